What follows belongs to an exercise in optimizing a design on an open flow for small area; a production flow would make more cautious choices. Function was checked by simulation only, so behaviour that the tests miss may differ from the original. The runs stand in the order in which they began. Some may have run side by side, so a run need not build on the results above it, and the first need not be the original design. Some runs may be left out. An edit can pass the tests and still lose a function that they never use.

<file path="flow/run.sh">
#!/bin/bash
# synth_recipe.tcl (not shown) runs the flow's synth.tcl, then flattens the netlist and writes it again
# the make line also repeats each setting of config.mk as NAME=value (left out here)
make -C /OpenROAD-flow-scripts/flow DESIGN_CONFIG=/design/flow/config.mk WORK_HOME=/design/flow/orfs CLKGATE_MAP_FILE= SYNTH_SCRIPT=/design/flow/synth_recipe.tcl finish
</file>
<file path="flow/config.mk">
export PLATFORM = sky130hd
export DESIGN_NAME = multiport_regfile
export DESIGN_NICKNAME = multiport_regfile
export VERILOG_FILES = /design/flow/design.v
export SDC_FILE = /design/flow/constraint.sdc
export NUM_CORES = 4
export LEC_CHECK = 0
export CAP_MARGIN = 20
export CORE_MARGIN = 2
export CORE_UTILIZATION = 40
export SLEW_MARGIN = 20
</file>
<file path="flow/constraint.sdc">
create_clock -name core_clock -period 6.0 [get_ports {clk}]
set_input_delay 1.2000 -clock core_clock [delete_from_list [all_inputs] [get_ports {clk}]]
set_output_delay 1.2000 -clock core_clock [all_outputs]
set_load 0.01 [all_outputs]
</file>
<file path="flow/design.v">
module multiport_regfile #(
    parameter int                 DATA_W   = 32,
    parameter int                 NUM_REGS = 32,
    parameter int                 AW       = $clog2(NUM_REGS),
    parameter int                 SP_IDX   = 2,
    parameter logic [DATA_W-1:0]  SP_INIT  = 32'h0000_2ffc
) (
    input  logic              clk,
    input  logic              reset,
    input  logic [AW-1:0]     rs1,
    input  logic [AW-1:0]     rs2,
    output logic [DATA_W-1:0] rs1_dout,
    output logic [DATA_W-1:0] rs2_dout,
    input  logic              wa_en,
    input  logic [AW-1:0]     wa_rd,
    input  logic [DATA_W-1:0] wa_din,
    input  logic              wb_en,
    input  logic [AW-1:0]     wb_rd,
    input  logic [DATA_W-1:0] wb_din,
    output logic              ready,
    output logic              wr_conflict
);
    localparam logic [0:0]        ST_CLEAR  = 1'b0;
    localparam logic [0:0]        ST_READY  = 1'b1;
    localparam logic [AW-1:0]     ZERO_IDX  = {AW{1'b0}};
    localparam logic [AW-1:0]     LAST_IDX  = AW'(NUM_REGS - 1);
    localparam logic [AW-1:0]     SP_IDX_A  = AW'(SP_IDX);
    localparam logic [DATA_W-1:0] ZERO_DATA = {DATA_W{1'b0}};
    logic [0:0]        state_r;
    logic [AW-1:0]     idx_r;
    logic              wr_conflict_r;
    logic [DATA_W-1:0] regs_r [NUM_REGS];
    logic              ready_s;
    logic              wa_ok_s;
    logic              wb_ok_s;
    logic              conflict_s;
    logic [DATA_W-1:0] rs1_s;
    logic [DATA_W-1:0] rs2_s;
    assign ready_s    = (state_r == ST_READY);
    assign wa_ok_s    = ready_s && !reset && wa_en && (wa_rd != ZERO_IDX);
    assign wb_ok_s    = ready_s && !reset && wb_en && (wb_rd != ZERO_IDX);
    assign conflict_s = wa_ok_s && wb_ok_s && (wa_rd == wb_rd);
    always_ff @(posedge clk) begin
        if (reset) begin
            state_r       <= ST_CLEAR;
            idx_r         <= ZERO_IDX;
            wr_conflict_r <= 1'b0;
        end else begin
            case (state_r)
                ST_CLEAR: begin
                    idx_r <= idx_r + AW'(1);
                    if (idx_r == LAST_IDX) begin
                        state_r <= ST_READY;
                    end
                end
                ST_READY: begin
                    state_r <= ST_READY;
                end
                default: begin
                    state_r <= ST_CLEAR;
                    idx_r   <= ZERO_IDX;
                end
            endcase
            wr_conflict_r <= conflict_s;
        end
    end
    always_ff @(posedge clk) begin
        if (!reset) begin
            if (state_r == ST_CLEAR) begin
                regs_r[idx_r] <= (idx_r == SP_IDX_A) ? SP_INIT : ZERO_DATA;
            end else begin
                if (wa_ok_s) begin
                    regs_r[wa_rd] <= wa_din;
                end
                if (wb_ok_s) begin
                    regs_r[wb_rd] <= wb_din;
                end
            end
        end
    end
    always_comb begin
        rs1_s = ZERO_DATA;
        rs2_s = ZERO_DATA;
        if (!ready_s) begin
            rs1_s = ZERO_DATA;
        end else if (rs1 == ZERO_IDX) begin
            rs1_s = ZERO_DATA;
        end else begin
            rs1_s = regs_r[rs1];
        end
        if (!ready_s) begin
            rs2_s = ZERO_DATA;
        end else if (rs2 == ZERO_IDX) begin
            rs2_s = ZERO_DATA;
        end else begin
            rs2_s = regs_r[rs2];
        end
    end
    assign rs1_dout    = rs1_s;
    assign rs2_dout    = rs2_s;
    assign ready       = ready_s;
    assign wr_conflict = wr_conflict_r;
endmodule
</file>
==> results of run 1 <==
==> critical path, delay by kind of cell <==
kind / cells / cell delay, ns
buffers and inverters: 4 / 1.71
AOI/OAI and AO/OA: 1 / 0.83
and+or+nand+nor: 2 / 0.77
==> per-stage QoR <==
step	hold WS (ns)	utilization [%]	worst slack, ns	area (um^2)	cells
2_1_floorplan	0.546	-	0.990	57700	5366
3_3_place_gp	0.581	43.4	0.514	62300	7057
3_5_place_dp	0.588	43.5	0.474	62400	7061
4_1_cts	0.596	45.8	0.464	65700	7259
5_1_grt	0.648	45.9	0.230	65800	7265
6_report	0.586	45.9	0.259	65800	7268
==> placed cells by master (no fill, tap or decap), types with 65 or more instances in the layout <==
cell	synthesis	routed
edfxtp_1	994	994
nand2_1	803	799
o21ai_0	688	657
mux2i_1	577	569
nor2_1	361	355
a21oi_1	349	349
buf_4	14	234
mux4_2	195	195
a22oi_1	188	188
o22ai_1	186	186
clkdlybuf4s50_1	0	144
clkbuf_16	0	112
nand4_1	65	65
==> flip-flops by register name (all words and copies together) (netlist names) <==
signal         count
state_r            1
wr_conflict_r      1
idx_r              5
regs_r           994
==> path summary, 6_finish.rpt <==
kind | from | depth (start not counted) | endpoint
setup / recovery | rs2[3] | 7 | rs2_dout[9]
setup reg to reg | state_r | 8 | regs_r[6][26]
hold / removal | idx_r[1] | 2 | idx_r[1]
hold reg to reg | idx_r[1] | 2 | idx_r[1]
==> layer usage <==
| metal | vias up | wire length (um) | global-route usage, % | part of all wire [%] |
|---|---|---|---|---|
| met5 | - | 91 | 0 | 0.040 |
| met4 | 14 | 13200 | 14.8 | 5.8 |
| met3 | 648 | 31300 | 8.56 | 14 |
| met2 | 3501 | 100000 | 46.0 | 44 |
| met1 | 23100 | 85000 | 40.6 | 37 |
| li1 | 20000 | - | - | - |
==> kinds of logic after synthesis <==
logic type | after synthesis | share of synthesized area [%]
AOI/OAI and AO/OA | 1556 | 15.3
xor gates and xnor gates | 7 | 0.106
adders and majority gates | 3 | 0.0651
buffers and inverters | 655 | 4.83
DFF | 1001 | 52.0
muxes | 777 | 17.7
and+or+nand+nor | 1367 | 10.0
==> layout make-up <==
class                           instances  area, um^2  share of cell area [%]
Sequential cell                      1001       30000                    45.6
Tap cell                             1903        2380                    3.62
Timing Repair Buffer                  441        4390                    6.67
Multi-Input combinational cell       3710       25700                    39.0
Clock inverter                         52         403                   0.612
Antenna cell                            4        10.0                  0.0152
Clock buffer                          146        2910                    4.42
Inverter                               11        41.3                  0.0627
==> results.toml, run 1 <==
[route]
detail_route.first_pass.iterations = 7
avgViaCountPerCell = 6.51
dr_total_vias = 47300
postRouteWirelength_mm = 230
drt.antenna.violating_nets = 0
routedWlPerCell_um = 31.6
detail_route.iter0.violations = 7267
drc = 0

[sta]
timing_hold_violations_final = 0
setup_viol = 0
rsz0062_at_grt = "false"
timing.final.crit_period_ns = 5.74
clock_skew_after_layout_ns = 0.0395
finalSetupTns_ns = 0
slew_violations = 0
fmaxAchievable_ghz = 0.174
worst_pin_slew_ns = 1.23
slew_headroom_pct = 17.8
final_min_period_over_clock_period_pct = 95.7

[cts]
postCtsSetupRepairBufs = 0
clock_path_buffers = 3
tritoncts_num_sinks = 1001
cts.htree.levels = 3
cts_hold_buffers = 0
worstSkewPairLatency_ns = 0.76
cts.root.buffer_cell = "clkbuf_16"
clkTransAtPathRegs_ns = 0.06
cts.repair.resized = 0
cts_tree = "done"
tritoncts.num_buffers = 110

[logic_synthesis]
synth_warnings = 1
synth_seq_cells = 1001
synth_fp_nets = 5457
synth_cell_type_count = 67
synthesis.area_per_instance_um2 = 10.8
synth.top_cell.area_share_pct = 51.7
most_common_cell_in_the_synthesized_netlist = "edfxtp_1"
synth_top_cells_by_area = "edfxtp_1 52%, mux2i_1 10%, mux4_2 7.6%"
synth_largest_area_cell = "edfxtp_1"
synth_common_cells = "994 x edfxtp_1, 803 x nand2_1, 688 x o21ai_0, 577 x mux2i_1, 401 x clkbuf_1"
postSynth.topFlopCell = "edfxtp_1"
synth_enable_flop_cells = 994
asyncSetResetFlopFracSynth_pct = 0
netlist_area_mm2 = 0.0577
postSynthCellCount = 5366
yosysSeqAreaShare_pct = 52.0

[setup_path]
endpoint_kind = "primary output"
cp_data_arrival_time_ns = 4.54
path_cells = "clkdlybuf4s50_1 > buf_4 > inv_1 > and2_2 > a22oi_1 > nand4_1 > clkdlybuf4s50_1"
start_kind = "primary input"
cp_common_cell = "clkdlybuf4s50_1"
crit_fanout = 31
critPathRequiredTime_ns = 4.80
critical-path-max-stage-delay_ns = 0.83
critPathSlowestCell = "a22oi_1"
reg2reg_slack_ns = 2.06
worstSetupPathType = "primary input to primary output"

[die]
rows = 139
initial_utilization_pct = 40.2
dieArea_mm2 = 0.147
floorplan.die.width_um = 384
fp.dieH_um = 384
pin_count = 154
design.core.area_mm2 = 0.143

[place]
gpl.final_weighted_congestion = 0.985
post-dp-hpwl_mm = 144
port_buffers = 153

[finish]
area.growth.synth_to_final_pct = 14.1
finalNetCount = 5366
layout-drive-gt1-share_pct = 14.0
nFillCells = 13000

[hold_path]
hold_path_class = "register to register"

[global_route]
gr-total-overflow = 0
vias_in_the_first_global_route = 44700
largest_net_degree_at_the_start_of_global_routing = 58
global_route.usage.total_pct = 30.6
grt_antenna_before_repair = 15
grt_first_pass_wirelength_mm = 325

[run]
maxCapViolations = 0

[run_status]
run_status = "finished clean"
Power of run 1 is not shown: the default activity estimate is doubtful for this run.
==> run 2: changes to the inputs <==
==> flow/design.v (replaced) <==
module rf_cell (
    input  logic clk,
    input  logic sa,
    input  logic sb,
    input  logic h,
    input  logic da,
    input  logic db,
    output logic v
);
    logic q_n;
    assign v = ~q_n;
    always_ff @(posedge clk) q_n <= ~((sa & da) | (sb & db) | (h & v));
endmodule
module rf_ao3 (
    input  logic [2:0] sel,
    input  logic [2:0] d,
    output logic       y_n
);
    assign y_n = ~|(sel & d);
endmodule
module rf_rd (
    input  logic [30:0] sel,
    input  logic [30:0] d,
    output logic        y
);
    logic [9:0] p_n;
    for (genvar g = 0; g < 10; g++) begin : g_ao
        rf_ao3 u_ao (.sel(sel[3*g +: 3]), .d(d[3*g +: 3]), .y_n(p_n[g]));
    end
    assign y = ~&{p_n, ~(sel[30] & d[30])};
endmodule
module rf_and2 (
    input  logic a,
    input  logic b,
    output logic y
);
    assign y = a & b;
endmodule
module rf_nand2 (
    input  logic a,
    input  logic b,
    output logic y
);
    assign y = ~(a & b);
endmodule
module rf_and3 (
    input  logic a,
    input  logic b,
    input  logic c,
    output logic y
);
    assign y = a & b & c;
endmodule
module multiport_regfile #(
    parameter int                 DATA_W   = 32,
    parameter int                 NUM_REGS = 32,
    parameter int                 AW       = $clog2(NUM_REGS),
    parameter int                 SP_IDX   = 2,
    parameter logic [DATA_W-1:0]  SP_INIT  = 32'h0000_2ffc
) (
    input  logic              clk,
    input  logic              reset,
    input  logic [AW-1:0]     rs1,
    input  logic [AW-1:0]     rs2,
    output logic [DATA_W-1:0] rs1_dout,
    output logic [DATA_W-1:0] rs2_dout,
    input  logic              wa_en,
    input  logic [AW-1:0]     wa_rd,
    input  logic [DATA_W-1:0] wa_din,
    input  logic              wb_en,
    input  logic [AW-1:0]     wb_rd,
    input  logic [DATA_W-1:0] wb_din,
    output logic              ready,
    output logic              wr_conflict
);
    localparam logic [AW-1:0]     ZERO_IDX  = {AW{1'b0}};
    localparam logic [AW-1:0]     LAST_IDX  = AW'(NUM_REGS - 1);
    localparam logic [DATA_W-1:0] ZERO_DATA = {DATA_W{1'b0}};
    localparam int                NR        = NUM_REGS - 1;
    localparam int                HALF      = DATA_W / 2;
    logic              ready_r;
    logic [AW-1:0]     idx_r;
    logic              wr_conflict_r;
    logic [DATA_W-1:0] da_s, db_s;
    logic [3:0]        wa_hi, wb_hi, r1_hi, r2_hi;
    logic [7:0]        wa_lo, wb_lo, r1_lo, r2_lo;
    logic [NR-1:0]     dec_a_n, dec_b_n;
    logic [NR-1:0]     sel_a_s [2];
    logic [NR-1:0]     sel_b_s [2];
    logic [NR-1:0]     hold_s  [2];
    logic [NR-1:0]     rd1_s   [2];
    logic [NR-1:0]     rd2_s   [2];
    logic              sel_b_sp_s;
    logic [NR-1:0]     q_s [DATA_W];
    always_ff @(posedge clk) begin
        if (reset) begin
            ready_r       <= 1'b0;
            idx_r         <= ZERO_IDX;
            wr_conflict_r <= 1'b0;
        end else begin
            if (!ready_r) begin
                idx_r <= idx_r + AW'(1);
                if (idx_r == LAST_IDX) ready_r <= 1'b1;
            end
            wr_conflict_r <= ready_r && wa_en && wb_en && (wa_rd == wb_rd) && (wa_rd != ZERO_IDX);
        end
    end
    assign da_s = wa_din;
    assign db_s = wb_din | (ready_r ? ZERO_DATA : SP_INIT);
    always_comb begin
        for (int j = 0; j < 4; j++) begin
            wa_hi[j]   = ready_r && wa_en && (wa_rd[4:3] == 2'(j));
            wb_hi[j]   = ready_r && wb_en && (wb_rd[4:3] == 2'(j));
            r1_hi[j]   = ready_r && (rs1[4:3] == 2'(j));
            r2_hi[j]   = ready_r && (rs2[4:3] == 2'(j));
        end
        for (int k = 0; k < 8; k++) begin
            wa_lo[k]   = (wa_rd[2:0] == 3'(k));
            wb_lo[k]   = (wb_rd[2:0] == 3'(k));
            r1_lo[k]   = (rs1[2:0] == 3'(k));
            r2_lo[k]   = (rs2[2:0] == 3'(k));
        end
    end
    for (genvar r = 0; r < NR; r++) begin : g_dec
        localparam int HI = (r + 1) / 8;
        localparam int LO = (r + 1) % 8;
        rf_nand2 u_dan (.a(wa_hi[HI]),   .b(wa_lo[LO]),   .y(dec_a_n[r]));
        rf_nand2 u_dbn (.a(wb_hi[HI]),   .b(wb_lo[LO]),   .y(dec_b_n[r]));
        for (genvar hf = 0; hf < 2; hf++) begin : g_half
            rf_and3 u_sa  (.a(wa_hi[HI]),  .b(wa_lo[LO]),  .c(dec_b_n[r]), .y(sel_a_s[hf][r]));
            rf_and2 u_sb  (.a(wb_hi[HI]),  .b(wb_lo[LO]),  .y(sel_b_s[hf][r]));
            rf_and3 u_h   (.a(dec_a_n[r]), .b(dec_b_n[r]), .c(ready_r), .y(hold_s[hf][r]));
            rf_and2 u_rd1 (.a(r1_hi[HI]),  .b(r1_lo[LO]),  .y(rd1_s[hf][r]));
            rf_and2 u_rd2 (.a(r2_hi[HI]),  .b(r2_lo[LO]),  .y(rd2_s[hf][r]));
        end
    end
    rf_nand2 u_sbsp (.a(dec_b_n[SP_IDX-1]), .b(ready_r), .y(sel_b_sp_s));
    for (genvar r = 0; r < NR; r++) begin : g_reg
        for (genvar b = 0; b < DATA_W; b++) begin : g_bit
            logic sb_c;
            if (r == SP_IDX - 1 && SP_INIT[b]) begin : g_sp
                assign sb_c = sel_b_sp_s;
            end else begin : g_nsp
                assign sb_c = sel_b_s[b / HALF][r];
            end
            rf_cell u_cell (
                .clk (clk),
                .sa  (sel_a_s[b / HALF][r]),
                .sb  (sb_c),
                .h   (hold_s[b / HALF][r]),
                .da  (da_s[b]),
                .db  (db_s[b]),
                .v   (q_s[b][r])
            );
        end
    end
    for (genvar b = 0; b < DATA_W; b++) begin : g_rd
        rf_rd u_rd1 (.sel(rd1_s[b / HALF]), .d(q_s[b]), .y(rs1_dout[b]));
        rf_rd u_rd2 (.sel(rd2_s[b / HALF]), .d(q_s[b]), .y(rs2_dout[b]));
    end
    assign ready       = ready_r;
    assign wr_conflict = wr_conflict_r;
endmodule
==> flow/flow/run.sh (new file) <==
#!/bin/bash
# Standard layout with two changes: port buffers start as the smallest buffer
# (sky130_fd_sc_hd__buf_1; the resizer still sizes them), and the clock tree uses
# clkbuf_16 sink buffers over larger clusters, without dummy loads.
set -euo pipefail
export BUFFER_PORTS_ARGS="-buffer_cell sky130_fd_sc_hd__buf_1"
export CTS_ARGS="-sink_clustering_enable -repair_clock_nets -buf_list sky130_fd_sc_hd__clkbuf_16 -sink_clustering_size 24 -sink_clustering_max_diameter 60 -dont_use_dummy_load"
bash standard.sh finish > make_finish.log 2>&1
==> flow/standard.sh (new file) <==
#!/bin/bash
# synth_recipe.tcl (not shown) runs the flow's synth.tcl, then flattens the netlist and writes it again
# the make line also repeats each setting of config.mk as NAME=value (left out here)
make -C /OpenROAD-flow-scripts/flow DESIGN_CONFIG=/design/flow/config.mk WORK_HOME=/design/flow/orfs CLKGATE_MAP_FILE= SYNTH_SCRIPT=/design/flow/synth_recipe.tcl "${@:-finish}"
--- a/flow/config.mk
+++ b/flow/config.mk
@@ -7,5 +7,9 @@
 export LEC_CHECK = 0
 export CAP_MARGIN = 20
+export CELL_PAD_IN_SITES_DETAIL_PLACEMENT = 1
+export CELL_PAD_IN_SITES_GLOBAL_PLACEMENT = 1
 export CORE_MARGIN = 2
 export CORE_UTILIZATION = 40
 export SLEW_MARGIN = 20
+export SYNTH_HIERARCHICAL = 1
+export SYNTH_MINIMUM_KEEP_SIZE = 0
removed: flow/run.sh
==> run 2 against run 1 <==
Net effect: sequential cell count fell by 2; first-iteration DRC count rose by 110%; sequential share of layout area fell by 6.2 points; cell count fell by 15%; setup slack got worse by 0.012 ns; critical path type unchanged; critical endpoint is now rs2_dout[8]; count of clock-buffer cells in the layout fell by 39; synthesized cell count fell by 19%.
==> results.toml, run 2 <==
[run_status]
run_status = "finished clean"

[run]
maxCapViolations = 0

[logic_synthesis]
asyncSetResetFlopFracSynth_pct = 0
synth_simple_gate_area_share_pct = 8.30
yosys.area_share.adder_pct = 0.0560
yosysSeqAreaShare_pct = 44.8
postSynthCellCount = 4357
synth_common_cells = "1632 x a222oi_1, 999 x dfxtp_1, 994 x inv_1, 186 x and2_1, 134 x nand2_1"
netlist_area_mm2 = 0.0447
postSynth.topFlopCell = "dfxtp_1"
synth_fp_nets = 4447
yosys-mux-area-fraction_pct = 0.0448
synth_warnings = 14
synth.top_cell.area_share_pct = 44.8
most_common_cell_in_the_synthesized_netlist = "a222oi_1"
synth_cell_type_count = 28
synth_seq_cells = 999
yosys.area_share.xor_xnor_pct = 0.157
synth_enable_flop_cells = 0
synth_comb_area_leader = "compound AO/OA/AOI/OAI gates"
synth_largest_area_cell = "dfxtp_1"
synth_top_cells_by_area = "dfxtp_1 45%, a222oi_1 37%, inv_1 8.4%"
synthesis.area_per_instance_um2 = 10.3
synth_compound_gate_area_share_pct = 38.2

[setup_path]
critPathRequiredTime_ns = 4.80
endpoint_kind = "primary output"
worstSetupPathType = "primary input to primary output"
cp_data_arrival_time_ns = 4.55
reg2reg_slack_ns = 2.11
crit_fanout = 16
start_kind = "primary input"

[route]
dr_total_vias = 50100
detail_route.first_pass.iterations = 17
drt.antenna.violating_nets = 0
postRouteWirelength_mm = 252
routedWlPerCell_um = 40.5
detail_route.iter0.violations = 15600
avgViaCountPerCell = 8.07
drc = 0

[global_route]
largest_net_degree_at_the_start_of_global_routing = 68
global_route.usage.total_pct = 41.6
grt_first_pass_wirelength_mm = 354
vias_in_the_first_global_route = 47000
grt_antenna_before_repair = 18
gr-total-overflow = 0

[sta]
final_min_period_over_clock_period_pct = 95.9
finalSetupTns_ns = 0
clock_skew_after_layout_ns = 0.0515
timing.final.crit_period_ns = 5.75
slew_headroom_pct = 15.4
fmaxAchievable_ghz = 0.174
worst_pin_slew_ns = 1.27
setup_viol = 0
slew_violations = 0
timing_hold_violations_final = 0
rsz0062_at_grt = "false"

[finish]
flip_flop_count_of_the_largest_register_after_layout = 992
nFillCells = 12400
largest_registers = "g.g_bit.u_cell.q_n: 992 flops, idx_r: 5 flops"
area.growth.synth_to_final_pct = 13.6
layout.cells.most_common = "a222oi_1"
area.sequential_mm2 = 0.0200
multi_input_comb_area_mm2 = 0.0210
finalNetCount = 4806
commonest_non_fill_non_tap_cells_in_the_layout = "1632 x a222oi_1, 998 x dfxtp_1, 994 x inv_1"
layout.cells.non_filler = 6214
post_route_standard_cell_area_excluding_fillers_mm2 = 0.0508
largest_register = "g.g_bit.u_cell.q_n"
layout-drive-gt1-share_pct = 6.26

[cts]
cts_tree = "done"
cts.htree.levels = 3
cts.root.buffer_cell = "clkbuf_16"
tritoncts.num_buffers = 107
clock_path_buffers = 3
worstSkewPairLatency_ns = 0.71
cts.repair.resized = 0
postCtsSetupRepairBufs = 0
tritoncts_num_sinks = 999
clkTransAtPathRegs_ns = 0.05
cts_hold_buffers = 0

[hold_path]
hold_path_class = "register to register"

[die]
design.core.area_mm2 = 0.111
initial_utilization_pct = 40.4
dieArea_mm2 = 0.114
fp.dieH_um = 338
rows = 122
floorplan.die.width_um = 338
pin_count = 154

[place]
placed_instance_area_mm2 = 0.0480
post-dp-hpwl_mm = 165
port_buffers = 153
gpl.final_weighted_congestion = 0.990
placed_cells_incl_taps = 6094
-- run 2: cell count changes after synthesis, sizes merged, moves of 195 or more --
cell / delta
a21oi: -350
a222oi: +1632
buf: -232
clkbuf: -403
dfxtp: +992
edfxtp: -994
inv: +983
mux2i: -578
mux4: -195
nand2: -669
nor2: -344
o21ai: -745
-- run 2: worst paths after layout --
kind                               endpoint                            from  cells past startpoint
max reg2reg   g_reg[25].g_bit[6].u_cell.q_n                         ready_r                      6
min reg2reg  g_reg[10].g_bit[13].u_cell.q_n  g_reg[10].g_bit[13].u_cell.q_n                      2
max                             rs2_dout[8]                          rs2[3]                      8
min          g_reg[10].g_bit[13].u_cell.q_n  g_reg[10].g_bit[13].u_cell.q_n                      2
-- run 2: worst max-delay path, stage by stage --
cell and delay [ns]:
buf_1 0.21, and3_1 0.88, buf_4 0.33, and2_1 0.84, a222oi_1 0.28, nand4_1 0.29, a2111o_1 0.31, buf_1 0.19
-- run 2: area by class of cell --
| type | instances | area share, % |
|---|---|---|
| diodes | 12 | 0.0592 |
| clock buffers | 107 | 5.27 |
| inverters | 994 | 7.35 |
| multi-input cells | 2355 | 41.4 |
| flip-flops and latches | 999 | 39.4 |
| well taps | 1488 | 3.67 |
| repair buffers | 259 | 2.86 |
-- run 2: logic make-up (layout without fill, tap and decap cells) --
family / Yosys count / after routing
mux: 2 / 2
buf+inv: 1003 / 1360
fa+ha+maj: 2 / 2
compound gates: 1697 / 1697
simple gates: 646 / 646
other cells: 0 / 12
flops: 999 / 999
xor+xnor: 8 / 8
-- run 2: per-stage QoR --
stage	setup slack, ns	hold slack, ns	util, %
after global placement	0.558	0.486	43.4
after global routing	0.284	0.529	45.8
final	0.247	0.511	45.9
after detailed placement	0.504	0.502	43.4
after CTS	0.504	0.509	45.8
after floorplan	1.80	0.470	-
-- run 2: routing by layer --
| layer | share of wire, % | GRT usage (%) | wire, um | vias up |
|---|---|---|---|---|
| met3 | 13 | 9.56 | 31600 | 716 |
| met4 | 6.4 | 22.1 | 16100 | 20 |
| met1 | 37 | 54.1 | 93600 | 25400 |
| met5 | 0.054 | 0 | 135 | - |
| met2 | 44 | 64.3 | 110000 | 3961 |
| li1 | - | - | - | 20000 |
-- run 2: Yosys stat by module, one instance, submodules excluded --
module,flip-flops and latches,area (um^2),cells inside,times used
multiport_regfile,7,815,112,1
rf_cell,1,33.8,3,992
rf_rd,0,27.5,4,64
rf_ao3,0,10.0,1,640
rf_and2,0,6.26,1,186
rf_and3,0,6.26,1,124
rf_nand2,0,3.75,1,63
Power of run 2 is not shown: the default activity estimate is doubtful for this run.
==> run 3: changes to the inputs <==
==> flow/run.sh (new file) <==
#!/bin/bash
# synth_recipe.tcl (not shown) runs the flow's synth.tcl, then flattens the netlist and writes it again
# the make line also repeats each setting of config.mk as NAME=value (left out here)
make -C /OpenROAD-flow-scripts/flow DESIGN_CONFIG=/design/flow/config.mk WORK_HOME=/design/flow/orfs CLKGATE_MAP_FILE= SYNTH_SCRIPT=/design/flow/synth_recipe.tcl finish
--- a/flow/config.mk
+++ b/flow/config.mk
@@ -11,4 +11,7 @@
 export CORE_MARGIN = 2
 export CORE_UTILIZATION = 40
+export CTS_BUF_LIST = sky130_fd_sc_hd__clkbuf_16
+export CTS_CLUSTER_DIAMETER = 60
+export CTS_CLUSTER_SIZE = 24
 export SLEW_MARGIN = 20
 export SYNTH_HIERARCHICAL = 1
removed: flow/flow/run.sh
removed: flow/standard.sh
==> run 3 against run 2 <==
Net effect: now fails the layout checks on setup timing; fmax is 4.8% lower; die area stayed put; clock skew is 0.014 ns lower; sequential share of layout area is 2.9 points lower; synthesized cell count stayed put; highest routed layer unchanged.
==> results.toml, run 3 <==
[die]
fp.dieH_um = 338
initial_utilization_pct = 40.4
dieArea_mm2 = 0.114
design.core.area_mm2 = 0.111
floorplan.die.width_um = 338
rows = 122
pin_count = 154

[cts]
tritoncts.num_buffers = 106
cts_tree = "done"
clkTransAtPathRegs_ns = 0.06
cts_hold_buffers = 0
worstSkewPairLatency_ns = 0.73
tritoncts_num_sinks = 999
cts.htree.levels = 3
clock_path_buffers = 3
cts.root.buffer_cell = "clkbuf_16"

[route]
met1_length_mm = 91.2
wl_met2_mm = 109
dr_total_vias = 50900
avgViaCountPerCell = 7.80
detail_route.iter0.violations = 15800
postRouteWirelength_mm = 246
route.met3.wl_mm = 29.0
routedWlPerCell_um = 37.7
detail_route.first_pass.iterations = 17
highest_metal_layer_with_signal_wires = "met5"
drc = 0
drt.antenna.violating_nets = 0

[logic_synthesis]
synth_cell_type_count = 28
asyncSetResetFlopFracSynth_pct = 0
synth_fp_nets = 4447
synth.top_cell.area_share_pct = 44.8
netlist_area_mm2 = 0.0447
postSynthCellCount = 4357
synth_largest_area_cell = "dfxtp_1"
yosysSeqAreaShare_pct = 44.8
synth_common_cells = "1632 x a222oi_1, 999 x dfxtp_1, 994 x inv_1, 186 x and2_1, 134 x nand2_1"
synth_enable_flop_cells = 0
synthesis.area_per_instance_um2 = 10.3
synth_seq_cells = 999
synth_warnings = 14
most_common_cell_in_the_synthesized_netlist = "a222oi_1"
synth_top_cells_by_area = "dfxtp_1 45%, a222oi_1 37%, inv_1 8.4%"
postSynth.topFlopCell = "dfxtp_1"

[finish]
finalNetCount = 5039
layout-drive-gt1-share_pct = 11.6
nFillCells = 12300
layout.cells.most_common = "a222oi_1"
area.growth.synth_to_final_pct = 22.6
largest_registers = "g.g_bit.u_cell.q_n: 992 flops, idx_r: 5 flops"
commonest_non_fill_non_tap_cells_in_the_layout = "1632 x a222oi_1, 998 x inv_1, 998 x dfxtp_1"
largest_register = "g.g_bit.u_cell.q_n"
post_route_standard_cell_area_excluding_fillers_mm2 = 0.0548
flip_flop_count_of_the_largest_register_after_layout = 992

[setup_path]
worstSetupPathType = "primary input to primary output"
start_kind = "primary input"
crit_fanout = 16
cp_common_cell = "buf_4"
critPathSlowestCell = "a222oi_1"
critPathRequiredTime_ns = 4.80
path_cells = "clkdlybuf4s50_1 > buf_4 > buf_4 > nor3_1 > buf_4 > and2_1 > a222oi_1 > nand4_1 > buf_4 > a2111o_1 > clkdlybuf4s50_1"
cp_data_arrival_time_ns = 4.85
critical-path-max-stage-delay_ns = 0.80
endpoint_kind = "primary output"

[sta]
timing.final.crit_period_ns = 6.05
slew_headroom_pct = 24.3
fmaxAchievable_ghz = 0.165
timing_hold_violations_final = 0
setup_viol = 6
worst_pin_slew_ns = 1.14
clock_skew_after_layout_ns = 0.0379
slew_violations = 0
final_worst_setup_slack_ns = -0.0453
finalSetupTns_ns = -0.161
final_min_period_over_clock_period_pct = 101

[run_status]
failed_checks = "setup timing"
run_status = "finished with violations"

[place]
port_buffers = 153
gpl.final_weighted_congestion = 0.950
post-dp-hpwl_mm = 161
placed_instance_area_mm2 = 0.0510

[global_route]
largest_net_degree_at_the_start_of_global_routing = 71
gr-total-overflow = 0
grt_first_pass_wirelength_mm = 348
grt_antenna_before_repair = 12
global_route.usage.total_pct = 40.6
vias_in_the_first_global_route = 47400

[hold_path]
hold_path_class = "register to register"

[run]
maxCapViolations = 0
run 3: cell counts after synthesis:
No cell type changed its count.
run 3: per-module statistics from Yosys (local to each module, per instance):
module / copies in the design / flops+latches / cells inside
multiport_regfile: 1 / 7 / 112
rf_rd: 64 / 0 / 4
rf_and3: 124 / 0 / 1
rf_ao3: 640 / 0 / 1
rf_nand2: 63 / 0 / 1
rf_and2: 186 / 0 / 1
rf_cell: 992 / 1 / 3
run 3: what timing repair did:
action                                  in CTS  in global routing
gates resized for setup                      7                 11
endpoints found under the setup margin      31                 25
pin swaps                                    4                  5
setup buffers                                0                  0
run 3: cell type report:
cell class	instances	area [um^2]	share of cell area, %
flip-flops and latches	999	20000	36.5
well taps	1488	1860	3.40
inverters	994	3730	6.81
clock buffers	108	2700	4.93
diodes	4	10.0	0.0183
repair buffers	493	4440	8.10
multi-input cells	2355	21100	38.4
clock inverters	86	972	1.77
run 3: layer usage:
| metal | track usage [%] | up-vias |
|---|---|---|
| li1 | - | 20600 |
| met1 | 52.8 | 25700 |
| met2 | 63.2 | 3911 |
| met3 | 7.09 | 726 |
| met4 | 23.5 | 12 |
| met5 | 0 | - |
run 3: path summary, 6_finish.rpt:
check                               from                              to  slack (ns)  cells after the start
worst max-delay path              rs1[0]                    rs1_dout[26]       -0.05                     11
worst min-delay path            idx_r[4]                        idx_r[4]        0.50                      2
worst max register to register   ready_r  g_reg[28].g_bit[28].u_cell.q_n        2.96                      4
worst min register to register  idx_r[4]                        idx_r[4]        0.50                      2
run 3: cells by family after synthesis:
| family | Yosys count | synth area share [%] |
|---|---|---|
| compound gates | 1697 | 38.2 |
| flops | 999 | 44.8 |
| mux | 2 | 0.0448 |
| buf+inv | 1003 | 8.46 |
| fa+ha+maj | 2 | 0.0560 |
| xor+xnor | 8 | 0.157 |
| simple gates | 646 | 8.30 |
run 3: critical path: cells and delay by family:
| kind | cells | cell delay, ns |
|---|---|---|
| buffers and inverters | 6 | 1.78 |
| AOI/OAI and AO/OA | 2 | 1.15 |
| and+or+nand+nor | 3 | 0.70 |
run 3: metrics by stage:
stage | setup WS (ns) | hold slack (ns) | std cells | util, %
floorplan | 1.80 | 0.470 | 4357 | -
global placement | -0.183 | 0.484 | 6329 | 46.1
detailed placement | -0.220 | 0.497 | 6329 | 46.1
CTS | -0.0436 | 0.508 | 6523 | 49.5
global route | -0.00213 | 0.532 | 6523 | 49.5
finish | -0.0453 | 0.502 | 6527 | 49.5
Power of run 3 is not shown: the default activity estimate is doubtful for this run.
==> run 4: changes to the inputs <==
==> flow/flow/run.sh (new file) <==
#!/bin/bash
# Standard layout with two changes: port buffers start as the smallest buffer
# (sky130_fd_sc_hd__buf_1; the resizer still sizes them), and the clock tree uses
# clkbuf_16 sink buffers over larger clusters, without dummy loads.
set -euo pipefail
export BUFFER_PORTS_ARGS="-buffer_cell sky130_fd_sc_hd__buf_1"
export CTS_ARGS="-sink_clustering_enable -repair_clock_nets -buf_list sky130_fd_sc_hd__clkbuf_16 -sink_clustering_size 24 -sink_clustering_max_diameter 90 -dont_use_dummy_load"
bash standard.sh finish > make_finish.log 2>&1
==> flow/standard.sh (new file) <==
#!/bin/bash
# synth_recipe.tcl (not shown) runs the flow's synth.tcl, then flattens the netlist and writes it again
# the make line also repeats each setting of config.mk as NAME=value (left out here)
make -C /OpenROAD-flow-scripts/flow DESIGN_CONFIG=/design/flow/config.mk WORK_HOME=/design/flow/orfs CLKGATE_MAP_FILE= SYNTH_SCRIPT=/design/flow/synth_recipe.tcl "${@:-finish}"
--- a/flow/config.mk
+++ b/flow/config.mk
@@ -11,7 +11,4 @@
 export CORE_MARGIN = 2
 export CORE_UTILIZATION = 40
-export CTS_BUF_LIST = sky130_fd_sc_hd__clkbuf_16
-export CTS_CLUSTER_DIAMETER = 60
-export CTS_CLUSTER_SIZE = 24
 export SLEW_MARGIN = 20
 export SYNTH_HIERARCHICAL = 1
removed: flow/run.sh
==> run 4 against run 3 <==
Net effect: now clean on timing, DRC and antenna; first-iteration DRC count up 0.35%; core utilization down 4.9 points; area after synthesis unchanged; clock skew up 0.023 ns; synthesized cell count unchanged; register-to-register slack worse by 0.79 ns; setup slack better by 0.35 ns; hold slack better by 0.014 ns; non-clock buffer count down 233; critical endpoint is now rs1_dout[21]; highest routed layer unchanged.
==> results.toml, run 4 <==
[cts]
cts_tree = "done"
tritoncts_num_sinks = 999
cts.htree.levels = 2
cts_hold_buffers = 0
worstSkewPairLatency_ns = 0.72
clock_path_buffers = 3
tritoncts.num_buffers = 51
clkTransAtPathRegs_ns = 0.05
cts.root.buffer_cell = "clkbuf_16"
postCtsSetupRepairBufs = 0
cts.repair.resized = 0

[sta]
slew_headroom_pct = 17.9
finalSetupTns_ns = 0
final_min_period_over_clock_period_pct = 95.0
clock_skew_after_layout_ns = 0.0612
slew_violations = 0
rsz0062_at_grt = "false"
worst_pin_slew_ns = 1.23
timing_hold_violations_final = 0
setup_viol = 0
timing.final.crit_period_ns = 5.70
fmaxAchievable_ghz = 0.175

[setup_path]
critPathRequiredTime_ns = 4.80
crit_fanout = 16
cp-startpoint = "rs1[1]"
reg2reg_slack_ns = 2.17
endpoint_kind = "primary output"
start_kind = "primary input"
cp_data_arrival_time_ns = 4.50
worstSetupPathType = "primary input to primary output"
critical_path.reg2reg.startpoint = "ready_r"

[die]
design.core.area_mm2 = 0.111
dieArea_mm2 = 0.114
pin_count = 154
rows = 122
fp.dieH_um = 338
floorplan.die.width_um = 338
initial_utilization_pct = 40.4

[place]
placed_instance_area_mm2 = 0.0480
port_buffers = 153
gpl.final_weighted_congestion = 0.990
post-dp-hpwl_mm = 165

[finish]
commonest_non_fill_non_tap_cells_in_the_layout = "1632 x a222oi_1, 998 x dfxtp_1, 994 x inv_1"
layout-drive-gt1-share_pct = 5.15
largest_register = "g.g_bit.u_cell.q_n"
area.growth.synth_to_final_pct = 10.5
finalNetCount = 4751
flip_flop_count_of_the_largest_register_after_layout = 992
largest_registers = "g.g_bit.u_cell.q_n: 992 flops, idx_r: 5 flops"
layout.cells.most_common = "a222oi_1"
post_route_standard_cell_area_excluding_fillers_mm2 = 0.0494

[run_status]
run_status = "finished clean"

[route]
detail_route.iter0.violations = 15900
dr_total_vias = 49800
drc = 0
postRouteWirelength_mm = 250
routedWlPerCell_um = 40.5
drt.antenna.violating_nets = 0
detail_route.first_pass.iterations = 17
avgViaCountPerCell = 8.08

[logic_synthesis]
synth.top_cell.area_share_pct = 44.8
synth_largest_area_cell = "dfxtp_1"
synth_common_cells = "1632 x a222oi_1, 999 x dfxtp_1, 994 x inv_1, 186 x and2_1, 134 x nand2_1"
yosysSeqAreaShare_pct = 44.8
most_common_cell_in_the_synthesized_netlist = "a222oi_1"
netlist_area_mm2 = 0.0447
postSynth.topFlopCell = "dfxtp_1"
synth_cell_type_count = 28
synth_seq_cells = 999
asyncSetResetFlopFracSynth_pct = 0
synth_enable_flop_cells = 0
synth_top_cells_by_area = "dfxtp_1 45%, a222oi_1 37%, inv_1 8.4%"
synthesis.area_per_instance_um2 = 10.3
synth_warnings = 14
postSynthCellCount = 4357
synth_fp_nets = 4447

[global_route]
grt_antenna_before_repair = 13
largest_net_degree_at_the_start_of_global_routing = 68
gr-total-overflow = 0
global_route.usage.total_pct = 41.2
grt_first_pass_wirelength_mm = 351
vias_in_the_first_global_route = 46400

[run]
maxCapViolations = 0

[hold_path]
min-delay-start = "g_reg[19].g_bit[19].u_cell.q_n"
hold_path_class = "register to register"
-- run 4: cell types whose count changed in the layout (fill, tap and decap cells not counted), sizes merged, moves of 7 or more --
cell           delta
clkdlybuf4s50   -137
clkinv           -24
inv              -39
bufinv            -7
buf             -148
clkinvlp         -16
-- run 4: critical path, stage by stage --
cell      delay [ns]
buf_1           0.35
and3b_1         0.58
and2_1          0.53
a222oi_1        0.72
nand4_1         0.47
a2111o_1        0.47
buf_1           0.15
-- run 4: modules after synthesis, one instance, submodules excluded --
module / copies in the design / cells inside / flops+latches
multiport_regfile: 1 / 112 / 7
rf_cell: 992 / 3 / 1
rf_rd: 64 / 4 / 0
rf_ao3: 640 / 1 / 0
rf_and2: 186 / 1 / 0
rf_and3: 124 / 1 / 0
rf_nand2: 63 / 1 / 0
-- run 4: kinds of logic (layout without fill, tap and decap cells) --
logic type	count (synthesis)	after routing	synth area share [%]
xor+xnor	8	8	0.157
other cells	0	10	0
simple gates	646	646	8.30
mux	2	2	0.0448
buf+inv	1003	1305	8.46
flops	999	999	44.8
compound gates	1697	1697	38.2
fa+ha+maj	2	2	0.0560
-- run 4: cell type report --
type | instances | area, um^2
Tap cell | 1488 | 1860
Inverter | 994 | 3730
Sequential cell | 999 | 20000
Clock buffer | 51 | 1280
Antenna cell | 10 | 25.0
Multi-Input combinational cell | 2355 | 21000
Timing Repair Buffer | 260 | 1470
Fill cell | 12500 | 61300
-- run 4: routing by layer --
layer	vias up	track usage (%)	wire, um
met3	631	8.81	31900
met1	25300	54.0	92700
met4	17	21.6	15600
met2	3889	63.6	109000
met5	-	0.292	144
li1	19900	-	-
-- run 4: per-stage QoR --
step / cells / setup WS, ns / hold slack [ns] / utilization, %
after floorplan: 4357 / 1.80 / 0.470 / -
after global placement: 6093 / 0.558 / 0.486 / 43.4
after detailed placement: 6094 / 0.504 / 0.502 / 43.4
after CTS: 6145 / 0.504 / 0.514 / 44.6
after global routing: 6147 / 0.298 / 0.531 / 44.6
final: 6157 / 0.302 / 0.516 / 44.6
-- run 4: worst paths after layout --
path,endpoint,cells past startpoint
worst max-delay path,rs1_dout[21],7
worst min-delay path,g_reg[19].g_bit[19].u_cell.q_n,2
worst max register to register,g_reg[25].g_bit[6].u_cell.q_n,7
worst min register to register,g_reg[19].g_bit[19].u_cell.q_n,2
Power of run 4 is not shown: the default activity estimate is doubtful for this run.
==> run 5: changes to the inputs <==
--- a/flow/design.v
+++ b/flow/design.v
@@ -78,5 +78,6 @@
     localparam logic [DATA_W-1:0] ZERO_DATA = {DATA_W{1'b0}};
     localparam int                NR        = NUM_REGS - 1;
-    localparam int                HALF      = DATA_W / 2;
+    localparam int                NSPLIT    = 1;
+    localparam int                HALF      = DATA_W / NSPLIT;
     logic              ready_r;
     logic [AW-1:0]     idx_r;
@@ -86,9 +87,9 @@
     logic [7:0]        wa_lo, wb_lo, r1_lo, r2_lo;
     logic [NR-1:0]     dec_a_n, dec_b_n;
-    logic [NR-1:0]     sel_a_s [2];
-    logic [NR-1:0]     sel_b_s [2];
-    logic [NR-1:0]     hold_s  [2];
-    logic [NR-1:0]     rd1_s   [2];
-    logic [NR-1:0]     rd2_s   [2];
+    logic [NR-1:0]     sel_a_s [NSPLIT];
+    logic [NR-1:0]     sel_b_s [NSPLIT];
+    logic [NR-1:0]     hold_s  [NSPLIT];
+    logic [NR-1:0]     rd1_s   [NSPLIT];
+    logic [NR-1:0]     rd2_s   [NSPLIT];
     logic              sel_b_sp_s;
     logic [NR-1:0]     q_s [DATA_W];
@@ -127,5 +128,5 @@
         rf_nand2 u_dan (.a(wa_hi[HI]),   .b(wa_lo[LO]),   .y(dec_a_n[r]));
         rf_nand2 u_dbn (.a(wb_hi[HI]),   .b(wb_lo[LO]),   .y(dec_b_n[r]));
-        for (genvar hf = 0; hf < 2; hf++) begin : g_half
+        for (genvar hf = 0; hf < NSPLIT; hf++) begin : g_half
             rf_and3 u_sa  (.a(wa_hi[HI]),  .b(wa_lo[LO]),  .c(dec_b_n[r]), .y(sel_a_s[hf][r]));
             rf_and2 u_sb  (.a(wb_hi[HI]),  .b(wb_lo[LO]),  .y(sel_b_s[hf][r]));
==> run 5 against run 4 <==
Net effect: still clean on timing, DRC and antenna; sequential cell count is the same; sequential share of layout area increased by 0.39 points; via count increased by 1.4%; hold slack lost 0.0033 ns; core utilization up 0.44 points; synthesized cell count down 3.6%; die area is 2.1% lower; non-clock buffer count increased by 58; final area fell by 0.96%; global-route usage grew 5.3 points; critical endpoint is now rs2_dout[20].
==> results.toml, run 5 <==
[logic_synthesis]
most_common_cell_in_the_synthesized_netlist = "a222oi_1"
synth_common_cells = "1632 x a222oi_1, 999 x dfxtp_1, 994 x inv_1, 134 x nand2_1, 129 x nand4_1"
postSynthCellCount = 4202
synth_enable_flop_cells = 0
synth_top_cells_by_area = "dfxtp_1 46%, a222oi_1 37%, inv_1 8.5%"
asyncSetResetFlopFracSynth_pct = 0
netlist_area_mm2 = 0.0437
yosysSeqAreaShare_pct = 45.8
synth_fp_nets = 4292
postSynth.topFlopCell = "dfxtp_1"
synth_warnings = 14
synth_cell_type_count = 28
synth_seq_cells = 999
synthesis.area_per_instance_um2 = 10.4
synth.top_cell.area_share_pct = 45.8
synth_largest_area_cell = "dfxtp_1"

[setup_path]
path_cells = "buf_1 > and3b_1 > and2_2 > buf_4 > a222oi_1 > nand4_1 > a2111o_1 > buf_1"
cp_data_arrival_time_ns = 4.59
critical-path-max-stage-delay_ns = 0.84
endpoint_kind = "primary output"
critical-path-top-delay-family = "simple AND/OR/NAND/NOR gates"
critPathRequiredTime_ns = 4.80
worstSetupPathType = "primary input to primary output"
start_kind = "primary input"
sum_of_buffers_and_inverters_on_the_critical_path = 3
crit_fanout = 19
cp_common_cell = "buf_1"
critPathSlowestCell = "a222oi_1"

[sta]
timing_hold_violations_final = 0
worst_pin_slew_ns = 1.32
timing.final.crit_period_ns = 5.79
finalSetupTns_ns = 0
slew_violations = 0
slew_headroom_pct = 12.2
setup_viol = 0
rsz0062_at_grt = "false"
clock_skew_after_layout_ns = 0.0626
fmaxAchievable_ghz = 0.173
final_worst_setup_slack_ns = 0.206
final_min_period_over_clock_period_pct = 96.6

[die]
initial_utilization_pct = 40.3
floorplan.die.width_um = 335
fp.dieH_um = 335
design.core.area_mm2 = 0.109
rows = 121
pin_count = 154
dieArea_mm2 = 0.112

[run_status]
run_status = "finished clean"

[route]
postRouteWirelength_mm = 273
detail_route.iter0.violations = 16500
routedWlPerCell_um = 45.6
drc = 0
dr_total_vias = 50500
avgViaCountPerCell = 8.43
drt.antenna.violating_nets = 0
detail_route.first_pass.iterations = 17

[place]
gpl.final_weighted_congestion = 0.976
post-dp-hpwl_mm = 160
placed_cells_incl_taps = 5923
port_buffers = 153
placement.setup.worst_slack_ns = 0.591

[finish]
commonest_non_fill_non_tap_cells_in_the_layout = "1632 x a222oi_1, 998 x dfxtp_1, 994 x inv_1"
largest_register = "g.g_bit.u_cell.q_n"
flip_flop_count_of_the_largest_register_after_layout = 992
area.sequential_mm2 = 0.0200
layout.cells.non_filler = 5985
layout.cells.most_common = "a222oi_1"
multi_input_comb_area_mm2 = 0.0202
finalNetCount = 4654
area.growth.synth_to_final_pct = 11.9
nFillCells = 12000
layout-drive-gt1-share_pct = 9.01
largest_registers = "g.g_bit.u_cell.q_n: 992 flops, idx_r: 5 flops"

[global_route]
largest_net_degree_at_the_start_of_global_routing = 54
gr-total-overflow = 0
grt_first_pass_wirelength_mm = 374
vias_in_the_first_global_route = 48100
global_route.usage.total_pct = 46.5
grt_antenna_before_repair = 14

[run]
maxCapViolations = 0

[cts]
cts.htree.levels = 2
tritoncts.num_buffers = 51
postCtsSetupRepairBufs = 0
cts_hold_buffers = 0
cts.root.buffer_cell = "clkbuf_16"
tritoncts_num_sinks = 999
cts_tree = "done"
worstSkewPairLatency_ns = 0.72
clock_path_buffers = 3
cts.repair.resized = 0
clkTransAtPathRegs_ns = 0.10

[hold_path]
hold_path_class = "register to register"
## run 5: cell count changes after synthesis, sizes merged
cell / delta
and3: -62
and2: -93
## run 5: Yosys stat by module, one instance, submodules excluded
module             cells  copies in the design
rf_cell                3                   992
rf_ao3                 1                   640
rf_nand2               1                    63
rf_rd                  4                    64
multiport_regfile    112                     1
rf_and2                1                    93
rf_and3                1                    62
## run 5: cells by family (layout without fill, tap and decap cells)
| kind of cell | count (synthesis) | count (layout) | synth area share [%] |
|---|---|---|---|
| AOI/OAI and AO/OA | 1697 | 1697 | 39.1 |
| muxes | 2 | 2 | 0.0458 |
| DFF | 999 | 999 | 45.8 |
| buffers and inverters | 1003 | 1363 | 8.65 |
| and+or+nand+nor | 491 | 491 | 6.26 |
| adders and majority gates | 2 | 2 | 0.0573 |
| xor gates and xnor gates | 8 | 8 | 0.160 |
| other | 0 | 9 | 0 |
## run 5: area by class of cell
cell class	count	share of cell area [%]
antenna	9	0.0461
timing repair buffer	318	3.99
tap	1414	3.62
sequential	999	40.9
multi-input combinational	2200	41.2
inverter	994	7.63
clock buffer	51	2.61
## run 5: worst paths after layout
check | from | endpoint | slack [ns] | depth (start not counted)
setup / recovery | rs2[4] | rs2_dout[20] | 0.21 | 8
hold / removal | idx_r[4] | idx_r[4] | 0.51 | 2
setup reg to reg | ready_r | g_reg[26].g_bit[11].u_cell.q_n | 2.35 | 7
hold reg to reg | idx_r[4] | idx_r[4] | 0.51 | 2
## run 5: worst reg2reg max path, delay by kind of cell, from the launching register on
family / cells / cell delay (ns)
AO/OA/AOI/OAI: 1 / 0.12
flip-flops: 1 / 0.67
buffers and inverters: 3 / 1.27
AND/OR/NAND/NOR: 3 / 1.41
## run 5: metrics by stage
stage	utilization (%)	hold slack (ns)	instance area (um^2)
global placement	43.8	0.489	47500
finish	45.1	0.513	48900
CTS	45.0	0.514	48800
floorplan	-	0.470	43700
global route	45.0	0.535	48900
detailed placement	43.8	0.495	47500
## run 5: metal layers
layer,up-vias,global-route usage [%],part of all wire [%]
met2,4656,67.4,41
met5,-,0.564,0.033
met4,12,30.8,7.7
met1,25300,58.4,35
li1,19500,-,-
met3,977,15.8,16
Power of run 5 is not shown: the default activity estimate is doubtful for this run.
==> run 6: changes to the inputs <==
--- a/flow/design.v
+++ b/flow/design.v
@@ -78,6 +78,5 @@
     localparam logic [DATA_W-1:0] ZERO_DATA = {DATA_W{1'b0}};
     localparam int                NR        = NUM_REGS - 1;
-    localparam int                NSPLIT    = 1;
-    localparam int                HALF      = DATA_W / NSPLIT;
+    localparam int                HALF      = DATA_W / 2;
     logic              ready_r;
     logic [AW-1:0]     idx_r;
@@ -87,9 +86,7 @@
     logic [7:0]        wa_lo, wb_lo, r1_lo, r2_lo;
     logic [NR-1:0]     dec_a_n, dec_b_n;
-    logic [NR-1:0]     sel_a_s [NSPLIT];
-    logic [NR-1:0]     sel_b_s [NSPLIT];
-    logic [NR-1:0]     hold_s  [NSPLIT];
-    logic [NR-1:0]     rd1_s   [NSPLIT];
-    logic [NR-1:0]     rd2_s   [NSPLIT];
+    logic [NR-1:0]     sel_a_s, sel_b_s, hold_s;
+    logic [NR-1:0]     rd1_s   [2];
+    logic [NR-1:0]     rd2_s   [2];
     logic              sel_b_sp_s;
     logic [NR-1:0]     q_s [DATA_W];
@@ -128,8 +125,8 @@
         rf_nand2 u_dan (.a(wa_hi[HI]),   .b(wa_lo[LO]),   .y(dec_a_n[r]));
         rf_nand2 u_dbn (.a(wb_hi[HI]),   .b(wb_lo[LO]),   .y(dec_b_n[r]));
-        for (genvar hf = 0; hf < NSPLIT; hf++) begin : g_half
-            rf_and3 u_sa  (.a(wa_hi[HI]),  .b(wa_lo[LO]),  .c(dec_b_n[r]), .y(sel_a_s[hf][r]));
-            rf_and2 u_sb  (.a(wb_hi[HI]),  .b(wb_lo[LO]),  .y(sel_b_s[hf][r]));
-            rf_and3 u_h   (.a(dec_a_n[r]), .b(dec_b_n[r]), .c(ready_r), .y(hold_s[hf][r]));
+        rf_and3 u_sa (.a(wa_hi[HI]),  .b(wa_lo[LO]),  .c(dec_b_n[r]), .y(sel_a_s[r]));
+        rf_and2 u_sb (.a(wb_hi[HI]),  .b(wb_lo[LO]),  .y(sel_b_s[r]));
+        rf_and3 u_h  (.a(dec_a_n[r]), .b(dec_b_n[r]), .c(ready_r), .y(hold_s[r]));
+        for (genvar hf = 0; hf < 2; hf++) begin : g_half
             rf_and2 u_rd1 (.a(r1_hi[HI]),  .b(r1_lo[LO]),  .y(rd1_s[hf][r]));
             rf_and2 u_rd2 (.a(r2_hi[HI]),  .b(r2_lo[LO]),  .y(rd2_s[hf][r]));
@@ -143,11 +140,11 @@
                 assign sb_c = sel_b_sp_s;
             end else begin : g_nsp
-                assign sb_c = sel_b_s[b / HALF][r];
+                assign sb_c = sel_b_s[r];
             end
             rf_cell u_cell (
                 .clk (clk),
-                .sa  (sel_a_s[b / HALF][r]),
+                .sa  (sel_a_s[r]),
                 .sb  (sb_c),
-                .h   (hold_s[b / HALF][r]),
+                .h   (hold_s[r]),
                 .da  (da_s[b]),
                 .db  (db_s[b]),
==> run 6 against run 5 <==
Net effect: sequential share of layout area about the same; cell count increased by 1.3%; fmax increased by 0.82%; setup slack improved by 0.047 ns; global-route usage decreased by 1.6 points; clock skew decreased by 0.026 ns; first-iteration DRC count increased by 1.1%; area after synthesis increased by 0.89%; via count decreased by 0.92%; synthesized cell count increased by 1.5%; critical endpoint is now rs2_dout[0]; largest cell class unchanged; highest routed layer unchanged.
==> results.toml, run 6 <==
[run_status]
run_status = "finished clean"

[logic_synthesis]
postSynth.topFlopCell = "dfxtp_1"
synth_common_cells = "1632 x a222oi_1, 999 x dfxtp_1, 994 x inv_1, 155 x and2_1, 134 x nand2_1"
postSynthCellCount = 4264
netlist_area_mm2 = 0.0441
synth_enable_flop_cells = 0
synth_top_cells_by_area = "dfxtp_1 45%, a222oi_1 37%, inv_1 8.5%"
most_common_cell_in_the_synthesized_netlist = "a222oi_1"
synth_seq_cells = 999
synth_warnings = 11
synth_largest_area_cell = "dfxtp_1"
synth_fp_nets = 4354
synth_cell_type_count = 28
synthesis.area_per_instance_um2 = 10.3
asyncSetResetFlopFracSynth_pct = 0
synth.top_cell.area_share_pct = 45.4
yosysSeqAreaShare_pct = 45.4

[finish]
largest_register = "g.g_bit.u_cell.q_n"
nFillCells = 12200
largest_registers = "g.g_bit.u_cell.q_n: 992 flops, idx_r: 5 flops"
commonest_non_fill_non_tap_cells_in_the_layout = "1632 x a222oi_1, 998 x dfxtp_1, 994 x inv_1"
flip_flop_count_of_the_largest_register_after_layout = 992
layout.cells.most_common = "a222oi_1"
finalNetCount = 4673
area.growth.synth_to_final_pct = 11.0
layout-drive-gt1-share_pct = 6.64

[place]
post-dp-hpwl_mm = 162
placement.setup.worst_slack_ns = 0.486
port_buffers = 153
gpl.final_weighted_congestion = 0.974

[global_route]
largest_net_degree_at_the_start_of_global_routing = 55
global_route.usage.total_pct = 44.9
vias_in_the_first_global_route = 46900
grt_first_pass_wirelength_mm = 366
grt_antenna_before_repair = 16
gr-total-overflow = 0

[setup_path]
start_kind = "primary input"
endpoint_kind = "primary output"
cp_common_cell = "buf_1"
critPathSlowestCell = "a2111o_1"
critical-path-top-delay-family = "simple AND/OR/NAND/NOR gates"
path_cells = "buf_1 > and3b_1 > and2_1 > a222oi_1 > nand4_1 > a2111o_1 > buf_1"
critical-path-max-stage-delay_ns = 0.62
critPathRequiredTime_ns = 4.80
crit_fanout = 16
cp_data_arrival_time_ns = 4.55
sum_of_buffers_and_inverters_on_the_critical_path = 2
worstSetupPathType = "primary input to primary output"

[route]
detail_route.iter0.violations = 16600
drc = 0
drt.antenna.violating_nets = 0
postRouteWirelength_mm = 265
avgViaCountPerCell = 8.25
detail_route.first_pass.iterations = 17
routedWlPerCell_um = 43.8
dr_total_vias = 50000

[sta]
setup_viol = 0
slew_violations = 0
timing.final.crit_period_ns = 5.75
finalSetupTns_ns = 0
worst_pin_slew_ns = 1.32
final_min_period_over_clock_period_pct = 95.8
final_worst_setup_slack_ns = 0.253
final.hold.worst_slack_ns = 0.515
rsz0062_at_grt = "false"
slew_headroom_pct = 12.3
fmaxAchievable_ghz = 0.174
timing_hold_violations_final = 0
clock_skew_after_layout_ns = 0.0370

[cts]
worstSkewPairLatency_ns = 0.71
tritoncts_num_sinks = 999
cts_tree = "done"
postCtsSetupRepairBufs = 0
cts_hold_buffers = 0
cts.htree.levels = 2
clkTransAtPathRegs_ns = 0.08
cts.root.buffer_cell = "clkbuf_16"
clock_path_buffers = 3
tritoncts.num_buffers = 53
cts.repair.resized = 0

[die]
dieArea_mm2 = 0.113
fp.dieH_um = 336
floorplan.die.width_um = 336
initial_utilization_pct = 40.4
design.core.area_mm2 = 0.109
pin_count = 154
rows = 121

[hold_path]
hold_path_class = "register to register"

[run]
maxCapViolations = 0
run 6: kinds of logic after synthesis:
| family | count (synthesis) | share of synthesized area, % |
|---|---|---|
| compound gates | 1697 | 38.7 |
| xor+xnor | 8 | 0.159 |
| fa+ha+maj | 2 | 0.0567 |
| buf+inv | 1003 | 8.58 |
| flops | 999 | 45.4 |
| mux | 2 | 0.0454 |
| simple gates | 553 | 7.09 |
run 6: worst reg2reg max path, cell delays in order (launching register included):
cell and delay [ns]:
dfxtp_2 0.52, buf_4 0.58, nand3_1 0.22, nor2_1 0.84, and2_1 1.12, buf_4 0.49
a222oi_1 0.20
run 6: path summary, 6_finish.rpt:
kind	slack, ns	start	endpoint	depth (start not counted)
setup reg to reg	1.86	ready_r	g_reg[21].g_bit[26].u_cell.q_n	6
setup / recovery	0.25	rs2[4]	rs2_dout[0]	7
hold / removal	0.51	g_reg[19].g_bit[11].u_cell.q_n	g_reg[19].g_bit[11].u_cell.q_n	2
hold reg to reg	0.51	g_reg[19].g_bit[11].u_cell.q_n	g_reg[19].g_bit[11].u_cell.q_n	2
run 6: per-stage QoR:
step	util, %	instance area (um^2)	std cells
6_report	44.8	48900	6061
5_1_grt	44.8	48900	6057
4_1_cts	44.7	48800	6055
3_5_place_dp	43.5	47500	6002
3_3_place_gp	43.5	47500	6001
2_1_floorplan	-	44100	4264
run 6: modules after synthesis (local to each module, per instance):
module	times used	cells
rf_cell	992	3
rf_rd	64	4
rf_and3	62	1
rf_ao3	640	1
multiport_regfile	1	112
rf_nand2	63	1
rf_and2	155	1
run 6: cell type report:
type,instances,area [um^2],area share (%)
tap,1476,1850,3.77
multi-input combinational,2262,20500,41.8
sequential,999,20000,40.9
timing repair buffer,273,1540,3.15
antenna,4,10.0,0.0205
clock buffer,53,1330,2.71
inverter,994,3730,7.63
run 6: metal layers:
| metal | vias up | wire length (um) | global-route usage [%] |
|---|---|---|---|
| met5 | - | 118 | 0.255 |
| met1 | 25100 | 95000 | 56.9 |
| met2 | 4378 | 111000 | 66.3 |
| met4 | 18 | 21700 | 30.1 |
| met3 | 933 | 37700 | 12.5 |
| li1 | 19600 | - | - |
Power of run 6 is not shown: the default activity estimate is doubtful for this run.
==> run 7: changes to the inputs <==
--- a/flow/config.mk
+++ b/flow/config.mk
@@ -6,10 +6,10 @@
 export NUM_CORES = 4
 export LEC_CHECK = 0
-export CAP_MARGIN = 20
+export CAP_MARGIN = 10
 export CELL_PAD_IN_SITES_DETAIL_PLACEMENT = 1
 export CELL_PAD_IN_SITES_GLOBAL_PLACEMENT = 1
 export CORE_MARGIN = 2
 export CORE_UTILIZATION = 40
-export SLEW_MARGIN = 20
+export SLEW_MARGIN = 10
 export SYNTH_HIERARCHICAL = 1
 export SYNTH_MINIMUM_KEEP_SIZE = 0
==> run 7 against run 6 <==
Net effect: register-to-register slack barely moved; global-route usage barely moved; sequential cell count did not move; highest routed layer unchanged.
==> results.toml, run 7 <==
[sta]
final_min_period_over_clock_period_pct = 95.8
rsz0062_at_grt = "false"
clock_skew_after_layout_ns = 0.0383
setup_viol = 0
slew_violations = 0
timing_hold_violations_final = 0
fmaxAchievable_ghz = 0.174
worst_pin_slew_ns = 1.36
slew_headroom_pct = 9.28
finalSetupTns_ns = 0
timing.final.crit_period_ns = 5.75

[finish]
area.growth.synth_to_final_pct = 10.7
largest_register = "g.g_bit.u_cell.q_n"
multi_input_comb_area_mm2 = 0.0204
flip_flop_count_of_the_largest_register_after_layout = 992
area.sequential_mm2 = 0.0200
layout.cells.non_filler = 6055
nFillCells = 12200
commonest_non_fill_non_tap_cells_in_the_layout = "1632 x a222oi_1, 998 x dfxtp_1, 994 x inv_1"
finalNetCount = 4669
layout-drive-gt1-share_pct = 6.42
layout.cells.most_common = "a222oi_1"
largest_registers = "g.g_bit.u_cell.q_n: 992 flops, idx_r: 5 flops"

[cts]
worstSkewPairLatency_ns = 0.70
tritoncts.num_buffers = 52
postCtsSetupRepairBufs = 0
clock_path_buffers = 3
cts.root.buffer_cell = "clkbuf_16"
cts_hold_buffers = 0
cts.repair.resized = 0
cts_tree = "done"
clkTransAtPathRegs_ns = 0.07
cts.htree.levels = 2
tritoncts_num_sinks = 999

[setup_path]
cp_common_cell = "buf_1"
worstSetupPathType = "primary input to primary output"
critical-path-max-stage-delay_ns = 0.71
cp_data_arrival_time_ns = 4.55
endpoint_kind = "primary output"
start_kind = "primary input"
critPathRequiredTime_ns = 4.80
path_cells = "buf_1 > and3b_1 > and2_1 > a222oi_1 > nand4_1 > a2111o_1 > buf_1"
critPathSlowestCell = "a222oi_1"
reg2reg_slack_ns = 1.86
sum_of_buffers_and_inverters_on_the_critical_path = 2
critical-path-top-delay-family = "simple AND/OR/NAND/NOR gates"
crit_fanout = 16

[place]
gpl.final_weighted_congestion = 0.974
post-dp-hpwl_mm = 162
placed_cells_incl_taps = 6001
port_buffers = 153

[route]
routedWlPerCell_um = 43.8
detail_route.iter0.violations = 17200
detail_route.first_pass.iterations = 17
drc = 0
drt.antenna.violating_nets = 0
postRouteWirelength_mm = 265
dr_total_vias = 50200
avgViaCountPerCell = 8.29

[die]
design.core.area_mm2 = 0.109
initial_utilization_pct = 40.4
pin_count = 154
floorplan.die.width_um = 336
fp.dieH_um = 336
rows = 121
dieArea_mm2 = 0.113

[logic_synthesis]
synth_cell_type_count = 28
postSynth.topFlopCell = "dfxtp_1"
asyncSetResetFlopFracSynth_pct = 0
synth_common_cells = "1632 x a222oi_1, 999 x dfxtp_1, 994 x inv_1, 155 x and2_1, 134 x nand2_1"
yosysSeqAreaShare_pct = 45.4
netlist_area_mm2 = 0.0441
synth_largest_area_cell = "dfxtp_1"
synthesis.area_per_instance_um2 = 10.3
synth_fp_nets = 4354
most_common_cell_in_the_synthesized_netlist = "a222oi_1"
synth_enable_flop_cells = 0
postSynthCellCount = 4264
synth_seq_cells = 999
synth_top_cells_by_area = "dfxtp_1 45%, a222oi_1 37%, inv_1 8.5%"
synth.top_cell.area_share_pct = 45.4
synth_warnings = 11

[run]
maxCapViolations = 0

[hold_path]
hold_path_class = "register to register"

[global_route]
global_route.usage.total_pct = 44.9
grt_first_pass_wirelength_mm = 366
grt_antenna_before_repair = 13
gr-total-overflow = 0
vias_in_the_first_global_route = 46700
largest_net_degree_at_the_start_of_global_routing = 55

[run_status]
run_status = "finished clean"
==> run 7: per-layer routing <==
metal | GRT usage [%] | routed length (um)
met5 | 0.298 | 144
met3 | 11.3 | 38600
met1 | 57.3 | 93900
met4 | 30.7 | 21500
met2 | 66.4 | 111000
==> run 7: path summary, 6_finish.rpt <==
kind | endpoint | from | cells past startpoint
worst max-delay path | rs2_dout[27] | rs2[4] | 7
worst max register to register | g_reg[21].g_bit[23].u_cell.q_n | ready_r | 6
worst min register to register | g_reg[19].g_bit[11].u_cell.q_n | g_reg[19].g_bit[11].u_cell.q_n | 2
worst min-delay path | g_reg[19].g_bit[11].u_cell.q_n | g_reg[19].g_bit[11].u_cell.q_n | 2
==> run 7: layout make-up <==
class                   instances  share of cell area, %
clock buffers                  52                   2.67
diodes                          2                 0.0103
multi-input cells            2262                   41.8
well taps                    1476                   3.78
inverters                     994                   7.64
repair buffers                270                   3.07
flip-flops and latches        999                   41.0
==> run 7: cell families (layout without fill, tap and decap cells) <==
group,Yosys count,in the layout,share of synthesized area (%)
xor+xnor,8,8,0.159
buf+inv,1003,1316,8.58
other cells,0,2,0
mux,2,2,0.0454
simple gates,553,553,7.09
fa+ha+maj,2,2,0.0567
flops,999,999,45.4
compound gates,1697,1697,38.7
==> run 7: worst min-delay path: stages, from the launching register on <==
cell and delay, ns:
dfxtp_1 0.30, inv_1 0.08, a222oi_1 0.08
==> run 7: per-module statistics from Yosys (local to each module, per instance) <==
module	cell area [um^2]	cells inside	flip-flops and latches	times used
rf_rd	27.5	4	0	64
rf_ao3	10.0	1	0	640
multiport_regfile	815	112	7	1
rf_and2	6.26	1	0	155
rf_nand2	3.75	1	0	63
rf_and3	6.26	1	0	62
rf_cell	33.8	3	1	992
==> run 7: per-stage QoR <==
stage	util (%)	cell area, um^2	setup WS (ns)	hold slack, ns
after global routing	44.7	48800	0.351	0.537
after detailed placement	43.5	47500	0.502	0.501
after global placement	43.5	47500	0.466	0.492
after CTS	44.7	48800	0.505	0.514
after floorplan	-	44100	2.13	0.470
final	44.7	48800	0.253	0.516
Power of run 7 is not shown: the default activity estimate is doubtful for this run.
==> run 8: changes to the inputs <==
--- a/flow/config.mk
+++ b/flow/config.mk
@@ -11,4 +11,5 @@
 export CORE_MARGIN = 2
 export CORE_UTILIZATION = 40
+export PLACE_DENSITY = 0.68
 export SLEW_MARGIN = 10
 export SYNTH_HIERARCHICAL = 1
==> run 8 against run 7 <==
Net effect: synthesized cell count did not move; register-to-register slack improved by 0.47 ns; sequential share of layout area is essentially flat; area after synthesis unchanged; non-clock buffer count increased by 4; critical path depth is the same.
==> results.toml, run 8 <==
[route]
routedWlPerCell_um = 41.6
postRouteWirelength_mm = 252
drt.antenna.violating_nets = 0
avgViaCountPerCell = 8.34
highest_metal_layer_with_signal_wires = "met5"
wl_met2_mm = 102
drc = 0
route.met3.wl_mm = 43.4
detail_route.iter0.violations = 18200
met1_length_mm = 88.4
dr_total_vias = 50600
detail_route.first_pass.iterations = 17

[finish]
area.sequential_mm2 = 0.0200
area.growth.synth_to_final_pct = 10.6
largest_registers = "g.g_bit.u_cell.q_n: 992 flops, idx_r: 5 flops"
largest_register = "g.g_bit.u_cell.q_n"
multi_input_comb_area_mm2 = 0.0204
flip_flop_count_of_the_largest_register_after_layout = 992
layout.cells.most_common = "a222oi_1"
commonest_non_fill_non_tap_cells_in_the_layout = "1632 x a222oi_1, 998 x dfxtp_1, 994 x inv_1"
nFillCells = 12200
finalNetCount = 4671
layout-drive-gt1-share_pct = 5.85

[hold_path]
min_to = "g_reg[13].g_bit[16].u_cell.q_n"
instance_count_along_the_most_critical_hold_path = 2
min-delay-start = "g_reg[13].g_bit[16].u_cell.q_n"
hold_path_class = "register to register"

[logic_synthesis]
netlist_area_mm2 = 0.0441
yosys.area_share.adder_pct = 0.0568
synth_common_cells = "1632 x a222oi_1, 999 x dfxtp_1, 994 x inv_1, 155 x and2_1, 134 x nand2_1"
synth_seq_cells = 999
postSynth.topFlopCell = "dfxtp_1"
yosysSeqAreaShare_pct = 45.4
synth_largest_area_cell = "dfxtp_1"
synth_comb_area_leader = "compound AO/OA/AOI/OAI gates"
asyncSetResetFlopFracSynth_pct = 0
yosys-mux-area-fraction_pct = 0.0454
postSynthCellCount = 4264
synth.top_cell.area_share_pct = 45.4
yosys.area_share.xor_xnor_pct = 0.159
synth_enable_flop_cells = 0
synth_compound_gate_area_share_pct = 38.7
synth_fp_nets = 4354
synth_top_cells_by_area = "dfxtp_1 45%, a222oi_1 37%, inv_1 8.5%"
synth_cell_type_count = 28
synthesis.area_per_instance_um2 = 10.3
most_common_cell_in_the_synthesized_netlist = "a222oi_1"
synth_simple_gate_area_share_pct = 7.09
synth_warnings = 11

[global_route]
vias_in_the_first_global_route = 47600
largest_net_degree_at_the_start_of_global_routing = 33
gr-total-overflow = 0
global_route.usage.total_pct = 42.4
grt_antenna_before_repair = 20
grt_first_pass_wirelength_mm = 351

[die]
floorplan.die.width_um = 336
fp.dieH_um = 336
design.core.area_mm2 = 0.109
dieArea_mm2 = 0.113
initial_utilization_pct = 40.4
rows = 121
pin_count = 154

[sta]
timing.final.crit_period_ns = 5.74
timing_hold_violations_final = 0
setup_viol = 0
final_min_period_over_clock_period_pct = 95.7
worst_pin_slew_ns = 1.39
rsz0062_at_grt = "false"
finalSetupTns_ns = 0
slew_headroom_pct = 7.54
slew_violations = 0
clock_skew_after_layout_ns = 0.0419
fmaxAchievable_ghz = 0.174

[setup_path]
r2r_cells = 5
reg2reg_slack_ns = 2.33
crit_fanout = 15
start_kind = "primary input"
worstSetupPathType = "primary input to primary output"
critPathRequiredTime_ns = 4.80
rr_endpoint = "g_reg[26].g_bit[21].u_cell.q_n"
critical_path.reg2reg.startpoint = "ready_r"
cp_data_arrival_time_ns = 4.54
cp-startpoint = "rs1[4]"
endpoint_kind = "primary output"

[cts]
cts.htree.levels = 2
tritoncts.num_buffers = 50
clkTransAtPathRegs_ns = 0.10
postCtsSetupRepairBufs = 0
tritoncts_num_sinks = 999
clock_path_buffers = 3
cts.root.buffer_cell = "clkbuf_16"
cts_tree = "done"
cts.repair.resized = 0
worstSkewPairLatency_ns = 0.70
cts_hold_buffers = 0

[place]
post-dp-hpwl_mm = 147
gpl.final_weighted_congestion = 1.02
port_buffers = 153

[run]
maxCapViolations = 0

[run_status]
run_status = "finished clean"
run 8: how the worst max path moves through the flow:
stage / endpoint
floorplan: rs1_dout[0]
global placement: rs2_dout[14]
detailed placement: rs1_dout[10]
CTS: rs1_dout[10]
global route: rs1_dout[11]
finish: rs1_dout[11]
run 8: per-layer routing:
metal  track usage (%)  up-vias
li1                  -    19600
met3              14.9     1026
met2              60.6     4980
met1              54.5    25000
met4              26.0       18
met5             0.426        -
run 8: cell type report:
| type | instances | share of cell area, % |
|---|---|---|
| Clock buffer | 50 | 2.57 |
| Inverter | 994 | 7.65 |
| Timing Repair Buffer | 274 | 3.09 |
| Multi-Input combinational cell | 2262 | 41.9 |
| Sequential cell | 999 | 41.0 |
| Tap cell | 1476 | 3.79 |
| Antenna cell | 8 | 0.0410 |
run 8: Yosys stat by module, one instance, submodules excluded:
module	area, um^2	times used	flip-flops and latches
rf_nand2	3.75	63	0
multiport_regfile	815	1	7
rf_and3	6.26	62	0
rf_and2	6.26	155	0
rf_cell	33.8	992	1
rf_ao3	10.0	640	0
rf_rd	27.5	64	0
run 8: critical path: stages:
cell,delay (ns)
buf_1,0.23
and3b_1,0.43
and2_1,0.65
a222oi_1,0.67
nand4_1,0.53
a2111o_1,0.63
buf_1,0.17
run 8: kinds of logic after synthesis:
group / count (synthesis)
AND/OR/NAND/NOR: 553
flip-flops: 999
XOR/XNOR: 8
adder cells (fa/ha/maj): 2
AO/OA/AOI/OAI: 1697
buffers and inverters: 1003
multiplexers: 2
run 8: through the flow:
| step | instance area [um^2] | instances | util, % | hold WS (ns) | setup WS (ns) |
|---|---|---|---|---|---|
| floorplan | 44100 | 4264 | - | 0.470 | 2.13 |
| global placement | 47500 | 6004 | 43.5 | 0.485 | 0.146 |
| detailed placement | 47500 | 6005 | 43.5 | 0.497 | 0.647 |
| CTS | 48800 | 6055 | 44.7 | 0.514 | 0.643 |
| global route | 48800 | 6055 | 44.7 | 0.533 | 0.416 |
| finish | 48800 | 6063 | 44.7 | 0.515 | 0.257 |
Power of run 8 is not shown: the default activity estimate is doubtful for this run.
==> run 9: changes to the inputs <==
==> flow/flow/run.sh (replaced) <==
#!/bin/bash
# Standard layout with two changes: port buffers start as the smallest buffer
# (sky130_fd_sc_hd__buf_1; the resizer still sizes them), and the clock tree uses
# clkbuf_16 sink buffers over larger clusters, without dummy loads.
set -euo pipefail
export BUFFER_PORTS_ARGS="-buffer_cell sky130_fd_sc_hd__buf_1"
export CTS_ARGS="-sink_clustering_enable -repair_clock_nets -buf_list sky130_fd_sc_hd__clkbuf_16 -sink_clustering_size 26 -sink_clustering_max_diameter 110 -dont_use_dummy_load"
bash standard.sh finish > make_finish.log 2>&1
--- a/flow/config.mk
+++ b/flow/config.mk
@@ -11,5 +11,4 @@
 export CORE_MARGIN = 2
 export CORE_UTILIZATION = 40
-export PLACE_DENSITY = 0.68
 export SLEW_MARGIN = 10
 export SYNTH_HIERARCHICAL = 1
==> run 9 against run 8 <==
Net effect: first-iteration DRC count is 6.9% lower; global-route usage up 2.5 points; sequential share of layout area increased by 0.11 points; register-to-register slack got worse by 0.48 ns; final area shrank 0.26%; synthesized cell count did not move; area after synthesis did not move; via count fell by 0.53%; highest routed layer unchanged.
==> results.toml, run 9 <==
[finish]
commonest_non_fill_non_tap_cells_in_the_layout = "1632 x a222oi_1, 998 x dfxtp_1, 994 x inv_1"
flip_flop_count_of_the_largest_register_after_layout = 992
multi_input_comb_area_mm2 = 0.0204
layout.cells.most_common = "a222oi_1"
area.growth.synth_to_final_pct = 10.3
area.sequential_mm2 = 0.0200
layout.cells.non_filler = 6050
largest_register = "g.g_bit.u_cell.q_n"
finalNetCount = 4663
layout-drive-gt1-share_pct = 6.30
nFillCells = 12200
largest_registers = "g.g_bit.u_cell.q_n: 992 flops, idx_r: 5 flops"

[sta]
fmaxAchievable_ghz = 0.174
timing_hold_violations_final = 0
clock_skew_after_layout_ns = 0.0494
worst_pin_slew_ns = 1.36
setup_viol = 0
timing.final.crit_period_ns = 5.74
slew_violations = 0
rsz0062_at_grt = "false"
finalSetupTns_ns = 0
final_min_period_over_clock_period_pct = 95.6
slew_headroom_pct = 9.30
final_worst_setup_slack_ns = 0.263

[place]
port_buffers = 153
placement.setup.worst_slack_ns = 0.502
placed_cells_incl_taps = 6001
gpl.final_weighted_congestion = 0.974
post-dp-hpwl_mm = 162

[setup_path]
crit_fanout = 16
cp_data_arrival_time_ns = 4.54
sum_of_buffers_and_inverters_on_the_critical_path = 2
critPathSlowestCell = "and2_1"
critPathRequiredTime_ns = 4.80
cp_common_cell = "buf_1"
critical-path-max-stage-delay_ns = 1.06
start_kind = "primary input"
endpoint_kind = "primary output"
critical-path-top-delay-family = "simple AND/OR/NAND/NOR gates"
worstSetupPathType = "primary input to primary output"
path_cells = "buf_1 > nand2_1 > nor2_1 > and2_1 > a222oi_1 > nand4_1 > a2111o_1 > buf_1"

[cts]
clock_path_buffers = 3
tritoncts.num_buffers = 45
tritoncts_num_sinks = 999
cts_hold_buffers = 0
clkTransAtPathRegs_ns = 0.05
cts_tree = "done"
postCtsSetupRepairBufs = 0
cts.htree.levels = 2
cts.repair.resized = 0
cts.root.buffer_cell = "clkbuf_16"
worstSkewPairLatency_ns = 0.71

[route]
detail_route.iter0.violations = 16900
avgViaCountPerCell = 8.31
dr_total_vias = 50300
postRouteWirelength_mm = 266
drc = 0
detail_route.first_pass.iterations = 15
routedWlPerCell_um = 43.9
drt.antenna.violating_nets = 0

[logic_synthesis]
synth_warnings = 11
synth_common_cells = "1632 x a222oi_1, 999 x dfxtp_1, 994 x inv_1, 155 x and2_1, 134 x nand2_1"
netlist_area_mm2 = 0.0441
synth_seq_cells = 999
synth_top_cells_by_area = "dfxtp_1 45%, a222oi_1 37%, inv_1 8.5%"
most_common_cell_in_the_synthesized_netlist = "a222oi_1"
postSynth.topFlopCell = "dfxtp_1"
synth_fp_nets = 4354
synth_cell_type_count = 28
synthesis.area_per_instance_um2 = 10.3
asyncSetResetFlopFracSynth_pct = 0
yosysSeqAreaShare_pct = 45.4
synth_enable_flop_cells = 0
synth_largest_area_cell = "dfxtp_1"
synth.top_cell.area_share_pct = 45.4
postSynthCellCount = 4264

[die]
rows = 121
fp.dieH_um = 336
floorplan.die.width_um = 336
dieArea_mm2 = 0.113
pin_count = 154
design.core.area_mm2 = 0.109
initial_utilization_pct = 40.4

[global_route]
vias_in_the_first_global_route = 46600
global_route.usage.total_pct = 44.9
grt_first_pass_wirelength_mm = 366
grt_antenna_before_repair = 12
gr-total-overflow = 0
largest_net_degree_at_the_start_of_global_routing = 55

[run_status]
run_status = "finished clean"

[hold_path]
hold_path_class = "register to register"

[run]
maxCapViolations = 0
==> run 9: routing by layer <==
| layer | track usage (%) | up-vias | share of wire (%) |
|---|---|---|---|
| met5 | 0 | - | 0.035 |
| met4 | 29.9 | 14 | 8.0 |
| met3 | 12.4 | 910 | 15 |
| met2 | 66.4 | 4510 | 42 |
| met1 | 57.0 | 25300 | 35 |
| li1 | - | 19600 | - |
==> run 9: worst reg2reg max path, stage by stage, from the launching register on <==
cell and delay, ns:
dfxtp_2 0.53, buf_4 0.56, nand3_1 0.21, nor2_1 0.90, and2_1 1.08, buf_4 0.49, a222oi_1 0.21
==> run 9: final timing paths <==
kind	startpoint	end	slack (ns)	cells past startpoint
min reg2reg	g_reg[8].g_bit[9].u_cell.q_n	g_reg[8].g_bit[9].u_cell.q_n	0.51	2
max reg2reg	ready_r	g_reg[21].g_bit[26].u_cell.q_n	1.85	6
min	g_reg[8].g_bit[9].u_cell.q_n	g_reg[8].g_bit[9].u_cell.q_n	0.51	2
max	rs2[2]	rs2_dout[14]	0.26	8
==> run 9: stage by stage <==
stage	hold slack (ns)	area, um^2	utilization, %
after floorplan	0.470	44100	-
after global placement	0.492	47500	43.5
final	0.514	48600	44.6
after CTS	0.514	48600	44.6
after global routing	0.540	48600	44.6
after detailed placement	0.501	47500	43.5
==> run 9: cell type report <==
| type | count | area share (%) |
|---|---|---|
| sequential | 999 | 41.1 |
| timing repair buffer | 271 | 3.10 |
| multi-input combinational | 2262 | 42.0 |
| inverter | 994 | 7.67 |
| antenna | 3 | 0.0154 |
| tap | 1476 | 3.80 |
| clock buffer | 45 | 2.31 |
==> run 9: Yosys stat by module, one instance, submodules excluded <==
module | area (um^2) | flip-flops and latches
rf_rd | 27.5 | 0
rf_and3 | 6.26 | 0
rf_and2 | 6.26 | 0
multiport_regfile | 815 | 7
rf_nand2 | 3.75 | 0
rf_cell | 33.8 | 1
rf_ao3 | 10.0 | 0
==> run 9: kinds of logic after synthesis <==
| kind of cell | share of synthesized area, % |
|---|---|
| and+or+nand+nor | 7.09 |
| adders and majority gates | 0.0567 |
| DFF | 45.4 |
| AOI/OAI and AO/OA | 38.7 |
| muxes | 0.0454 |
| buffers and inverters | 8.58 |
| xor gates and xnor gates | 0.159 |
Power of run 9 is not shown: the default activity estimate is doubtful for this run.
==> run 10: changes to the inputs <==
--- a/flow/config.mk
+++ b/flow/config.mk
@@ -11,4 +11,5 @@
 export CORE_MARGIN = 2
 export CORE_UTILIZATION = 40
+export PLACE_DENSITY = 0.68
 export SLEW_MARGIN = 10
 export SYNTH_HIERARCHICAL = 1
==> run 10 against run 9 <==
Net effect: hold slack improved by 0.0026 ns; area after synthesis did not move; die area did not move; global-route usage fell by 2.4 points; wire length fell by 5.1%; critical path depth fell by 1; synthesized cell count did not move; non-clock buffer count rose by 3; core utilization barely moved; register-to-register slack improved by 0.48 ns.
==> results.toml, run 10 <==
[setup_path]
cp_data_arrival_time_ns = 4.56
endpoint_kind = "primary output"
critPathRequiredTime_ns = 4.80
critical-path-max-stage-delay_ns = 0.70
path_cells = "buf_1 > and3b_1 > and2_1 > a222oi_1 > nand4_1 > a2111o_1 > buf_1"
critical-path-top-delay-family = "simple AND/OR/NAND/NOR gates"
cp_common_cell = "buf_1"
start_kind = "primary input"
critPathSlowestCell = "and2_1"
sum_of_buffers_and_inverters_on_the_critical_path = 2
worstSetupPathType = "primary input to primary output"
crit_fanout = 14

[logic_synthesis]
synth.top_cell.area_share_pct = 45.4
synth_warnings = 11
asyncSetResetFlopFracSynth_pct = 0
synthesis.area_per_instance_um2 = 10.3
netlist_area_mm2 = 0.0441
yosysSeqAreaShare_pct = 45.4
synth_largest_area_cell = "dfxtp_1"
synth_enable_flop_cells = 0
synth_fp_nets = 4354
synth_common_cells = "1632 x a222oi_1, 999 x dfxtp_1, 994 x inv_1, 155 x and2_1, 134 x nand2_1"
synth_cell_type_count = 28
postSynthCellCount = 4264
postSynth.topFlopCell = "dfxtp_1"
synth_seq_cells = 999
most_common_cell_in_the_synthesized_netlist = "a222oi_1"
synth_top_cells_by_area = "dfxtp_1 45%, a222oi_1 37%, inv_1 8.5%"

[finish]
largest_registers = "g.g_bit.u_cell.q_n: 992 flops, idx_r: 5 flops"
post_route_standard_cell_area_excluding_fillers_mm2 = 0.0486
flip_flop_count_of_the_largest_register_after_layout = 992
commonest_non_fill_non_tap_cells_in_the_layout = "1632 x a222oi_1, 998 x dfxtp_1, 994 x inv_1"
area.growth.synth_to_final_pct = 10.3
layout-drive-gt1-share_pct = 5.73
largest_register = "g.g_bit.u_cell.q_n"
finalNetCount = 4665
layout.cells.most_common = "a222oi_1"

[cts]
postCtsSetupRepairBufs = 0
cts_hold_buffers = 0
clock_path_buffers = 3
cts_tree = "done"
clkTransAtPathRegs_ns = 0.10
cts.htree.levels = 2
cts.repair.resized = 0
worstSkewPairLatency_ns = 0.71
tritoncts.num_buffers = 44
tritoncts_num_sinks = 999
cts.root.buffer_cell = "clkbuf_16"

[place]
placed_instance_area_mm2 = 0.0475
port_buffers = 153
gpl.final_weighted_congestion = 1.02
post-dp-hpwl_mm = 147

[sta]
slew_headroom_pct = 8.29
worst_pin_slew_ns = 1.38
clock_skew_after_layout_ns = 0.0497
fmaxAchievable_ghz = 0.174
finalSetupTns_ns = 0
timing.final.crit_period_ns = 5.76
slew_violations = 0
timing_hold_violations_final = 0
final_min_period_over_clock_period_pct = 96.0
setup_viol = 0
rsz0062_at_grt = "false"

[die]
initial_utilization_pct = 40.4
floorplan.die.width_um = 336
fp.dieH_um = 336
rows = 121
pin_count = 154
dieArea_mm2 = 0.113
design.core.area_mm2 = 0.109

[route]
routedWlPerCell_um = 41.7
drc = 0
detail_route.iter0.violations = 18400
postRouteWirelength_mm = 252
detail_route.first_pass.iterations = 17
dr_total_vias = 50700
avgViaCountPerCell = 8.38
drt.antenna.violating_nets = 0

[global_route]
grt_first_pass_wirelength_mm = 351
gr-total-overflow = 0
grt_antenna_before_repair = 19
vias_in_the_first_global_route = 47400
largest_net_degree_at_the_start_of_global_routing = 33
global_route.usage.total_pct = 42.4

[run_status]
run_status = "finished clean"

[run]
maxCapViolations = 0

[hold_path]
hold_path_class = "register to register"
-- run 10: cell counts after synthesis --
Identical to the previous run, type by type.
-- run 10: worst register-to-register path, stage by stage (launching register included) --
cell      delay, ns
dfxtp_2        0.45
buf_4          0.35
nand3_1        0.15
nor2_1         0.96
and3_2         1.27
a222oi_1       0.25
-- run 10: logic make-up after synthesis --
kind of cell | count (synthesis) | synth area share (%)
AND/OR/NAND/NOR | 553 | 7.09
buffers and inverters | 1003 | 8.58
XOR/XNOR | 8 | 0.159
adder cells (fa/ha/maj) | 2 | 0.0567
flip-flops | 999 | 45.4
multiplexers | 2 | 0.0454
AO/OA/AOI/OAI | 1697 | 38.7
-- run 10: worst paths after layout --
kind | slack (ns) | to | depth (start not counted) | startpoint
max reg2reg | 2.33 | g_reg[26].g_bit[21].u_cell.q_n | 5 | ready_r
min reg2reg | 0.52 | g_reg[16].g_bit[21].u_cell.q_n | 2 | g_reg[16].g_bit[21].u_cell.q_n
min | 0.52 | g_reg[16].g_bit[21].u_cell.q_n | 2 | g_reg[16].g_bit[21].u_cell.q_n
max | 0.24 | rs2_dout[11] | 7 | rs2[4]
-- run 10: layout make-up --
type                    count  area [um^2]
diodes                      3         7.51
clock buffers              44         1100
fillers                 12200        60500
inverters                 994         3730
multi-input cells        2262        20400
flip-flops and latches    999        20000
well taps                1476         1850
repair buffers            274         1510
-- run 10: metrics by stage --
step	util, %	hold WS, ns	worst slack (ns)	cells
4_1_cts	44.5	0.516	0.643	6049
3_3_place_gp	43.5	0.485	0.146	6004
2_1_floorplan	-	0.470	2.13	4264
3_5_place_dp	43.5	0.497	0.647	6005
6_report	44.5	0.517	0.237	6052
5_1_grt	44.5	0.536	0.445	6049
-- run 10: Yosys stat by module (local to each module, per instance), a selection --
module | copies in the design | cells inside | flops+latches | cell area [um^2]
multiport_regfile | 1 | 112 | 7 | 815
rf_and2 | 155 | 1 | 0 | 6.26
rf_rd | 64 | 4 | 0 | 27.5
rf_cell | 992 | 3 | 1 | 33.8
rf_nand2 | 63 | 1 | 0 | 3.75
rf_and3 | 62 | 1 | 0 | 6.26
-- run 10: metal layers --
| metal | track usage (%) | up-vias | part of all wire (%) |
|---|---|---|---|
| met1 | 54.7 | 24900 | 35 |
| met4 | 25.3 | 24 | 7.6 |
| met2 | 60.7 | 5077 | 40 |
| met3 | 15.0 | 1115 | 17 |
| li1 | - | 19600 | - |
| met5 | 0 | - | 0.071 |
Power of run 10 is not shown: the default activity estimate is doubtful for this run.

[afterwards: timing with drivers on the ports]
No port has a modelled driver above. Below, the same layouts with a new extraction and two added sets of constraints. Step 1: set_driving_cell puts a clkbuf_16 on clk and a buf_2 on each other input, an assumption about the parent block. Step 2 also shifts input and output timing later by t, the mid clock arrival at the registers, as if the neighbouring blocks saw the same clock. Slacks: ideal / step 1 / step 2; pairs: ideal / step 1.
run | t (ns) | slack for setup (ns) | clock arrival spread, ns
run 1 | 0.817 | 0.259 / 0.082 / 0.082 | 0.050 / 0.050
run 2 | 0.779 | 0.247 / 0.214 / 0.214 | 0.073 / 0.073
run 3 | 0.792 | -0.045 / -0.073 / -0.073 | 0.040 / 0.040
run 4 | 0.770 | 0.302 / 0.271 / 0.271 | 0.080 / 0.080
run 5 | 0.772 | 0.206 / 0.182 / 0.182 | 0.071 / 0.070
run 6 | 0.782 | 0.253 / 0.225 / 0.225 | 0.067 / 0.067
run 7 | 0.776 | 0.253 / 0.184 / 0.184 | 0.057 / 0.057
run 8 | 0.765 | 0.257 / 0.208 / 0.208 | 0.049 / 0.050
run 9 | 0.758 | 0.263 / 0.133 / 0.133 | 0.057 / 0.057
run 10 | 0.766 | 0.237 / 0.131 / 0.131 | 0.050 / 0.050
For run 1, which loses most, drivers alone change the setup slack by -0.177 ns; drivers and shift together by -0.177 ns.
